Background: an optimization exercise with open tools, aiming at small area. Do not read the settings as production practice. In this exercise RTL edits were held to simulation tests only and were not proved equivalent to the original. The runs stand in the order in which they began. Some may have run side by side, so a run need not build on the results above it, and the first need not be the original design. The series may have gaps, and a smaller design here may also do less where the tests do not look. No activity file was given, so power comes from the tool's default toggle rates.

$ cat config.mk
export PLATFORM = sky130hd
export DESIGN_NAME = dekodierStufe
export DESIGN_NICKNAME = dekodierStufe
export VERILOG_FILES = /design/flow/design.v
export SDC_FILE = /design/flow/constraint.sdc
export NUM_CORES = 4
export LEC_CHECK = 0
export CAP_MARGIN = 30
export CORE_MARGIN = 2
export CORE_UTILIZATION = 30
export SETUP_SLACK_MARGIN = 0.2
export SLEW_MARGIN = 30
$ cat constraint.sdc
create_clock -name core_clock -period 7.0 [get_ports {DekodierSignal}]
set_input_delay 1.4000 -clock core_clock [delete_from_list [all_inputs] [get_ports {DekodierSignal}]]
set_output_delay 1.4000 -clock core_clock [all_outputs]
set_load 0.01 [all_outputs]
$ cat design.v
`default_nettype none
package dekodierPkg;
    localparam int wortBreite   = 32;
    localparam int regAdrBreite = 6;    
    localparam int immBreite    = 26;
    localparam int regAnzahl    = 2 ** regAdrBreite;
    localparam logic [1:0] klasseRegister = 2'b00;
    localparam logic [1:0] klasseGrossImm = 2'b01;
    localparam logic [5:0] opAbsSprung      = 6'b101101;
    localparam logic [5:0] opBedSprung      = 6'b101110;
    localparam logic [5:0] opJal            = 6'b101111;
    localparam logic [5:0] opRelSprungGross = 6'b010000;
    localparam logic [5:0] opStore          = 6'b101100;
    localparam logic [5:0] opFloatLoad      = 6'b101011;
    localparam logic [4:0] loadPraefix      = 5'b10101;
    localparam int opFlagBreite = 9;
    localparam int flagImm      = 8;
    localparam int flagJal      = 7;
    localparam int flagRel      = 6;
    localparam int flagAbs      = 5;
    localparam int flagFloat    = 4;
    localparam int flagLoad     = 3;
    localparam int flagStore    = 2;
    localparam int flagUnbed    = 1;
    localparam int flagBed      = 0;
    typedef union packed {
        struct packed {
            logic [1:0] klasse;
            logic [3:0] frei;
            logic [4:0] ziel;
            logic [4:0] quelle1;
            logic [4:0] quelle2;
            logic [4:0] unbenutzt;
            logic [5:0] funktion;
        } regSicht;
        struct packed {
            logic [5:0]  opcode;
            logic [4:0]  ziel;
            logic [4:0]  quelle1;
            logic [15:0] imm16;
        } immSicht;
    } befehlWort;
endpackage
`default_nettype wire
`timescale 1ns/1ns
`default_nettype none
import dekodierPkg::*;
module registerBank (
    input  wire logic                    DekodierSignal,
    input  wire logic                    rstN,
    input  wire logic [regAdrBreite-1:0] leseAdresse1,
    input  wire logic [regAdrBreite-1:0] leseAdresse2,
    input  wire logic                    schreibEnable,
    input  wire logic [regAdrBreite-1:0] schreibAdresse,
    input  wire logic [wortBreite-1:0]   schreibDaten,
    output logic [wortBreite-1:0]        leseDaten1,
    output logic [wortBreite-1:0]        leseDaten2
);
    logic [wortBreite-1:0] register [regAnzahl];
    always_ff @(posedge DekodierSignal) begin
        if (!rstN) begin
            for (int i = 0; i < regAnzahl; i++) begin
                register[i] <= '0;
            end
        end else if (schreibEnable && schreibAdresse != '0) begin
            register[schreibAdresse] <= schreibDaten;
        end
    end
    always_comb begin
        if (leseAdresse1 == '0) begin
            leseDaten1 = '0;
        end else begin
            leseDaten1 = register[leseAdresse1];
        end
    end
    always_comb begin
        if (leseAdresse2 == '0) begin
            leseDaten2 = '0;
        end else begin
            leseDaten2 = register[leseAdresse2];
        end
    end
endmodule
`default_nettype wire
`timescale 1ns/1ns
`default_nettype none
import dekodierPkg::*;
module instruktionsDekodierer (
    input  wire logic                    DekodierSignal,
    input  wire logic                    rstN,
    input  wire logic [wortBreite-1:0]   befehl,
    input  wire logic                    befehlValid,
    input  wire logic                    decReady,
    output logic                         befehlReady,
    output logic                         decValid,
    output logic [regAdrBreite-1:0]      quellRegister1,
    output logic [regAdrBreite-1:0]      quellRegister2,
    output logic [regAdrBreite-1:0]      zielRegister,
    output logic [immBreite-1:0]         iDaten,
    output logic                         kleinerImmediateAktiv,
    output logic                         grosserImmediateAktiv,
    output logic [5:0]                   funktionsCode,
    output logic                         jalBefehl,
    output logic                         relativerSprung,
    output logic                         absoluterSprung,
    output logic                         floatBefehl,
    output logic                         loadBefehl,
    output logic                         storeBefehl,
    output logic                         unbedingterSprungBefehl,
    output logic                         bedingterSprungBefehl
);
    dekodierPkg::befehlWort aktuellerBefehl;
    logic       annahme;
    logic [5:0] opcode;
    logic       regFormat;
    logic       grossFormat;
    logic       kleinFormat;
    logic       floatRegister;
    logic       floatLoad;
    logic       relSprungGross;
    logic       ohneFunktion;
    assign befehlReady = !decValid || decReady;
    assign annahme     = befehlValid && befehlReady;
    always_ff @(posedge DekodierSignal) begin
        if (!rstN) begin
            aktuellerBefehl <= '0;    
            decValid        <= 1'b0;
        end else if (annahme) begin
            aktuellerBefehl <= befehl;
            decValid        <= 1'b1;
        end else if (decReady) begin
            decValid <= 1'b0;
        end
    end
    assign opcode        = aktuellerBefehl.immSicht.opcode;
    assign regFormat     = aktuellerBefehl.regSicht.klasse == klasseRegister;
    assign grossFormat   = aktuellerBefehl.regSicht.klasse == klasseGrossImm;
    assign kleinFormat   = opcode[5];
    assign floatRegister = regFormat && aktuellerBefehl.regSicht.funktion[5:4] == 2'b10;
    assign floatLoad     = opcode == opFloatLoad;
    assign relSprungGross = opcode == opRelSprungGross;
    assign ohneFunktion = opcode >= {loadPraefix, 1'b0} && opcode <= opJal;
    always_comb begin
        if (regFormat) begin
            quellRegister1 = {floatRegister, aktuellerBefehl.regSicht.quelle1};
        end else if (kleinFormat) begin
            quellRegister1 = {1'b0, aktuellerBefehl.immSicht.quelle1};
        end else begin
            quellRegister1 = '0;
        end
    end
    always_comb begin
        if (regFormat) begin
            quellRegister2 = {floatRegister, aktuellerBefehl.regSicht.quelle2};
        end else if (storeBefehl) begin
            quellRegister2 = {1'b0, aktuellerBefehl.immSicht.ziel};    
        end else begin
            quellRegister2 = '0;
        end
    end
    always_comb begin
        if (regFormat) begin
            zielRegister = {floatRegister, aktuellerBefehl.regSicht.ziel};
        end else if (kleinFormat) begin
            zielRegister = {floatLoad, aktuellerBefehl.immSicht.ziel};
        end else begin
            zielRegister = '0;
        end
    end
    always_comb begin
        if (grossFormat) begin
            iDaten = {aktuellerBefehl.immSicht.ziel, aktuellerBefehl.immSicht.quelle1,
                      aktuellerBefehl.immSicht.imm16};
        end else if (kleinFormat) begin
            iDaten = {{(immBreite - 16){aktuellerBefehl.immSicht.imm16[15]}},
                      aktuellerBefehl.immSicht.imm16};
        end else begin
            iDaten = '0;
        end
    end
    always_comb begin
        if (regFormat) begin
            funktionsCode = aktuellerBefehl.regSicht.funktion;
        end else if (grossFormat || ohneFunktion) begin
            funktionsCode = '0;
        end else begin
            funktionsCode = {1'b0, opcode[4:0]};    
        end
    end
    assign kleinerImmediateAktiv   = kleinFormat;
    assign grosserImmediateAktiv   = grossFormat;
    assign jalBefehl               = opcode == opJal;
    assign relativerSprung         = jalBefehl || relSprungGross;
    assign absoluterSprung         = opcode == opAbsSprung;
    assign floatBefehl             = floatRegister || floatLoad;
    assign loadBefehl              = opcode[5:1] == loadPraefix;
    assign storeBefehl             = opcode == opStore;
    assign unbedingterSprungBefehl = absoluterSprung || jalBefehl || relSprungGross;
    assign bedingterSprungBefehl   = opcode == opBedSprung;
endmodule
`default_nettype wire
`timescale 1ns/1ns
`default_nettype none
import dekodierPkg::*;
module operandAuswahl (
    input  wire logic                    DekodierSignal,
    input  wire logic                    rstN,
    input  wire logic                    decValid,
    input  wire logic [regAdrBreite-1:0] zielRegister,
    input  wire logic [immBreite-1:0]    iDaten,
    input  wire logic                    kleinerImmediateAktiv,
    input  wire logic                    grosserImmediateAktiv,
    input  wire logic [5:0]              funktionsCode,
    input  wire logic                    jalBefehl,
    input  wire logic                    relativerSprung,
    input  wire logic                    absoluterSprung,
    input  wire logic                    floatBefehl,
    input  wire logic                    loadBefehl,
    input  wire logic                    storeBefehl,
    input  wire logic                    unbedingterSprungBefehl,
    input  wire logic                    bedingterSprungBefehl,
    input  wire logic [wortBreite-1:0]   leseDaten1,
    input  wire logic [wortBreite-1:0]   leseDaten2,
    input  wire logic                    opReady,
    output logic                         decReady,
    output logic                         opValid,
    output logic [wortBreite-1:0]        operandA,
    output logic [wortBreite-1:0]        operandB,
    output logic [wortBreite-1:0]        storeDaten,
    output logic [regAdrBreite-1:0]      opZiel,
    output logic [5:0]                   opFunktion,
    output logic [opFlagBreite-1:0]      opFlags
);
    logic                    uebernahme;
    logic                    immAktiv;
    logic [wortBreite-1:0]   immErweitert;
    logic [opFlagBreite-1:0] flags;
    assign decReady   = !opValid || opReady;
    assign uebernahme = decValid && decReady;
    assign immAktiv     = kleinerImmediateAktiv || grosserImmediateAktiv;
    assign immErweitert = {{(wortBreite - immBreite){iDaten[immBreite-1]}}, iDaten};
    always_comb begin
        flags            = '0;
        flags[flagImm]   = immAktiv;
        flags[flagJal]   = jalBefehl;
        flags[flagRel]   = relativerSprung;
        flags[flagAbs]   = absoluterSprung;
        flags[flagFloat] = floatBefehl;
        flags[flagLoad]  = loadBefehl;
        flags[flagStore] = storeBefehl;
        flags[flagUnbed] = unbedingterSprungBefehl;
        flags[flagBed]   = bedingterSprungBefehl;
    end
    always_ff @(posedge DekodierSignal) begin
        if (!rstN) begin
            opValid <= 1'b0;
        end else if (uebernahme) begin
            opValid <= 1'b1;
        end else if (opReady) begin
            opValid <= 1'b0;
        end
    end
    always_ff @(posedge DekodierSignal) begin
        if (uebernahme) begin
            operandA   <= leseDaten1;
            operandB   <= immAktiv ? immErweitert : leseDaten2;
            storeDaten <= leseDaten2;
            opZiel     <= zielRegister;
            opFunktion <= funktionsCode;
            opFlags    <= flags;
        end
    end
endmodule
`default_nettype wire
`timescale 1ns/1ns
`default_nettype none
import dekodierPkg::*;
module dekodierStufe (
    input  wire logic                    DekodierSignal,
    input  wire logic                    rstN,
    input  wire logic [wortBreite-1:0]   befehl,
    input  wire logic                    befehlValid,
    output logic                         befehlReady,
    input  wire logic                    schreibEnable,
    input  wire logic [regAdrBreite-1:0] schreibAdresse,
    input  wire logic [wortBreite-1:0]   schreibDaten,
    output logic                         opValid,
    input  wire logic                    opReady,
    output logic [wortBreite-1:0]        operandA,
    output logic [wortBreite-1:0]        operandB,
    output logic [wortBreite-1:0]        storeDaten,
    output logic [regAdrBreite-1:0]      opZiel,
    output logic [5:0]                   opFunktion,
    output logic [opFlagBreite-1:0]      opFlags
);
    logic                    decValid;
    logic                    decReady;
    logic [regAdrBreite-1:0] quellRegister1;
    logic [regAdrBreite-1:0] quellRegister2;
    logic [regAdrBreite-1:0] zielRegister;
    logic [immBreite-1:0]    iDaten;
    logic                    kleinerImmediateAktiv;
    logic                    grosserImmediateAktiv;
    logic [5:0]              funktionsCode;
    logic                    jalBefehl;
    logic                    relativerSprung;
    logic                    absoluterSprung;
    logic                    floatBefehl;
    logic                    loadBefehl;
    logic                    storeBefehl;
    logic                    unbedingterSprungBefehl;
    logic                    bedingterSprungBefehl;
    logic [wortBreite-1:0]   leseDaten1;
    logic [wortBreite-1:0]   leseDaten2;
    instruktionsDekodierer dekodierer (
        .DekodierSignal          (DekodierSignal),
        .rstN                    (rstN),
        .befehl                  (befehl),
        .befehlValid             (befehlValid),
        .decReady                (decReady),
        .befehlReady             (befehlReady),
        .decValid                (decValid),
        .quellRegister1          (quellRegister1),
        .quellRegister2          (quellRegister2),
        .zielRegister            (zielRegister),
        .iDaten                  (iDaten),
        .kleinerImmediateAktiv   (kleinerImmediateAktiv),
        .grosserImmediateAktiv   (grosserImmediateAktiv),
        .funktionsCode           (funktionsCode),
        .jalBefehl               (jalBefehl),
        .relativerSprung         (relativerSprung),
        .absoluterSprung         (absoluterSprung),
        .floatBefehl             (floatBefehl),
        .loadBefehl              (loadBefehl),
        .storeBefehl             (storeBefehl),
        .unbedingterSprungBefehl (unbedingterSprungBefehl),
        .bedingterSprungBefehl   (bedingterSprungBefehl)
    );
    registerBank bank (
        .DekodierSignal (DekodierSignal),
        .rstN           (rstN),
        .leseAdresse1   (quellRegister1),
        .leseAdresse2   (quellRegister2),
        .schreibEnable  (schreibEnable),
        .schreibAdresse (schreibAdresse),
        .schreibDaten   (schreibDaten),
        .leseDaten1     (leseDaten1),
        .leseDaten2     (leseDaten2)
    );
    operandAuswahl auswahl (
        .DekodierSignal          (DekodierSignal),
        .rstN                    (rstN),
        .decValid                (decValid),
        .zielRegister            (zielRegister),
        .iDaten                  (iDaten),
        .kleinerImmediateAktiv   (kleinerImmediateAktiv),
        .grosserImmediateAktiv   (grosserImmediateAktiv),
        .funktionsCode           (funktionsCode),
        .jalBefehl               (jalBefehl),
        .relativerSprung         (relativerSprung),
        .absoluterSprung         (absoluterSprung),
        .floatBefehl             (floatBefehl),
        .loadBefehl              (loadBefehl),
        .storeBefehl             (storeBefehl),
        .unbedingterSprungBefehl (unbedingterSprungBefehl),
        .bedingterSprungBefehl   (bedingterSprungBefehl),
        .leseDaten1              (leseDaten1),
        .leseDaten2              (leseDaten2),
        .opReady                 (opReady),
        .decReady                (decReady),
        .opValid                 (opValid),
        .operandA                (operandA),
        .operandB                (operandB),
        .storeDaten              (storeDaten),
        .opZiel                  (opZiel),
        .opFunktion              (opFunktion),
        .opFlags                 (opFlags)
    );
endmodule
`default_nettype wire
$ cat run.sh
#!/bin/bash
# synth_recipe.tcl (not shown) runs the flow's synth.tcl, then flattens the netlist and writes it again
# the make line also repeats each setting of config.mk as NAME=value (left out here)
make -C /OpenROAD-flow-scripts/flow DESIGN_CONFIG=/design/flow/config.mk WORK_HOME=/design/flow/orfs CLKGATE_MAP_FILE= SYNTH_SCRIPT=/design/flow/synth_recipe.tcl finish
==> results.ini, run 1 <==
[worst_setup_path]
critical_path.startpoint_type = flop
crit_end = auswahl.operandA[24]
end_kind = flop
worst_ep_arrival_time_ps = 6470
r2r-end = auswahl.operandA[24]
worst_path_max_delay_cell = sky130_fd_sc_hd__o21ai_1
critPathMaxStageDelay_ps = 850
critical_path_required_ps = 7720
critical-path-top-cell-by-count = sky130_fd_sc_hd__buf_4
startpoint = dekodierer.aktuellerBefehl[31]
timing.reg2reg.setup_slack_ps = 1250
worst_path_fanout_max = 61
regToRegStartpoint = dekodierer.aktuellerBefehl[31]
rr_worst_depth = 12
critPathKind = reg2reg
crit_path_cell_trace = buf_4, nand2b_4, buf_4, and2_4, buf_12, buf_4, buf_4, a311oi_1, a21oi_1, o221ai_1, o21ai_1, o22ai_1

[sta]
timing.setup.tns_ps = 0
hold_viol = 0
worst_slew_slack_as_a_fraction_of_its_limit = 0.1518
timing.final.crit_period_ps = 5747
achievable-frequency_ghz = 0.1740
fin_skew_ps = 129.0
finalWorstSetupSlack_ps = 1253
layout_worst_path_cycle_share = 0.8210
slew_violations = 0
max_slew.worst_pin.slew_ps = 1256
rsz0062_at_grt = false
finalSetupViolCount = 0

[power]
power_switching_share = 0.2909
ir_drop_mv = 0.2146
share_seq_of_total_power = 0.467
p_clk_frac = 0.384
power_frac_comb = 0.149
internal_power_uw = 23860
power_per_cell_area_nw_per_um2 = 246.3
switching_power_uw = 9788
post-layout-total-power_uw = 33650
p_leak_uw = 0.04704

[synthesis]
ys.warnings.count = 3
synth.yosys.seq_area_share = 0.5516
syn_avg_cell_area_um2 = 10.58
post_synth_instance_area_um2 = 119100
postSynthRegisterBits = 2199
syn-instance-count = 11250
synthArstFlopShare = 0
postSynth.topFlopCell = sky130_fd_sc_hd__edfxtp_1
synth_enable_flop_cells = 2165
number_of_distinct_library_cells_after_synthesis = 72

[global_routing]
grt_util_all_layers = 0.2641
antenna_found_initial = 90
grt_start_max_net_pins = 116
grt_first_pass_wirelength_mm = 745.4
leftover_overflow_at_the_end_of_global_routing = 0
first_global_vias = 90300

[clock_network]
clock-sinks = 2199
cts_setup_buffers = 0
htree_levels = 4
ctsResizeCount = 0
cts-hold-fix-buffers = 0
clkLatencyLatePin_ps = 1010
tritoncts = built
cell_at_the_root_of_the_clock_tree = sky130_fd_sc_hd__clkbuf_16
maximum_buffer_depth_of_the_clock_tree = 4
cts_buffers = 235
worst_setup_hold_path_clk_slew_ps = 60

[routing]
via_count_of_the_routed_design = 98230
post-route-drc-count = 0
post_drt_wl_per_cell_um = 33.17
dr.first_iter.drc_count = 16700
wirelength_mm = 548.2
dr.pass1.iters = 8
drtAntennaViolNets = 0
via_per_inst = 5.943

[cells_and_area]
layout-drive-gt1-share = 0.1103
syn_to_final_growth_pct = 14.70
fin_util = 0.3452
final_nets = 11130

[floorplanning]
io-pin-count = 194
core.rowCount = 231
core_area_um2 = 395700
die_w_um = 634.0
die-height_um = 634.0
die_area_um2 = 402000
initial_utilization = 0.3010

[worst_hold_path]
worstHoldPathType = reg2reg

[place]
place_hpwl_mm = 351.4
port_buffers = 193
dp_slack_ps = 1401
gpl.final_weighted_congestion = 1.023

[status]
run_status = no timing/DRC/antenna violations

[flow_run]
max_cap_violations = 0

registers in the layout, summed over array words and instances, names as in the netlist:
| register | flops |
|---|---|
| auswahl.operandB | 32 |
| auswahl.storeDaten | 32 |
| auswahl.operandA | 32 |
| auswahl.opFlags | 9 |
| auswahl.opFunktion | 6 |
| dekodierer.decValid | 1 |
| auswahl.opValid | 1 |
| dekodierer.aktuellerBefehl | 32 |
| auswahl.opZiel | 6 |
| bank.register | 2048 |
cell usage after synthesis, types with 33 or more instances:
| cell | number | area share |
|---|---|---|
| sky130_fd_sc_hd__nor2b_1 | 109 | 0.0057 |
| sky130_fd_sc_hd__buf_4 | 44 | 0.0028 |
| sky130_fd_sc_hd__clkbuf_1 | 806 | 0.025 |
| sky130_fd_sc_hd__o221ai_1 | 36 | 0.0026 |
| sky130_fd_sc_hd__nand4_1 | 34 | 0.0018 |
| sky130_fd_sc_hd__and3_1 | 134 | 0.0070 |
| sky130_fd_sc_hd__a2111oi_0 | 40 | 0.0029 |
| sky130_fd_sc_hd__dfxtp_1 | 34 | 0.0057 |
| sky130_fd_sc_hd__nand2_1 | 2186 | 0.069 |
| sky130_fd_sc_hd__a211oi_1 | 398 | 0.025 |
| sky130_fd_sc_hd__a32oi_1 | 174 | 0.013 |
| sky130_fd_sc_hd__nor2_1 | 112 | 0.0035 |
| sky130_fd_sc_hd__and2_1 | 2030 | 0.11 |
| sky130_fd_sc_hd__o21ai_0 | 202 | 0.0085 |
| sky130_fd_sc_hd__mux2i_1 | 554 | 0.047 |
| sky130_fd_sc_hd__mux2_2 | 35 | 0.0033 |
| sky130_fd_sc_hd__a31oi_1 | 196 | 0.010 |
| sky130_fd_sc_hd__a221oi_1 | 33 | 0.0024 |
| sky130_fd_sc_hd__o211ai_1 | 96 | 0.0061 |
| sky130_fd_sc_hd__o22ai_1 | 60 | 0.0032 |
| sky130_fd_sc_hd__a21oi_1 | 385 | 0.016 |
| sky130_fd_sc_hd__nand3_1 | 603 | 0.025 |
| sky130_fd_sc_hd__buf_2 | 208 | 0.0087 |
| sky130_fd_sc_hd__buf_1 | 67 | 0.0021 |
| sky130_fd_sc_hd__inv_1 | 60 | 0.0019 |
| sky130_fd_sc_hd__edfxtp_1 | 2165 | 0.55 |
| sky130_fd_sc_hd__a311oi_1 | 138 | 0.010 |
| sky130_fd_sc_hd__mux4_2 | 128 | 0.024 |
critical path: cells and delay by family, from the launching register on:
| kind | cells | cell delay (ps) |
|---|---|---|
| DFF | 1 | 500 |
| AOI/OAI and AO/OA | 5 | 1690 |
| buffers and inverters | 5 | 1800 |
| and+or+nand+nor | 2 | 1410 |
worst min-delay path by stage:
stage | start | endpoint | slack (ps) | depth (start not counted)
after floorplan | dekodierer.aktuellerBefehl[0] | dekodierer.aktuellerBefehl[0] | 440 | 2
after global placement | dekodierer.aktuellerBefehl[0] | dekodierer.aktuellerBefehl[0] | 450 | 2
after detailed placement | dekodierer.aktuellerBefehl[7] | dekodierer.aktuellerBefehl[7] | 450 | 2
after CTS | dekodierer.aktuellerBefehl[7] | dekodierer.aktuellerBefehl[7] | 460 | 2
after global routing | dekodierer.aktuellerBefehl[7] | dekodierer.aktuellerBefehl[7] | 480 | 2
final | dekodierer.aktuellerBefehl[0] | dekodierer.aktuellerBefehl[0] | 460 | 2
placed cells by master (no fill, tap or decap), drive strengths merged, types with 34 or more instances in the layout:
cell type / synthesis / layout
o21ai: 203 / 203
a32oi: 176 / 176
clkbuf: 806 / 281
mux2i: 554 / 554
a311oi: 138 / 138
inv: 60 / 62
nand3: 603 / 603
o221ai: 36 / 36
nand2: 2187 / 2187
o211ai: 96 / 96
a31oi: 196 / 196
and2: 2030 / 2030
a21oi: 387 / 387
mux4: 128 / 128
mux2: 35 / 35
a211oi: 398 / 398
nand4: 34 / 34
buf: 343 / 525
a221oi: 34 / 34
and3: 134 / 134
diode: 0 / 46
nor2b: 109 / 109
dfxtp: 34 / 34
o22ai: 60 / 60
nor2: 117 / 117
clkinv: 1 / 101
edfxtp: 2165 / 2165
clkdlybuf4s50: 0 / 160
a2111oi: 41 / 41
kinds of logic after synthesis:
kind of cell           Yosys count  synth area share
muxes                          717           0.07408
DFF                           2199            0.5516
buffers and inverters         1210           0.04343
other                            1        0.00003149
and+or+nand+nor               5257            0.2221
AOI/OAI and AO/OA             1869            0.1087
layer usage:
metal / track usage / share of wire / vias to the layer above
li1: - / - / 40240
met1: 0.3240 / 0.35 / 48260
met2: 0.3758 / 0.41 / 7864
met3: 0.09636 / 0.14 / 1824
met4: 0.2018 / 0.092 / 40
met5: 0 / 0.00045 / -
stage by stage:
stage / hold WS [ps] / area [µm²] / instances
final: 461.6 / 136600 / 16530
after global routing: 482.7 / 136500 / 16490
after CTS: 462.4 / 136300 / 16470
after detailed placement: 453.1 / 128700 / 16050
after global placement: 445.9 / 128000 / 16030
after floorplan: 436.3 / 119200 / 11280
power groups by stage:
stage | logic (µW) | registers [µW] | clock network [µW]
after floorplan | 2350 | 15800 | 0
after global placement | 4630 | 16000 | 0
after CTS | 4690 | 15700 | 12900
final | 5000 | 15700 | 12900
after detailed placement | 4670 | 16000 | 0
after global routing | 5040 | 15800 | 13400
cell type report:
class                   count  area (µm²)
diodes                     46       115.1
clock buffers             281        6200
clock inverters           139        1429
fillers                 38970      259100
inverters                  61       230.2
multi-input cells        7875       49830
flip-flops and latches   2199       65700
well taps                5242        6559
repair buffers            685        6538
==> run 2: changes to the inputs <==
==> design.v (replaced) <==
`default_nettype none
package dekodierPkg;
    localparam int wortBreite   = 32;
    localparam int regAdrBreite = 6;    
    localparam int immBreite    = 26;
    localparam int regAnzahl    = 2 ** regAdrBreite;
    localparam logic [1:0] klasseRegister = 2'b00;
    localparam logic [1:0] klasseGrossImm = 2'b01;
    localparam logic [5:0] opAbsSprung      = 6'b101101;
    localparam logic [5:0] opBedSprung      = 6'b101110;
    localparam logic [5:0] opJal            = 6'b101111;
    localparam logic [5:0] opRelSprungGross = 6'b010000;
    localparam logic [5:0] opStore          = 6'b101100;
    localparam logic [5:0] opFloatLoad      = 6'b101011;
    localparam logic [4:0] loadPraefix      = 5'b10101;
    localparam int opFlagBreite = 9;
    localparam int flagImm      = 8;
    localparam int flagJal      = 7;
    localparam int flagRel      = 6;
    localparam int flagAbs      = 5;
    localparam int flagFloat    = 4;
    localparam int flagLoad     = 3;
    localparam int flagStore    = 2;
    localparam int flagUnbed    = 1;
    localparam int flagBed      = 0;
    typedef union packed {
        struct packed {
            logic [1:0] klasse;
            logic [3:0] frei;
            logic [4:0] ziel;
            logic [4:0] quelle1;
            logic [4:0] quelle2;
            logic [4:0] unbenutzt;
            logic [5:0] funktion;
        } regSicht;
        struct packed {
            logic [5:0]  opcode;
            logic [4:0]  ziel;
            logic [4:0]  quelle1;
            logic [15:0] imm16;
        } immSicht;
    } befehlWort;
endpackage
`default_nettype wire
`timescale 1ns/1ns
`default_nettype none
import dekodierPkg::*;
module leseDreier (
    input  wire logic [2:0] daten,
    input  wire logic [2:0] wahl,
    output logic            yN
);
    assign yN = ~|(daten & wahl);
endmodule
module leseSammeln (
    input  wire logic [20:0] gruppeN,
    output logic             daten
);
    assign daten = ~&gruppeN;
endmodule
module registerBank (
    input  wire logic [regAnzahl*wortBreite-1:0] register,    
    input  wire logic [regAnzahl-1:0]            wahl,        
    output logic      [wortBreite-1:0]           leseDaten
);
    for (genvar b = 0; b < wortBreite; b++) begin : gBit
        logic [20:0] gruppenN;
        for (genvar g = 0; g < 21; g++) begin : gGruppe
            leseDreier dreier (
                .daten ({register[(3*g+3)*wortBreite + b],
                         register[(3*g+2)*wortBreite + b],
                         register[(3*g+1)*wortBreite + b]}),
                .wahl  (wahl[3*g+3:3*g+1]),
                .yN    (gruppenN[g])
            );
        end
        leseSammeln sammeln (
            .gruppeN (gruppenN),
            .daten   (leseDaten[b])
        );
    end
endmodule
`default_nettype wire
`timescale 1ns/1ns
`default_nettype none
import dekodierPkg::*;
module instruktionsDekodierer (
    input  wire logic [wortBreite-1:0]   wort,
    output logic [regAdrBreite-1:0]      quellRegister1,
    output logic [regAdrBreite-1:0]      quellRegister2
);
    logic [5:0] opcode;
    logic       regFormat;
    logic       kleinFormat;
    logic       floatRegister;
    logic       storeBefehl;
    assign opcode        = wort[31:26];
    assign regFormat     = wort[31:30] == klasseRegister;
    assign kleinFormat   = opcode[5];
    assign floatRegister = regFormat && wort[5:4] == 2'b10;
    assign storeBefehl   = opcode == opStore;
    always_comb begin
        if (regFormat) begin
            quellRegister1 = {floatRegister, wort[20:16]};
        end else if (kleinFormat) begin
            quellRegister1 = {1'b0, wort[20:16]};
        end else begin
            quellRegister1 = '0;
        end
    end
    always_comb begin
        if (regFormat) begin
            quellRegister2 = {floatRegister, wort[15:11]};
        end else if (storeBefehl) begin
            quellRegister2 = {1'b0, wort[25:21]};    
        end else begin
            quellRegister2 = '0;
        end
    end
endmodule
`default_nettype wire
`timescale 1ns/1ns
`default_nettype none
import dekodierPkg::*;
module operandAuswahl (
    input  wire logic [wortBreite-1:0]   w,
    input  wire logic [wortBreite-1:0]   wertB,
    output logic [wortBreite-1:0]        operandB,
    output logic [regAdrBreite-1:0]      opZiel,
    output logic [5:0]                   opFunktion,
    output logic [opFlagBreite-1:0]      opFlags
);
    logic [5:0]            opcode;
    logic                  regFormat;
    logic                  grossFormat;
    logic                  kleinFormat;
    logic                  floatRegister;
    logic                  floatLoad;
    logic                  relSprungGross;
    logic                  ohneFunktion;
    logic                  immAktiv;
    logic                  jalBefehl;
    logic                  absoluterSprung;
    logic [wortBreite-1:0] immErweitert;
    assign opcode          = w[31:26];
    assign regFormat       = w[31:30] == klasseRegister;
    assign grossFormat     = w[31:30] == klasseGrossImm;
    assign kleinFormat     = opcode[5];
    assign floatRegister   = regFormat && w[5:4] == 2'b10;
    assign floatLoad       = opcode == opFloatLoad;
    assign relSprungGross  = opcode == opRelSprungGross;
    assign ohneFunktion    = opcode >= {loadPraefix, 1'b0} && opcode <= opJal;
    assign immAktiv        = grossFormat || kleinFormat;
    assign jalBefehl       = opcode == opJal;
    assign absoluterSprung = opcode == opAbsSprung;
    always_comb begin
        if (grossFormat) begin
            immErweitert = {{(wortBreite - immBreite){w[25]}}, w[25:0]};
        end else begin
            immErweitert = {{(wortBreite - 16){w[15]}}, w[15:0]};
        end
    end
    assign operandB = immAktiv ? immErweitert : wertB;
    always_comb begin
        if (regFormat) begin
            opZiel = {floatRegister, w[25:21]};
        end else if (kleinFormat) begin
            opZiel = {floatLoad, w[25:21]};
        end else begin
            opZiel = '0;
        end
    end
    always_comb begin
        if (regFormat) begin
            opFunktion = w[5:0];
        end else if (grossFormat || ohneFunktion) begin
            opFunktion = '0;
        end else begin
            opFunktion = {1'b0, opcode[4:0]};    
        end
    end
    always_comb begin
        opFlags            = '0;
        opFlags[flagImm]   = immAktiv;
        opFlags[flagJal]   = jalBefehl;
        opFlags[flagRel]   = jalBefehl || relSprungGross;
        opFlags[flagAbs]   = absoluterSprung;
        opFlags[flagFloat] = floatRegister || floatLoad;
        opFlags[flagLoad]  = opcode[5:1] == loadPraefix;
        opFlags[flagStore] = opcode == opStore;
        opFlags[flagUnbed] = absoluterSprung || jalBefehl || relSprungGross;
        opFlags[flagBed]   = opcode == opBedSprung;
    end
endmodule
`default_nettype wire
`timescale 1ns/1ns
`default_nettype none
import dekodierPkg::*;
module dekodierStufe (
    input  wire logic                    DekodierSignal,
    input  wire logic                    rstN,
    input  wire logic [wortBreite-1:0]   befehl,
    input  wire logic                    befehlValid,
    output logic                         befehlReady,
    input  wire logic                    schreibEnable,
    input  wire logic [regAdrBreite-1:0] schreibAdresse,
    input  wire logic [wortBreite-1:0]   schreibDaten,
    output logic                         opValid,
    input  wire logic                    opReady,
    output logic [wortBreite-1:0]        operandA,
    output logic [wortBreite-1:0]        operandB,
    output logic [wortBreite-1:0]        storeDaten,
    output logic [regAdrBreite-1:0]      opZiel,
    output logic [5:0]                   opFunktion,
    output logic [opFlagBreite-1:0]      opFlags
);
    logic                              decValid;
    logic                              decReady;
    logic                              annahme;
    logic                              uebernahme;
    logic [wortBreite-1:0]             aktuellerBefehl;
    logic [wortBreite-1:0]             ausgabeBefehl;
    logic [wortBreite-1:0]             wertB;
    logic [regAdrBreite-1:0]           quellRegister1;
    logic [regAdrBreite-1:0]           quellRegister2;
    logic [wortBreite-1:0]             leseDaten1;
    logic [wortBreite-1:0]             leseDaten2;
    logic [regAnzahl*wortBreite-1:0]   register;
    logic [regAnzahl-1:1]              gueltig;
    logic [regAnzahl-1:1]              schreiben;
    logic [regAnzahl-1:0]              wahl1;
    logic [regAnzahl-1:0]              wahl2;
    assign decReady    = !opValid || opReady;
    assign befehlReady = !decValid || decReady;
    assign annahme     = befehlValid && befehlReady;
    assign uebernahme  = decValid && decReady;
    always_ff @(posedge DekodierSignal) begin
        if (!rstN) begin
            decValid <= 1'b0;
        end else if (annahme) begin
            decValid <= 1'b1;
        end else if (decReady) begin
            decValid <= 1'b0;
        end
    end
    always_ff @(posedge DekodierSignal) begin
        if (!rstN) begin
            opValid <= 1'b0;
        end else if (uebernahme) begin
            opValid <= 1'b1;
        end else if (opReady) begin
            opValid <= 1'b0;
        end
    end
    always_ff @(posedge DekodierSignal) begin
        if (annahme) begin
            aktuellerBefehl <= befehl;
        end
    end
    always_ff @(posedge DekodierSignal) begin
        if (uebernahme) begin
            operandA      <= leseDaten1;
            wertB         <= leseDaten2;
            ausgabeBefehl <= aktuellerBefehl;
        end
    end
    assign storeDaten = wertB;
    always_comb begin
        schreiben = '0;
        wahl1     = '0;
        wahl2     = '0;
        for (int i = 1; i < regAnzahl; i++) begin
            schreiben[i] = schreibEnable && schreibAdresse == i;
            wahl1[i]     = gueltig[i] && quellRegister1 == i;
            wahl2[i]     = gueltig[i] && quellRegister2 == i;
        end
    end
    always_ff @(posedge DekodierSignal) begin
        for (int i = 1; i < regAnzahl; i++) begin
            if (!rstN) begin
                gueltig[i] <= 1'b0;
            end else if (schreiben[i]) begin
                gueltig[i] <= 1'b1;
            end
        end
    end
    always_ff @(posedge DekodierSignal) begin
        for (int i = 1; i < regAnzahl; i++) begin
            if (schreiben[i]) begin
                register[i*wortBreite +: wortBreite] <= schreibDaten;
            end
        end
    end
    assign register[wortBreite-1:0] = '0;    
    instruktionsDekodierer dekodierer (
        .wort           (aktuellerBefehl),
        .quellRegister1 (quellRegister1),
        .quellRegister2 (quellRegister2)
    );
    registerBank lesen1 (
        .register  (register),
        .wahl      (wahl1),
        .leseDaten (leseDaten1)
    );
    registerBank lesen2 (
        .register  (register),
        .wahl      (wahl2),
        .leseDaten (leseDaten2)
    );
    operandAuswahl auswahl (
        .w          (ausgabeBefehl),
        .wertB      (wertB),
        .operandB   (operandB),
        .opZiel     (opZiel),
        .opFunktion (opFunktion),
        .opFlags    (opFlags)
    );
endmodule
`default_nettype wire
--- a/config.mk
+++ b/config.mk
@@ -7,6 +7,11 @@
 export LEC_CHECK = 0
 export CAP_MARGIN = 30
 export CORE_MARGIN = 2
-export CORE_UTILIZATION = 30
+export CORE_UTILIZATION = 40
+export CTS_BUF_LIST = sky130_fd_sc_hd__clkbuf_8
+export CTS_CLUSTER_DIAMETER = 100
+export CTS_CLUSTER_SIZE = 12
 export SETUP_SLACK_MARGIN = 0.2
 export SLEW_MARGIN = 30
+export SYNTH_HIERARCHICAL = 1
+export SYNTH_MINIMUM_KEEP_SIZE = 0
==> run 2 against run 1 <==
- first-iteration DRC count is 23% higher
- sequential power shrank 6%
- combinational power decreased by 87%
- critical path depth is 3 lower
- sequential cell count grew 10
- fmax grew 2.2%
==> results.ini, run 2 <==
[status]
run_status = no timing/DRC/antenna violations

[global_routing]
first_global_vias = 57810
grt_util_all_layers = 0.3201
antenna_found_initial = 42
grt_first_pass_wirelength_mm = 482.6
grt_start_max_net_pins = 97
leftover_overflow_at_the_end_of_global_routing = 0

[routing]
dr_wl_met2_mm = 152.8
post-route-drc-count = 0
dr.pass1.iters = 22
via_per_inst = 7.650
dr.first_iter.drc_count = 20550
maxUsedRoutingLayer = met5
wl_met1_mm = 120.1
post_drt_wl_per_cell_um = 43.85
drtAntennaViolNets = 0
wirelength_mm = 361.4
dr_wl_met3_mm = 61.88
via_count_of_the_routed_design = 63040

[floorplanning]
core.rowCount = 169
core_area_um2 = 212300
die_area_um2 = 217500
die_w_um = 466.3
die-height_um = 466.3
initial_utilization = 0.4028
io-pin-count = 194

[sta]
fin_skew_ps = 85.24
rsz0062_at_grt = false
achievable-frequency_ghz = 0.1779
worst_slew_slack_as_a_fraction_of_its_limit = 0.1468
finalSetupViolCount = 0
hold_viol = 0
timing.setup.tns_ps = 0
timing.final.crit_period_ps = 5622
max_slew.worst_pin.slew_ps = 1269
layout_worst_path_cycle_share = 0.8032
slew_violations = 0

[cells_and_area]
largest_register_ffs = 2016
layout.cell_area.non_filler_um2 = 96960
final_cell_mix = sky130_fd_sc_hd__edfxtp_1, sky130_fd_sc_hd__a222oi_1, sky130_fd_sc_hd__buf_4, sky130_fd_sc_hd__nand4_1, sky130_fd_sc_hd__clkbuf_8
final_nets = 5391
syn_to_final_growth_pct = 13.40
largest_registers = register (2016), gueltig (63)
layout-drive-gt1-share = 0.1315
largest_register = register
leading_cell_type_in_the_layout_fill_and_taps_excluded = sky130_fd_sc_hd__edfxtp_1

[clock_network]
worst_setup_hold_path_clk_slew_ps = 90
maximum_buffer_depth_of_the_clock_tree = 3
cts-hold-fix-buffers = 0
clkLatencyLatePin_ps = 1070
cell_at_the_root_of_the_clock_tree = sky130_fd_sc_hd__clkbuf_8
cts_buffers = 202
htree_levels = 4
cts_setup_buffers = 0
ctsResizeCount = 0
tritoncts = built
clock-sinks = 2209

[place]
dpl_cell_area_um2 = 93510
port_buffers = 193
place_hpwl_mm = 221.4
gpl.final_weighted_congestion = 1.009

[worst_setup_path]
worst_ep_arrival_time_ps = 6320
critPathMaxStageDelay_ps = 1110
worst_path_fanout_max = 18
critPathKind = reg2reg
crit_path_cell_trace = and4b_2, a32o_1, and4b_1, and3_1, buf_4, a222oi_1, nand4_1, nor4_2, nand2_1
regToRegStartpoint = aktuellerBefehl[30]
startpoint = aktuellerBefehl[30]
critical_path.startpoint_type = flop
critical_path_required_ps = 7690
worst_path_max_delay_cell = sky130_fd_sc_hd__nor4_2
end_kind = flop

[power]
post-layout-total-power_uw = 22530
power_per_cell_area_nw_per_um2 = 232.4
ir_drop_mv = 0.1985
p_leak_uw = 0.03073

[worst_hold_path]
worstHoldPathType = reg2reg
hold_start = aktuellerBefehl[0]

[synthesis]
syn-instance-count = 4682
syn_avg_cell_area_um2 = 18.26
ys.warnings.count = 10
post_synth_instance_area_um2 = 85510

[flow_run]
max_cap_violations = 0

run 2: routing by layer:
layer | GRT usage | up-vias
met3 | 0.1234 | 954
met2 | 0.4623 | 6367
met4 | 0.1913 | 26
li1 | - | 24050
met5 | 0 | -
met1 | 0.4076 | 31640
run 2: area by class of cell:
| class | count | area [µm²] |
|---|---|---|
| fillers | 18210 | 115300 |
| repair buffers | 490 | 4163 |
| diodes | 13 | 32.53 |
| inverters | 4 | 15.01 |
| clock inverters | 92 | 516.7 |
| clock buffers | 202 | 2780 |
| well taps | 2821 | 3530 |
| flip-flops and latches | 2209 | 65680 |
| multi-input cells | 2409 | 20240 |
run 2: worst paths after layout:
check	end	cells after the start	slack, ps
max	wertB[19]	9	1380
min	ausgabeBefehl[0]	0	420
max reg2reg	wertB[19]	9	1380
min reg2reg	ausgabeBefehl[0]	0	420
run 2: power by group:
part	leakage (µW)	switching [µW]	internal, µW
Sequential	0.0199	107	14600
Clock	0.00195	4460	2710
Combinational	0.00892	489	147
Total	0.0307	5060	17500
run 2: through the flow:
step / std cells / worst slack [ps] / hold slack [ps] / utilization
after floorplan: 4682 / 716.9 / 400.3 / -
after global placement: 7913 / 1280 / 400.6 / 0.4390
after detailed placement: 7927 / 2026 / 404.5 / 0.4405
after CTS: 8221 / 1990 / 426.2 / 0.4560
after global routing: 8229 / 1647 / 434.8 / 0.4566
final: 8240 / 1378 / 420.0 / 0.4567
run 2: worst max-delay path, delay by kind of cell, from the launching register on:
kind,cells,cell delay (ps)
buffers and inverters,1,430
and+or+nand+nor,6,3270
AOI/OAI and AO/OA,2,1000
DFF,1,490
==> run 3: changes to the inputs <==
--- a/config.mk
+++ b/config.mk
@@ -8,9 +8,9 @@
 export CAP_MARGIN = 30
 export CORE_MARGIN = 2
 export CORE_UTILIZATION = 40
-export CTS_BUF_LIST = sky130_fd_sc_hd__clkbuf_8
+export CTS_BUF_LIST = sky130_fd_sc_hd__clkbuf_16
 export CTS_CLUSTER_DIAMETER = 100
-export CTS_CLUSTER_SIZE = 12
+export CTS_CLUSTER_SIZE = 20
 export SETUP_SLACK_MARGIN = 0.2
 export SLEW_MARGIN = 30
 export SYNTH_HIERARCHICAL = 1
==> run 3 against run 2 <==
- cell area grew 0.11%
- via count down 0.61%
- critical path type unchanged
- clock skew shrank 38 ps
- first-iteration DRC count fell by 1.5%
- still clean
- largest power group unchanged
- fmax increased by 6.5%
- clock power increased by 4.0%
- core utilization hardly changed
- sequential cell count unchanged
- power is 1.3% higher
==> results.ini, run 3 <==
[floorplanning]
die-height_um = 466.3
die_w_um = 466.3
die_area_um2 = 217500
core.rowCount = 169
io-pin-count = 194
core_area_um2 = 212300
initial_utilization = 0.4028

[worst_setup_path]
end_kind = flop
critical_path.startpoint_type = flop
crit_end = wertB[19]
timing.reg2reg.setup_slack_ps = 1720
rr_worst_depth = 9
critical_path_required_ps = 7510
regToRegStartpoint = aktuellerBefehl[30]
critPathKind = reg2reg
startpoint = aktuellerBefehl[30]
r2r-end = wertB[19]
worst_ep_arrival_time_ps = 5790
worst_path_fanout_max = 18

[cells_and_area]
area.sequential_um2 = 65680
total_area_of_multi_input_combinational_cells_um2 = 20260
largest_registers = register (2016), gueltig (63)
largest_register = register
finalNonFillerCells = 8139
final_nets = 5308
leading_cell_type_in_the_layout_fill_and_taps_excluded = sky130_fd_sc_hd__edfxtp_1
final_cell_mix = sky130_fd_sc_hd__edfxtp_1, sky130_fd_sc_hd__a222oi_1, sky130_fd_sc_hd__buf_4, sky130_fd_sc_hd__nand4_1, sky130_fd_sc_hd__nand2_1
largest_register_ffs = 2016
layout-drive-gt1-share = 0.1167
syn_to_final_growth_pct = 13.52
fill_cells = 18140

[clock_network]
tritoncts = built
cts-hold-fix-buffers = 0
cell_at_the_root_of_the_clock_tree = sky130_fd_sc_hd__clkbuf_16
clock-sinks = 2209
htree_levels = 3
clkLatencyLatePin_ps = 860
ctsResizeCount = 0
cts_setup_buffers = 0
worst_setup_hold_path_clk_slew_ps = 90
maximum_buffer_depth_of_the_clock_tree = 3
cts_buffers = 121

[power]
power_per_cell_area_nw_per_um2 = 235.1
power_switching_share = 0.2156
internal_power_uw = 17900
share_seq_of_total_power = 0.645
p_clk_frac = 0.327
ir_drop_mv = 0.2082
switching_power_uw = 4920
power_frac_comb = 0.028
p_leak_uw = 0.03067

[place]
place_hpwl_mm = 221.4
dp_slack_ps = 2026
gpl.final_weighted_congestion = 1.009
post-place-cells = 7927
port_buffers = 193

[sta]
finalSetupViolCount = 0
achievable-frequency_ghz = 0.1894
rsz0062_at_grt = false
max_slew.worst_pin.slew_ps = 1120
finalWorstSetupSlack_ps = 1720
slew_violations = 0
fin_skew_ps = 47.18
timing.final.crit_period_ps = 5280
worst_slew_slack_as_a_fraction_of_its_limit = 0.2474
timing.setup.tns_ps = 0
layout_worst_path_cycle_share = 0.7543
hold_viol = 0

[global_routing]
antenna_found_initial = 33
grt_first_pass_wirelength_mm = 480.0
first_global_vias = 57150
grt_util_all_layers = 0.3179
leftover_overflow_at_the_end_of_global_routing = 0
grt_start_max_net_pins = 97

[synthesis]
syn_avg_cell_area_um2 = 18.26
post_synth_instance_area_um2 = 85510
syn-instance-count = 4682
ys.warnings.count = 10

[routing]
post-route-drc-count = 0
dr.pass1.iters = 15
via_count_of_the_routed_design = 62650
dr.first_iter.drc_count = 20250
via_per_inst = 7.698
wirelength_mm = 359.3
drtAntennaViolNets = 0
post_drt_wl_per_cell_um = 44.15

[status]
run_status = no timing/DRC/antenna violations

[worst_hold_path]
worstHoldPathType = reg2reg

[flow_run]
max_cap_violations = 0

## run 3: worst min path at each step
stage	startpoint	end	slack, ps	cells past startpoint
2_1_floorplan	aktuellerBefehl[0]	ausgabeBefehl[0]	400	0
3_3_place_gp	aktuellerBefehl[3]	ausgabeBefehl[3]	400	0
3_5_place_dp	aktuellerBefehl[3]	ausgabeBefehl[3]	400	0
4_1_cts	aktuellerBefehl[3]	ausgabeBefehl[3]	430	0
5_1_grt	aktuellerBefehl[2]	ausgabeBefehl[2]	440	0
6_report	aktuellerBefehl[3]	ausgabeBefehl[3]	420	0
## run 3: metal layers
layer	wire length (µm)	vias to the layer above	GRT usage
met4	25680	38	0.1854
met1	119300	31550	0.4107
met2	152500	6295	0.4613
met5	298	-	0.001537
li1	-	23890	-
met3	61530	878	0.1134
## run 3: critical path, stage by stage, from the launching register on
cell and delay, ps:
sky130_fd_sc_hd__edfxtp_1 490, sky130_fd_sc_hd__and4b_2 380, sky130_fd_sc_hd__a32o_1 670, sky130_fd_sc_hd__and4b_1 440, sky130_fd_sc_hd__and3_1 620, sky130_fd_sc_hd__buf_4 420, sky130_fd_sc_hd__a222oi_1 320, sky130_fd_sc_hd__nand4_1 370
sky130_fd_sc_hd__nor4_2 900, sky130_fd_sc_hd__nand2_1 310
## run 3: area by class of cell
cell class	count	share of cell area
flip-flops and latches	2209	0.6767
multi-input cells	2409	0.2088
repair buffers	488	0.04232
well taps	2821	0.03636
clock buffers	121	0.03119
clock inverters	74	0.004202
diodes	13	0.0003351
inverters	4	0.0001547
## run 3: power by group through the flow
stage               Sequential, µW  Combinational [µW]  Clock [µW]
floorplan                    15000                 124           0
global placement             15000                 596           0
detailed placement           15000                 614           0
CTS                          14700                 614        7480
global route                 14700                 640        7920
finish                       14700                 633        7470
## run 3: stage by stage
| step | hold WS, ps | cell area, µm² | utilization | total power (µW) |
|---|---|---|---|---|
| 2_1_floorplan | 400.3 | 85510 | - | 15090 |
| 3_3_place_gp | 400.6 | 93200 | 0.4390 | 15600 |
| 3_5_place_dp | 404.5 | 93510 | 0.4405 | 15630 |
| 4_1_cts | 425.7 | 96940 | 0.4566 | 22800 |
| 5_1_grt | 437.6 | 97040 | 0.4571 | 23280 |
| 6_report | 424.4 | 97070 | 0.4572 | 22820 |
==> run 4: changes to the inputs <==
--- a/design.v
+++ b/design.v
@@ -58,6 +58,21 @@
 );
     assign daten = ~&gruppeN;
 endmodule
+module schreibPfad (
+    input  wire logic                    rstN,
+    input  wire logic                    schreibEnable,
+    input  wire logic [regAdrBreite-1:0] schreibAdresse,
+    input  wire logic [wortBreite-1:0]   schreibDaten,
+    output logic      [regAnzahl-1:1]    laden,
+    output logic      [wortBreite-1:0]   ladeDaten
+);
+    assign ladeDaten = rstN ? schreibDaten : '0;
+    always_comb begin
+        for (int i = 1; i < regAnzahl; i++) begin
+            laden[i] = !rstN || (schreibEnable && schreibAdresse == i);
+        end
+    end
+endmodule
 module registerBank (
     input  wire logic [regAnzahl*wortBreite-1:0] register,    
     input  wire logic [regAnzahl-1:0]            wahl,        
@@ -226,8 +241,8 @@
     logic [wortBreite-1:0]             leseDaten1;
     logic [wortBreite-1:0]             leseDaten2;
     logic [regAnzahl*wortBreite-1:0]   register;
-    logic [regAnzahl-1:1]              gueltig;
-    logic [regAnzahl-1:1]              schreiben;
+    logic [regAnzahl-1:1]              laden;
+    logic [wortBreite-1:0]             ladeDaten;
     logic [regAnzahl-1:0]              wahl1;
     logic [regAnzahl-1:0]              wahl2;
     assign decReady    = !opValid || opReady;
@@ -265,30 +280,27 @@
         end
     end
     assign storeDaten = wertB;
-    always_comb begin
-        schreiben = '0;
-        wahl1     = '0;
-        wahl2     = '0;
-        for (int i = 1; i < regAnzahl; i++) begin
-            schreiben[i] = schreibEnable && schreibAdresse == i;
-            wahl1[i]     = gueltig[i] && quellRegister1 == i;
-            wahl2[i]     = gueltig[i] && quellRegister2 == i;
-        end
-    end
+    schreibPfad pfad (
+        .rstN           (rstN),
+        .schreibEnable  (schreibEnable),
+        .schreibAdresse (schreibAdresse),
+        .schreibDaten   (schreibDaten),
+        .laden          (laden),
+        .ladeDaten      (ladeDaten)
+    );
     always_ff @(posedge DekodierSignal) begin
         for (int i = 1; i < regAnzahl; i++) begin
-            if (!rstN) begin
-                gueltig[i] <= 1'b0;
-            end else if (schreiben[i]) begin
-                gueltig[i] <= 1'b1;
+            if (laden[i]) begin
+                register[i*wortBreite +: wortBreite] <= ladeDaten;
             end
         end
     end
-    always_ff @(posedge DekodierSignal) begin
+    always_comb begin
+        wahl1 = '0;
+        wahl2 = '0;
         for (int i = 1; i < regAnzahl; i++) begin
-            if (schreiben[i]) begin
-                register[i*wortBreite +: wortBreite] <= schreibDaten;
-            end
+            wahl1[i] = quellRegister1 == i;
+            wahl2[i] = quellRegister2 == i;
         end
     end
     assign register[wortBreite-1:0] = '0;    
--- a/config.mk
+++ b/config.mk
@@ -8,9 +8,9 @@
 export CAP_MARGIN = 30
 export CORE_MARGIN = 2
 export CORE_UTILIZATION = 40
-export CTS_BUF_LIST = sky130_fd_sc_hd__clkbuf_16
+export CTS_BUF_LIST = sky130_fd_sc_hd__clkbuf_8
 export CTS_CLUSTER_DIAMETER = 100
-export CTS_CLUSTER_SIZE = 20
+export CTS_CLUSTER_SIZE = 12
 export SETUP_SLACK_MARGIN = 0.2
 export SLEW_MARGIN = 30
 export SYNTH_HIERARCHICAL = 1
==> run 4 against run 3 <==
- still clean
- first-iteration DRC count rose by 9.1%
- count of clock-buffer cells in the layout rose by 78
- sequential cell count fell by 63
- synthesized cell count fell by 3.6%
- power rose by 8.5%
- die area fell by 2.3%
- core utilization rose by 0.57 points
- critical endpoint is now operandA[4]
- largest cell class unchanged
==> results.ini, run 4 <==
[routing]
dr.first_iter.drc_count = 22090
wirelength_mm = 357.3
post_drt_wl_per_cell_um = 44.87
drtAntennaViolNets = 0
post-route-drc-count = 0
via_per_inst = 7.776
via_count_of_the_routed_design = 61930
dr.pass1.iters = 22

[power]
switching_power_uw = 6410
share_seq_of_total_power = 0.647
internal_power_uw = 18360
p_leak_uw = 0.03038
power_frac_comb = 0.076
power_per_cell_area_nw_per_um2 = 258.1
ir_drop_mv = 0.2042
power_switching_share = 0.2588
p_clk_frac = 0.277

[clock_network]
cell_at_the_root_of_the_clock_tree = sky130_fd_sc_hd__clkbuf_8
worst_setup_hold_path_clk_slew_ps = 80
maximum_buffer_depth_of_the_clock_tree = 3
cts_buffers = 197
cts_setup_buffers = 0
clock-sinks = 2146
cts-hold-fix-buffers = 0
ctsResizeCount = 0
tritoncts = built
htree_levels = 4
clkLatencyLatePin_ps = 1070

[synthesis]
ys.warnings.count = 11
syn-instance-count = 4513
post_synth_instance_area_um2 = 83530
syn_avg_cell_area_um2 = 18.51

[cells_and_area]
layout-drive-gt1-share = 0.1491
fill_cells = 17720
final_nets = 5204
largest_register = register
final_cell_mix = sky130_fd_sc_hd__edfxtp_1, sky130_fd_sc_hd__a222oi_1, sky130_fd_sc_hd__nand4_1, sky130_fd_sc_hd__buf_4, sky130_fd_sc_hd__clkbuf_8
syn_to_final_growth_pct = 14.88
largest_register_ffs = 2016
leading_cell_type_in_the_layout_fill_and_taps_excluded = sky130_fd_sc_hd__edfxtp_1

[sta]
rsz0062_at_grt = false
fin_skew_ps = 97.70
hold_viol = 0
finalSetupViolCount = 0
slew_violations = 0
timing.final.crit_period_ps = 5370
timing.setup.tns_ps = 0
worst_slew_slack_as_a_fraction_of_its_limit = 0.2081
max_slew.worst_pin.slew_ps = 1178
achievable-frequency_ghz = 0.1862
hold-worst-slack_ps = 426.1
layout_worst_path_cycle_share = 0.7672

[global_routing]
antenna_found_initial = 25
grt_first_pass_wirelength_mm = 475.7
leftover_overflow_at_the_end_of_global_routing = 0
grt_start_max_net_pins = 97
first_global_vias = 56950
grt_util_all_layers = 0.3259

[worst_setup_path]
crit_path_cell_trace = or2b_1, and2_1, nand2b_2, nor2_4, buf_4, a222oi_1, nand4_1, nor4_2, nand2_1
worst_ep_arrival_time_ps = 5980
worst_path_fanout_max = 16
critical_path_required_ps = 7610
critical_path.startpoint_type = flop
critPathKind = reg2reg
rr_worst_depth = 9
end_kind = flop
critPathMaxStageDelay_ps = 1020
timing.reg2reg.setup_slack_ps = 1630
worst_path_max_delay_cell = sky130_fd_sc_hd__nor4_2

[status]
run_status = no timing/DRC/antenna violations

[place]
port_buffers = 193
place_hpwl_mm = 222.3
gpl.final_weighted_congestion = 1.022

[floorplanning]
die_w_um = 461.0
die_area_um2 = 212500
initial_utilization = 0.4030
core.rowCount = 167
die-height_um = 461.0
core_area_um2 = 207300
io-pin-count = 194

[flow_run]
max_cap_violations = 0

[worst_hold_path]
worstHoldPathType = reg2reg
hold-path-cell-count = 0

[run 4: changes by cell type in the layout (fill, tap and decap cells not counted), sizes merged, moves of 11 or more]
cell and change:
clkbuf +77, nor2 +61, nand2 -61, and3 -126, dfxtp -63, clkdlybuf4s50 +32, inv -47, buf -50
nand4bb +11, and2 +30
[run 4: worst paths after layout]
| check | startpoint | to |
|---|---|---|
| setup / recovery | aktuellerBefehl[30] | operandA[4] |
| hold / removal | aktuellerBefehl[2] | ausgabeBefehl[2] |
| setup reg to reg | aktuellerBefehl[30] | operandA[4] |
| hold reg to reg | aktuellerBefehl[2] | ausgabeBefehl[2] |
[run 4: layer usage]
layer  vias up  GRT usage  wire, µm
met3      1127     0.1080     58660
met2      6569     0.4692    150000
li1      23340          -         -
met5         -          0        56
met1     30890     0.4173    117700
met4         8     0.2212     30860
[run 4: metrics by stage]
stage,cell area [µm²],instances,util,power (µW),setup WS [ps]
floorplan,83530,4513,-,16670,716.9
global placement,92380,7700,0.4457,17980,1664
detailed placement,92760,7712,0.4475,18030,2176
CTS,95730,7938,0.4618,24610,1823
global route,95940,7958,0.4629,25300,1783
finish,95960,7964,0.4629,24770,1630
[run 4: power groups by stage]
stage	Sequential [µW]	Clock [µW]	Combinational, µW
detailed placement	16300	0	1760
global placement	16200	0	1740
floorplan	16100	0	615
finish	16000	6850	1880
global route	16100	7320	1870
CTS	16000	6860	1760
[run 4: area by class of cell]
cell class / count / area (µm²) / share of cell area
flip-flops and latches: 2146 / 64420 / 0.6713
clock inverters: 27 / 231.5 / 0.002412
inverters: 4 / 15.01 / 0.0001565
diodes: 20 / 50.05 / 0.0005216
clock buffers: 199 / 2739 / 0.02854
repair buffers: 469 / 4348 / 0.04531
well taps: 2788 / 3488 / 0.03635
multi-input cells: 2311 / 20670 / 0.2154
[run 4: critical path, delay by kind of cell, from the launching register on]
family                 cells  cell delay, ps
buffers and inverters      1             310
AO/OA/AOI/OAI              1             460
flip-flops                 1             450
AND/OR/NAND/NOR            7            3660
==> run 5: changes to the inputs <==
==> flow/run.sh (new file) <==
#!/bin/bash
# The standard layout (standard.sh, unchanged synthesis and steps) with two
# settings ORFS reads from the environment:
#  - port buffers are the smallest buffer, buf_1, instead of clkdlybuf4s50_1;
#  - after global routing's repair, cells on paths with slack are downsized
#    (ORFS's recover_power step, RECOVER_POWER percent of the paths).
# The full output of the flow goes to standard_flow.log in the work folder;
# each ORFS step also keeps its own log under orfs/logs/.
set -euo pipefail
export BUFFER_PORTS_ARGS="-buffer_cell sky130_fd_sc_hd__buf_1"
export RECOVER_POWER=100
bash standard.sh > standard_flow.log 2>&1
==> standard.sh (new file) <==
#!/bin/bash
# synth_recipe.tcl (not shown) runs the flow's synth.tcl, then flattens the netlist and writes it again
# the make line also repeats each setting of config.mk as NAME=value (left out here)
make -C /OpenROAD-flow-scripts/flow DESIGN_CONFIG=/design/flow/config.mk WORK_HOME=/design/flow/orfs CLKGATE_MAP_FILE= SYNTH_SCRIPT=/design/flow/synth_recipe.tcl "${@:-finish}"
removed: run.sh
==> run 5 against run 4 <==
- now fails the layout checks on max-capacitance violations, max-slew violations
- sequential share of layout area increased by 1.4 points
- clock skew increased by 16 ps
- fmax decreased by 14%
- area after synthesis unchanged
- wire length decreased by 3.7%
- clock power decreased by 0.9%
- cell count about the same
- worst hold slack got worse by 3.5 ps
- cell area decreased by 2.1%
- combinational power decreased by 9%
- first-iteration DRC count decreased by 9.9%
- core utilization decreased by 0.95 points
- critical endpoint is now register[611]
- largest power group unchanged
==> results.ini, run 5 <==
[worst_setup_path]
end_kind = flop
critical_path.startpoint_type = input port
worst_path_fanout_max = 63
worst_ep_arrival_time_ps = 6440
critical_path_required_ps = 7170
critPathKind = in2reg

[clock_network]
maximum_buffer_depth_of_the_clock_tree = 3
clock-sinks = 2146
cts_buffers = 197
ctsResizeCount = 0
cell_at_the_root_of_the_clock_tree = sky130_fd_sc_hd__clkbuf_8
clkLatencyLatePin_ps = 1050
htree_levels = 4
cts_setup_buffers = 0
worst_setup_hold_path_clk_slew_ps = 80
cts-hold-fix-buffers = 0
tritoncts = built

[routing]
drtAntennaViolNets = 0
via_count_of_the_routed_design = 61020
wirelength_mm = 344.0
dr.first_iter.drc_count = 19900
via_per_inst = 7.659
post-route-drc-count = 0
post_drt_wl_per_cell_um = 43.18
dr.pass1.iters = 23

[sta]
max_slew.worst_pin.slew_ps = 4082
timing.setup.tns_ps = 0
finalSetupViolCount = 0
hold_viol = 0
worst_slew_slack_as_a_fraction_of_its_limit = -1.721
layout_worst_path_cycle_share = 0.8956
slew_violations = 2592
fin_skew_ps = 113.6
timing.final.crit_period_ps = 6269
achievable-frequency_ghz = 0.1595
rsz0062_at_grt = false

[global_routing]
grt_start_max_net_pins = 97
gr-max-usage-layer = met2
met3_usage = 0.1034
grt_util_all_layers = 0.3130
grt_use_met2 = 0.4591
leftover_overflow_at_the_end_of_global_routing = 0
first_global_vias = 56440
antenna_found_initial = 35
grt_first_pass_wirelength_mm = 460.4
groute.layer.met1.usage = 0.3945

[cells_and_area]
largest_register = register
syn_to_final_growth_pct = 12.51
largest_register_ffs = 2016
fin_util = 0.4534
layout-drive-gt1-share = 0.1286
final_nets = 5197
final_cell_mix = sky130_fd_sc_hd__edfxtp_1, sky130_fd_sc_hd__a222oi_1, sky130_fd_sc_hd__nand4_1, sky130_fd_sc_hd__clkbuf_8, sky130_fd_sc_hd__buf_1
fill_cells = 17950
leading_cell_type_in_the_layout_fill_and_taps_excluded = sky130_fd_sc_hd__edfxtp_1

[worst_hold_path]
worstHoldPathType = reg2reg

[synthesis]
syn_avg_cell_area_um2 = 18.51
post_synth_instance_area_um2 = 83530
syn-instance-count = 4513
ys.warnings.count = 11

[status]
check.faults = max-capacitance violations, max-slew violations
run_status = failed layout checks

[floorplanning]
core_area_um2 = 207300
die-height_um = 461.0
io-pin-count = 194
initial_utilization = 0.4030
die_w_um = 461.0
core.rowCount = 167
die_area_um2 = 212500

[power]
p_leak_uw = 0.02936
power_per_cell_area_nw_per_um2 = 261.3
ir_drop_mv = 0.2150

[place]
place_hpwl_mm = 208.0
gpl.final_weighted_congestion = 0.9871
port_buffers = 193

[flow_run]
max_cap_violations = 68

## run 5: worst paths after layout
kind                        from               end  depth (start not counted)  slack, ps
min           aktuellerBefehl[1]  ausgabeBefehl[1]                          0        420
max reg2reg  aktuellerBefehl[30]      operandA[18]                         11        790
max                         rstN     register[611]                          3        730
min reg2reg   aktuellerBefehl[1]  ausgabeBefehl[1]                          0        420
## run 5: routing by layer
layer  wire (µm)  part of all wire
met1      112800              0.33
met2      146300              0.43
met3       55360              0.16
met4       29280             0.085
met5         231           0.00067
## run 5: cell type report
type                            instances  area, µm²  area share
Multi-Input combinational cell       2311      20570      0.2189
Antenna cell                           34      85.08   0.0009053
Inverter                                4      15.01   0.0001598
Timing Repair Buffer                  462       2470     0.02628
Clock inverter                         23      175.2    0.001864
Clock buffer                          200       2753     0.02929
Tap cell                             2788       3488     0.03712
Sequential cell                      2146      64420      0.6855
## run 5: through the flow
step                power [µW]  setup slack [ps]  hold WS [ps]  cells  instance area, µm²
CTS                      24430              2067         423.2   7933               94300
global route             25110             891.6         443.8   7959               93960
finish                   24560             731.0         422.6   7968               93980
global placement         17820              1652         403.1   7703               91170
detailed placement       17900              2127         405.1   7710               91370
floorplan                16670             716.9         400.3   4513               83530
## run 5: power by group
group	switching (µW)	total [µW]	leakage [µW]	internal, µW
registers	643	16100	0.0207	15400
clock network	4210	6790	0.00154	2570
logic	1430	1720	0.00712	289
total	6290	24600	0.0294	18300
## run 5: critical path: stages
cell                       delay [ps]
sky130_fd_sc_hd__clkbuf_1        1670
sky130_fd_sc_hd__and2_2           400
sky130_fd_sc_hd__clkbuf_1        2830
==> run 6: changes to the inputs <==
==> flow/run.sh (replaced) <==
#!/bin/bash
# The standard layout (standard.sh, unchanged synthesis and steps) with two
# settings ORFS reads from the environment:
#  - port buffers are the smallest buffer, buf_1, instead of clkdlybuf4s50_1;
set -euo pipefail
export BUFFER_PORTS_ARGS="-buffer_cell sky130_fd_sc_hd__buf_1"
export CTS_ARGS="-sink_clustering_enable -repair_clock_nets -buf_list sky130_fd_sc_hd__clkbuf_8 -sink_clustering_size 12 -sink_clustering_max_diameter 100 -dont_use_dummy_load"
bash standard.sh > standard_flow.log 2>&1
==> run 6 against run 5 <==
- the run now finishes clean
- largest power group unchanged
- register-to-register slack gained 940 ps
- clock skew grew 17 ps
- first-iteration DRC count grew 6.3%
- non-clock buffer count grew 2
- sequential power is essentially flat
- die area is the same
- wire length shrank 0.15%
- worst hold slack gained 1.5 ps
- critical path depth grew 8
- sequential cell count is the same
- largest cell class unchanged
- combinational power grew 2%
==> results.ini, run 6 <==
[status]
run_status = no timing/DRC/antenna violations

[clock_network]
maximum_buffer_depth_of_the_clock_tree = 3
clkLatencyLatePin_ps = 1030
cts_buffers = 197
cts_setup_buffers = 0
htree_levels = 4
cts-hold-fix-buffers = 0
worst_setup_hold_path_clk_slew_ps = 80
clock-sinks = 2146
tritoncts = built
ctsResizeCount = 0
cell_at_the_root_of_the_clock_tree = sky130_fd_sc_hd__clkbuf_8

[sta]
fin_skew_ps = 130.6
timing.final.crit_period_ps = 5268
finalSetupViolCount = 0
max_slew.worst_pin.slew_ps = 1193
rsz0062_at_grt = false
layout_worst_path_cycle_share = 0.7526
timing.setup.tns_ps = 0
slew_violations = 0
achievable-frequency_ghz = 0.1898
hold_viol = 0
worst_slew_slack_as_a_fraction_of_its_limit = 0.2017

[worst_setup_path]
critPathKind = reg2reg
rr_worst_depth = 11
regToRegStartpoint = aktuellerBefehl[30]
critical_path_required_ps = 7730
worst_path_fanout_max = 19
r2r-end = operandA[18]
timing.reg2reg.setup_slack_ps = 1730
end_kind = flop
critical_path.startpoint_type = flop
worst_ep_arrival_time_ps = 5990

[synthesis]
syn-instance-count = 4513
syn_avg_cell_area_um2 = 18.51
ys.warnings.count = 11
post_synth_instance_area_um2 = 83530

[worst_hold_path]
holdPathEnd = ausgabeBefehl[1]
hold_start = aktuellerBefehl[1]
hold-path-cell-count = 0
worstHoldPathType = reg2reg

[global_routing]
grt_first_pass_wirelength_mm = 459.6
antenna_found_initial = 34
leftover_overflow_at_the_end_of_global_routing = 0
grt_util_all_layers = 0.3128
grt_start_max_net_pins = 97
first_global_vias = 56360

[routing]
post-route-drc-count = 0
via_count_of_the_routed_design = 60920
drtAntennaViolNets = 0
wirelength_mm = 343.5
dr.first_iter.drc_count = 21150
post_drt_wl_per_cell_um = 43.25
dr.pass1.iters = 17
via_per_inst = 7.670

[power]
ir_drop_mv = 0.2187
power_per_cell_area_nw_per_um2 = 258.3
p_leak_uw = 0.02960
post-layout-total-power_uw = 24360

[floorplanning]
core_area_um2 = 207300
die_w_um = 461.0
die_area_um2 = 212500
core.rowCount = 167
initial_utilization = 0.4030
die-height_um = 461.0
io-pin-count = 194

[cells_and_area]
syn_to_final_growth_pct = 12.86
finalNonFillerCells = 7943
final_cell_mix = sky130_fd_sc_hd__edfxtp_1, sky130_fd_sc_hd__a222oi_1, sky130_fd_sc_hd__buf_4, sky130_fd_sc_hd__nand4_1, sky130_fd_sc_hd__clkbuf_8
layout.cell_area.non_filler_um2 = 94270
fill_cells = 17880
layout-drive-gt1-share = 0.1458
leading_cell_type_in_the_layout_fill_and_taps_excluded = sky130_fd_sc_hd__edfxtp_1
largest_register_ffs = 2016
largest_register = register
final_nets = 5199

[place]
gpl.final_weighted_congestion = 0.9871
port_buffers = 193
dpl_cell_area_um2 = 91370
post-place-cells = 7710
place_hpwl_mm = 208.0

[flow_run]
max_cap_violations = 0

## run 6: final cells by class
class | instances | area (µm²) | share of cell area
diodes | 33 | 82.58 | 0.0008759
clock buffers | 197 | 2711 | 0.02876
inverters | 4 | 15.01 | 0.0001593
multi-input cells | 2311 | 20690 | 0.2195
flip-flops and latches | 2146 | 64420 | 0.6833
well taps | 2788 | 3488 | 0.03700
repair buffers | 464 | 2867 | 0.03041
## run 6: metrics by stage
stage | util | setup WS (ps) | hold slack (ps)
3_3_place_gp | 0.4399 | 1652 | 403.1
4_1_cts | 0.4539 | 2035 | 423.2
3_5_place_dp | 0.4408 | 2127 | 405.1
2_1_floorplan | - | 716.9 | 400.3
5_1_grt | 0.4546 | 1781 | 443.3
6_report | 0.4548 | 1732 | 424.2
## run 6: critical path, stage by stage, from the launching register on
cell and delay [ps]:
sky130_fd_sc_hd__edfxtp_1 460, sky130_fd_sc_hd__or2b_1 410, sky130_fd_sc_hd__and2_1 280, sky130_fd_sc_hd__nand2b_2 670, sky130_fd_sc_hd__buf_4 370, sky130_fd_sc_hd__nor2_4 180
sky130_fd_sc_hd__buf_4 280, sky130_fd_sc_hd__a222oi_1 510, sky130_fd_sc_hd__nand4_1 460, sky130_fd_sc_hd__nor4_1 960, sky130_fd_sc_hd__buf_4 300, sky130_fd_sc_hd__nand2_1 60
## run 6: routing by layer
metal  GRT usage  vias up  part of all wire
met5   0.0002296        -           0.00014
met4      0.2111        8             0.083
met3      0.1049     1062              0.16
met2      0.4579     6096              0.43
met1      0.3935    30460              0.33
li1            -    23300                 -
## run 6: worst max path at each step
stage / startpoint / end / cells after the start / slack, ps
final: aktuellerBefehl[30] / operandA[18] / 11 / 1730
after global routing: aktuellerBefehl[30] / operandA[22] / 10 / 1780
after CTS: aktuellerBefehl[30] / wertB[16] / 10 / 2030
after detailed placement: aktuellerBefehl[30] / wertB[16] / 10 / 2130
after global placement: aktuellerBefehl[30] / wertB[6] / 9 / 1650
after floorplan: opReady / ausgabeBefehl[0] / 2 / 720
## run 6: report_power, final
group          internal, µW  total, µW  switching, µW
Clock                  2490       6590           4100
Combinational           326       1760           1430
Sequential            15400      16000            642
==> run 7: changes to the inputs <==
==> flow/run.sh (replaced) <==
#!/bin/bash
# The standard layout (standard.sh, unchanged synthesis and steps) with two
# settings ORFS reads from the environment:
#  - port buffers are the smallest buffer, buf_1, instead of clkdlybuf4s50_1;
set -euo pipefail
export BUFFER_PORTS_ARGS="-buffer_cell sky130_fd_sc_hd__buf_1"
export CTS_ARGS="-sink_clustering_enable -repair_clock_nets -buf_list sky130_fd_sc_hd__clkbuf_8 -sink_clustering_size 15 -sink_clustering_max_diameter 100 -dont_use_dummy_load"
bash standard.sh > standard_flow.log 2>&1
--- a/config.mk
+++ b/config.mk
@@ -10,7 +10,7 @@
 export CORE_UTILIZATION = 40
 export CTS_BUF_LIST = sky130_fd_sc_hd__clkbuf_8
 export CTS_CLUSTER_DIAMETER = 100
-export CTS_CLUSTER_SIZE = 12
+export CTS_CLUSTER_SIZE = 15
 export SETUP_SLACK_MARGIN = 0.2
 export SLEW_MARGIN = 30
 export SYNTH_HIERARCHICAL = 1
==> run 7 against run 6 <==
- first-iteration DRC count decreased by 2.7%
- global-route usage fell by 0.11 points
- sequential power barely moved
- sequential cell count stayed put
- power fell by 2.4%
- count of clock-buffer cells in the layout decreased by 35
- combinational power hardly changed
- largest cell class unchanged
==> results.ini, run 7 <==
[status]
run_status = no timing/DRC/antenna violations

[floorplanning]
die-height_um = 461.0
die_area_um2 = 212500
core.rowCount = 167
core_area_um2 = 207300
initial_utilization = 0.4030
die_w_um = 461.0
io-pin-count = 194

[sta]
hold_viol = 0
slew_violations = 0
worst_slew_slack_as_a_fraction_of_its_limit = 0.2293
timing.setup.tns_ps = 0
rsz0062_at_grt = false
finalSetupViolCount = 0
layout_worst_path_cycle_share = 0.7406
fin_skew_ps = 138.5
timing.final.crit_period_ps = 5184
finalWorstSetupSlack_ps = 1816
max_slew.worst_pin.slew_ps = 1146
achievable-frequency_ghz = 0.1929

[clock_network]
cts_setup_buffers = 0
maximum_buffer_depth_of_the_clock_tree = 3
cts-hold-fix-buffers = 0
cts_buffers = 162
tritoncts = built
ctsResizeCount = 0
worst_setup_hold_path_clk_slew_ps = 100
htree_levels = 4
clkLatencyLatePin_ps = 1040
clock-sinks = 2146
cell_at_the_root_of_the_clock_tree = sky130_fd_sc_hd__clkbuf_8

[synthesis]
post_synth_instance_area_um2 = 83530
syn-instance-count = 4513
syn_avg_cell_area_um2 = 18.51
ys.warnings.count = 11

[routing]
wirelength_mm = 342.2
via_per_inst = 7.694
post-route-drc-count = 0
post_drt_wl_per_cell_um = 43.28
dr.pass1.iters = 17
drtAntennaViolNets = 0
dr.first_iter.drc_count = 20570
via_count_of_the_routed_design = 60830

[worst_setup_path]
worst_ep_arrival_time_ps = 5870
end_kind = flop
critPathKind = reg2reg
critical_path.startpoint_type = flop
worst_path_fanout_max = 17
critical_path_required_ps = 7690

[place]
dpl_cell_area_um2 = 91370
place_hpwl_mm = 208.0
dp_slack_ps = 2127
port_buffers = 193
gpl.final_weighted_congestion = 0.9871

[flow_run]
max_cap_violations = 0

[power]
ir_drop_mv = 0.2321
post-layout-total-power_uw = 23780
p_leak_uw = 0.02935
power_per_cell_area_nw_per_um2 = 253.6

[cells_and_area]
largest_register_ffs = 2016
fin_util = 0.4524
layout.cell_area.non_filler_um2 = 93780
syn_to_final_growth_pct = 12.27
largest_register = register
fill_cells = 17930
leading_cell_type_in_the_layout_fill_and_taps_excluded = sky130_fd_sc_hd__edfxtp_1
final_cell_mix = sky130_fd_sc_hd__edfxtp_1, sky130_fd_sc_hd__a222oi_1, sky130_fd_sc_hd__buf_4, sky130_fd_sc_hd__nand4_1, sky130_fd_sc_hd__buf_1
layout-drive-gt1-share = 0.1400
final_nets = 5164

[global_routing]
grt_util_all_layers = 0.3117
first_global_vias = 56030
grt_start_max_net_pins = 97
leftover_overflow_at_the_end_of_global_routing = 0
grt_first_pass_wirelength_mm = 458.5
antenna_found_initial = 34

[worst_hold_path]
worstHoldPathType = reg2reg

-- run 7: cell types whose count changed in the layout (fill, tap and decap cells not counted) --
cell	delta
sky130_fd_sc_hd__diode_2	-2
sky130_fd_sc_hd__nor4_2	+1
sky130_fd_sc_hd__nor4_4	-1
sky130_fd_sc_hd__clkbuf_8	-35
-- run 7: layout make-up --
type / instances / area (µm²) / area share
clock buffer: 162 / 2230 / 0.02378
inverter: 4 / 15.01 / 0.0001601
antenna: 31 / 77.57 / 0.0008272
multi-input combinational: 2311 / 20680 / 0.2205
sequential: 2146 / 64420 / 0.6870
tap: 2788 / 3488 / 0.03720
timing repair buffer: 464 / 2867 / 0.03057
-- run 7: metal layers --
metal | vias to the layer above | track usage | routed length (µm)
met5 | - | 0 | 89
met2 | 6093 | 0.4566 | 147900
met3 | 1013 | 0.1013 | 53930
li1 | 23210 | - | -
met1 | 30500 | 0.3945 | 112600
met4 | 14 | 0.2092 | 27680
-- run 7: critical path, stage by stage, from the launching register on --
cell	delay, ps
sky130_fd_sc_hd__edfxtp_1	470
sky130_fd_sc_hd__or2b_1	400
sky130_fd_sc_hd__and2_1	280
sky130_fd_sc_hd__or2_2	790
sky130_fd_sc_hd__nor2_4	310
sky130_fd_sc_hd__buf_4	320
sky130_fd_sc_hd__a222oi_1	400
sky130_fd_sc_hd__nand4_1	520
sky130_fd_sc_hd__nor4_2	990
sky130_fd_sc_hd__buf_4	230
sky130_fd_sc_hd__nand2_1	100
-- run 7: path summary, 6_finish.rpt --
path	start	end	slack, ps	depth (start not counted)
worst max-delay path	aktuellerBefehl[30]	operandA[22]	1820	10
worst min-delay path	aktuellerBefehl[10]	ausgabeBefehl[10]	430	0
worst max register to register	aktuellerBefehl[30]	operandA[22]	1820	10
worst min register to register	aktuellerBefehl[10]	ausgabeBefehl[10]	430	0
-- run 7: where the power goes --
group	internal [µW]	switching [µW]	leakage, µW
clock network	2070	3960	0.00116
registers	15400	644	0.0207
logic	325	1430	0.00748
-- run 7: metrics by stage --
step	hold WS [ps]	std cells
3_3_place_gp	403.1	7703
6_report	431.5	7906
2_1_floorplan	400.3	4513
5_1_grt	447.4	7883
3_5_place_dp	405.1	7710
4_1_cts	429.7	7872

## separate check: timing with driven ports
The flow's constraints put no driver on any port. The routed layouts listed below were extracted and timed again, unchanged, in two steps. Step 1: set_driving_cell puts a clkbuf_16 on DekodierSignal and a buf_2 on each other input, an assumption about the parent block. Step 2 also shifts input and output timing later by t, the mid clock arrival at the registers, as if the neighbouring blocks saw the same clock. Three values: no drivers, after step 1, after step 2; two values: the first two.
run	shift t [ns]	setup slack, ns	hold WS [ns]	slew at the worst register clock pin (ns)	pins driven straight from the clock port
run 1	1.056	1.253 / 1.253 / 1.253	0.462 / 0.462 / 0.462	0.07 / 0.07	1
run 2	1.132	1.378 / 1.378 / 1.378	0.420 / 0.420 / 0.420	0.10 / 0.10	1
run 3	0.918	1.720 / 1.720 / 1.720	0.424 / 0.424 / 0.424	0.10 / 0.10	1
run 4	1.105	1.630 / 1.630 / 1.630	0.426 / 0.426 / 0.426	0.10 / 0.10	1
run 5	1.085	0.731 / 0.776 / -0.309	0.423 / 0.423 / 0.423	0.10 / 0.10	1
run 6	1.052	1.732 / 1.732 / 1.732	0.424 / 0.424 / 0.424	0.09 / 0.09	1
run 7	1.054	1.816 / 1.816 / 1.816	0.431 / 0.431 / 0.431	0.11 / 0.11	1
For run 5, which loses most, drivers alone change the setup slack by +0.045 ns; drivers and shift together by -1.040 ns.
